Source: an optimization exercise on an open RTL-to-GDS flow (aim: small area). Production flows keep margins and buffers that such runs may drop.
The RTL was checked by simulation tests, not by an equivalence proof against the original design.
Order is by start time. A run may have started before the one above it ended, and the first run may already hold edits.
The series may have gaps, and a smaller design here may also do less where the tests do not look.

==> flow/design.v <==
`default_nettype none
package game_pkg;
  typedef enum logic [1:0] {
    tile_empty = 2'd0,
    tile_wall  = 2'd1,
    tile_candy = 2'd2,
    tile_power = 2'd3
  } tile_t;
  typedef logic [5:0] col_t;
  typedef logic [5:0] row_t;
  typedef logic [8:0] px_t;
  typedef struct packed {
    col_t col;
    row_t row;
  } tile_pos_t;
  typedef struct packed {
    px_t  sx;
    px_t  sy;
    logic de;
    logic frame_stb;
  } beam_t;
  typedef struct packed {
    logic [3:0] r;
    logic [3:0] g;
    logic [3:0] b;
  } rgb_t;
  typedef enum logic [2:0] {
    dir_none  = 3'd0,
    dir_up    = 3'd1,
    dir_down  = 3'd2,
    dir_left  = 3'd3,
    dir_right = 3'd4
  } dir_t;
  typedef logic [11:0] score_t;
  localparam rgb_t col_black  = 12'h000;
  localparam rgb_t col_wall   = 12'h00F;
  localparam rgb_t col_candy  = 12'hFFF;
  localparam rgb_t col_power  = 12'hF80;
  localparam rgb_t col_player = 12'hFF0;
  localparam score_t candy_points = 12'd1;
  localparam score_t power_points = 12'd10;
endpackage
`default_nettype wire
`default_nettype none
`timescale 1ns/1ps
module map_store #(
  parameter int MAP_COLS = 28,
  parameter int MAP_ROWS = 36
) (
  input  wire logic                vga_pix_clk,
  input  wire logic                rst,
  input  wire game_pkg::tile_pos_t rd_addr,
  output logic                     rd_eaten,
  input  wire game_pkg::tile_pos_t pb_addr,
  input  wire logic                pb_we,
  output logic                     pb_eaten,
  output logic                     map_ready
);
  localparam int FILL_CYCLES = MAP_COLS * MAP_ROWS + 1;
  function automatic logic [9:0] lfsr_step(input logic [9:0] s);
    lfsr_step = {s[8:0], ~(s[9] ^ s[6])};
  endfunction
  function automatic logic [9:0] lfsr_at(input int n);
    logic [9:0] s;
    s = '0;
    for (int i = 0; i < n; i++) s = lfsr_step(s);
    lfsr_at = s;
  endfunction
  localparam logic [9:0] LFSR_LAST = lfsr_at(FILL_CYCLES - 1);
  logic [9:0] lfsr;
  logic       ready_q;
  always_ff @(posedge vga_pix_clk) begin
    if (rst) begin
      lfsr    <= '0;
      ready_q <= 1'b0;
    end else begin
      lfsr    <= lfsr_step(lfsr);
      ready_q <= ready_q | (lfsr == LFSR_LAST);
    end
  end
  assign map_ready = ready_q;
  function automatic logic is_wall(input int c, input int r);
    is_wall = (c == 0) || (c == MAP_COLS - 1) || (r == 0) || (r == MAP_ROWS - 1) ||
              ((c % 4 == 2) && (r % 4 == 2));
  endfunction
  logic [MAP_ROWS-1:0][MAP_COLS-1:0] eaten;
  logic [MAP_ROWS-1:0]               wr_row;
  logic [MAP_COLS-1:0]               wr_col;
  always_comb begin
    for (int r = 0; r < MAP_ROWS; r++) wr_row[r] = pb_we && (pb_addr.row == 6'(r));
    for (int c = 0; c < MAP_COLS; c++) wr_col[c] = (pb_addr.col == 6'(c));
  end
  for (genvar r = 0; r < MAP_ROWS; r++) begin : g_row
    for (genvar c = 0; c < MAP_COLS; c++) begin : g_col
      if (is_wall(c, r)) begin : g_wall
        assign eaten[r][c] = 1'b0;
      end else begin : g_tile
        logic bit_q;
        always_ff @(posedge vga_pix_clk) begin
          if (rst) begin
            bit_q <= 1'b0;
          end else if (wr_row[r] && wr_col[c]) begin
            bit_q <= 1'b1;
          end
        end
        assign eaten[r][c] = bit_q;
      end
    end
  end
  assign rd_eaten = eaten[rd_addr.row][rd_addr.col];
  assign pb_eaten = eaten[pb_addr.row][pb_addr.col];
endmodule
`default_nettype wire
`default_nettype none
`timescale 1ns/1ps
module player_ctrl #(
  parameter int MAP_COLS  = 28,
  parameter int MAP_ROWS  = 36,
  parameter int START_COL = 2,
  parameter int START_ROW = 1
) (
  input  wire logic                vga_pix_clk,
  input  wire logic                rst,
  input  wire logic                frame_stb,
  input  wire logic                map_ready,
  input  wire logic                btn_up,
  input  wire logic                btn_down,
  input  wire logic                btn_left,
  input  wire logic                btn_right,
  input  wire logic                pb_eaten,
  output logic                     pb_we,
  output game_pkg::tile_pos_t      pac_tile,
  output game_pkg::score_t         score
);
  logic st_look, st_step, st_taste, st_eat;
  logic idle;
  logic mv_q, vert_q, neg_q;
  logic       blocked;
  logic       power_here;
  logic       ate;
  assign idle = !(st_look | st_step | st_taste | st_eat);
  always_ff @(posedge vga_pix_clk) begin
    if (rst) begin
      st_look  <= 1'b0;
      st_step  <= 1'b0;
      st_taste <= 1'b0;
      st_eat   <= 1'b0;
    end else begin
      st_look  <= idle && frame_stb && map_ready;
      st_step  <= st_look;
      st_taste <= st_step;
      st_eat   <= st_taste;
    end
  end
  always_ff @(posedge vga_pix_clk) begin
    if (idle) begin
      mv_q   <= btn_up | btn_down | btn_left | btn_right;
      vert_q <= btn_up | btn_down;
      neg_q  <= btn_up | (!btn_down && btn_left);
    end
  end
  always_comb begin
    if (vert_q) begin
      blocked = neg_q ? (pac_tile.row == 6'd1) : (pac_tile.row == 6'(MAP_ROWS - 2));
      blocked = blocked || (pac_tile.col[1:0] == 2'd2 &&
                            pac_tile.row[1:0] == (neg_q ? 2'd3 : 2'd1));
    end else begin
      blocked = neg_q ? (pac_tile.col == 6'd1) : (pac_tile.col == 6'(MAP_COLS - 2));
      blocked = blocked || (pac_tile.row[1:0] == 2'd2 &&
                            pac_tile.col[1:0] == (neg_q ? 2'd3 : 2'd1));
    end
  end
  always_ff @(posedge vga_pix_clk) begin
    if (rst) begin
      pac_tile <= {6'(START_COL), 6'(START_ROW)};
    end else if (st_step && mv_q && !blocked) begin
      if (vert_q) pac_tile.row <= neg_q ? pac_tile.row - 1'b1 : pac_tile.row + 1'b1;
      else        pac_tile.col <= neg_q ? pac_tile.col - 1'b1 : pac_tile.col + 1'b1;
    end
  end
  assign power_here = (pac_tile.col == 6'd1 || pac_tile.col == 6'(MAP_COLS - 2)) &&
                      (pac_tile.row == 6'd1 || pac_tile.row == 6'(MAP_ROWS - 2));
  assign ate   = st_eat && !pb_eaten;
  assign pb_we = st_eat;
  always_ff @(posedge vga_pix_clk) begin
    if (rst) begin
      score <= '0;
    end else if (ate) begin
      score <= score + (power_here ? game_pkg::power_points : game_pkg::candy_points);
    end
  end
endmodule
`default_nettype wire
`default_nettype none
`timescale 1ns/1ps
module pixel_renderer #(
  parameter int MAP_COLS = 28,
  parameter int MAP_ROWS = 36,
  parameter int TILE_PX  = 8
) (
  input  wire logic                vga_pix_clk,
  input  wire logic                rst,
  input  wire game_pkg::beam_t     beam,
  input  wire logic                map_ready,
  input  wire game_pkg::tile_pos_t pac_tile,
  output game_pkg::tile_pos_t      rd_addr,
  input  wire logic                rd_eaten,
  output game_pkg::rgb_t           rgb
);
  localparam int OW = $clog2(TILE_PX);
  logic [8-OW:0] tile_x, tile_y;
  logic [OW-1:0] ox, oy;
  logic          in_map, hit, wall, power, dot_small, dot_big;
  logic [2:0]    cls;
  logic [2:0]    cls1, cls2;
  assign tile_x = beam.sx[8:OW];
  assign tile_y = beam.sy[8:OW];
  assign ox     = beam.sx[OW-1:0];
  assign oy     = beam.sy[OW-1:0];
  assign in_map = (tile_x < MAP_COLS) && (tile_y < MAP_ROWS);
  assign rd_addr.col = tile_x[5:0];
  assign rd_addr.row = tile_y[5:0];
  assign hit   = (rd_addr == pac_tile);
  assign wall  = (tile_x == 0) || (tile_x == MAP_COLS - 1) ||
                 (tile_y == 0) || (tile_y == MAP_ROWS - 1) ||
                 (tile_x[1:0] == 2'd2 && tile_y[1:0] == 2'd2);
  assign power = (tile_x == 1 || tile_x == MAP_COLS - 2) &&
                 (tile_y == 1 || tile_y == MAP_ROWS - 2);
  assign dot_small = (ox == 3'd3 || ox == 3'd4) && (oy == 3'd3 || oy == 3'd4);
  assign dot_big   = (ox >= 3'd2 && ox <= 3'd5) && (oy >= 3'd2 && oy <= 3'd5);
  always_comb begin
    if (!beam.de || !map_ready || !in_map) cls = 3'b000;
    else if (hit)                          cls = 3'b110;
    else if (wall)                         cls = 3'b001;
    else if (rd_eaten)                     cls = 3'b000;
    else if (power)                        cls = dot_big ? 3'b100 : 3'b000;
    else                                   cls = dot_small ? 3'b111 : 3'b000;
  end
  always_ff @(posedge vga_pix_clk) begin
    if (rst) begin
      cls1 <= 3'b000;
      cls2 <= 3'b000;
    end else begin
      cls1 <= cls;
      cls2 <= cls1;
    end
  end
  assign rgb = {{4{cls2[2]}}, cls2[2], {3{cls2[1]}}, {4{cls2[0]}}};
endmodule
`default_nettype wire
`default_nettype none
`timescale 1ns/1ps
module pacman_game #(
  parameter int MAP_COLS  = 28,
  parameter int MAP_ROWS  = 36,
  parameter int TILE_PX   = 8,
  parameter int START_COL = 2,
  parameter int START_ROW = 1
) (
  input  wire logic            vga_pix_clk,
  input  wire logic            rst,
  input  wire game_pkg::beam_t beam,
  input  wire logic            btn_up,
  input  wire logic            btn_down,
  input  wire logic            btn_left,
  input  wire logic            btn_right,
  output game_pkg::rgb_t       rgb,
  output game_pkg::score_t     score,
  output game_pkg::tile_pos_t  pac_tile
);
  game_pkg::tile_pos_t rd_addr;
  logic                rd_eaten;
  logic                pb_we;
  logic                pb_eaten;
  logic                map_ready;
  map_store #(
    .MAP_COLS (MAP_COLS),
    .MAP_ROWS (MAP_ROWS)
  ) u_map_store (
    .vga_pix_clk (vga_pix_clk),
    .rst         (rst),
    .rd_addr     (rd_addr),
    .rd_eaten    (rd_eaten),
    .pb_addr     (pac_tile),
    .pb_we       (pb_we),
    .pb_eaten    (pb_eaten),
    .map_ready   (map_ready)
  );
  player_ctrl #(
    .MAP_COLS  (MAP_COLS),
    .MAP_ROWS  (MAP_ROWS),
    .START_COL (START_COL),
    .START_ROW (START_ROW)
  ) u_player_ctrl (
    .vga_pix_clk (vga_pix_clk),
    .rst         (rst),
    .frame_stb   (beam.frame_stb),
    .map_ready   (map_ready),
    .btn_up      (btn_up),
    .btn_down    (btn_down),
    .btn_left    (btn_left),
    .btn_right   (btn_right),
    .pb_eaten    (pb_eaten),
    .pb_we       (pb_we),
    .pac_tile    (pac_tile),
    .score       (score)
  );
  pixel_renderer #(
    .MAP_COLS (MAP_COLS),
    .MAP_ROWS (MAP_ROWS),
    .TILE_PX  (TILE_PX)
  ) u_pixel_renderer (
    .vga_pix_clk (vga_pix_clk),
    .rst         (rst),
    .beam        (beam),
    .map_ready   (map_ready),
    .pac_tile    (pac_tile),
    .rd_addr     (rd_addr),
    .rd_eaten    (rd_eaten),
    .rgb         (rgb)
  );
endmodule
`default_nettype wire
==> flow/run.sh <==
#!/bin/bash
# synth_recipe.tcl (not shown) runs the flow's synth.tcl, then flattens the netlist and writes it again
# the make line also repeats each setting of config.mk as NAME=value (left out here)
make -C /OpenROAD-flow-scripts/flow DESIGN_CONFIG=/design/flow/config.mk WORK_HOME=/design/flow/orfs CLKGATE_MAP_FILE= SYNTH_SCRIPT=/design/flow/synth_recipe.tcl finish
==> flow/config.mk <==
export PLATFORM = sky130hd
export DESIGN_NAME = pacman_game
export DESIGN_NICKNAME = pacman_game
export VERILOG_FILES = /design/flow/design.v
export SDC_FILE = /design/flow/constraint.sdc
export NUM_CORES = 4
export LEC_CHECK = 0
export CAP_MARGIN = 20
export CORE_MARGIN = 2
export CORE_UTILIZATION = 30
export SLEW_MARGIN = 20
==> flow/constraint.sdc <==
create_clock -name core_clock -period 10.0 [get_ports {vga_pix_clk}]
set_input_delay 2.0000 -clock core_clock [delete_from_list [all_inputs] [get_ports {vga_pix_clk}]]
set_output_delay 2.0000 -clock core_clock [all_outputs]
set_load 0.01 [all_outputs]
==> results of run 1 <==
[layout by cell type, fill, tap and decap left out, drive strengths merged, types with 15 or more instances in the layout]
master and instances:
nor2 968, a21oi 901, dfxtp 866, mux4 269, mux2i 174, clkbuf 148, nand2 136, mux2 131
buf 103, o21ai 77, a221oi 63, clkdlybuf4s50 58, ha 55, inv 45, nand3 40, o2bb2ai 40
xnor2 39, nor2b 34, a22oi 29, o211ai 24, o22ai 24, and2 23, a211oi 22, nor3 21
nand4 21, nand2b 20, a31oi 19, a221o 18, and3 16, fa 15
[flip-flops by register name (all words and copies together), names as in the netlist, 3 cells and up]
name and cells:
u_pixel_renderer.cls2 3, u_pixel_renderer.cls1 3, u_player_ctrl.score 12, u_player_ctrl.pac_tile 12, u_map_store.g_row.g_col.g_tile.bit_q 821, u_map_store.lfsr 10
[cells in the mapped netlist, types with 36 or more instances]
cell | number | share of area (%)
xnor2_1 | 38 | 0.76
dfxtp_1 | 866 | 40
mux2_2 | 124 | 3.2
nand3_1 | 40 | 0.46
o2bb2ai_1 | 40 | 0.80
clkbuf_1 | 312 | 2.7
buf_2 | 61 | 0.70
a221oi_1 | 62 | 1.2
o21ai_0 | 73 | 0.83
ha_1 | 55 | 1.6
buf_4 | 40 | 0.69
a21oi_1 | 900 | 10
mux4_2 | 267 | 14
mux2i_1 | 174 | 4.0
inv_1 | 36 | 0.31
nor2_1 | 968 | 8.3
nand2_1 | 135 | 1.2
[per-layer routing]
layer	global-route usage, %	wire length (um)
met2	32.67	72780
met4	12.01	10150
met5	0	37
met3	5.064	18770
met1	29.45	67290
[cell families (layout without fill, tap and decap cells)]
kind of cell,after synthesis,count (layout)
simple gates,1332,1332
compound gates,1328,1328
flops,869,869
mux,574,574
buf+inv,503,380
fa+ha+maj,70,70
xor+xnor,48,48
other cells,0,4
[metrics by stage]
stage,setup WS (ns),utilization (%),instances
5_1_grt,3.087,33.89,6519
4_1_cts,3.516,33.87,6517
3_5_place_dp,2.817,31.58,6339
6_report,3.172,33.89,6522
2_1_floorplan,4.596,-,4724
3_3_place_gp,2.845,31.55,6338
[critical path: cells and delay by family, from the launching register on]
| kind | cells | cell delay, ns |
|---|---|---|
| AO/OA/AOI/OAI | 6 | 2.03 |
| buffers and inverters | 5 | 1.85 |
| adder cells (fa/ha/maj) | 2 | 1.26 |
| flip-flops | 1 | 0.71 |
| AND/OR/NAND/NOR | 2 | 0.43 |
| multiplexers | 1 | 0.31 |
[worst paths after layout]
path,endpoint
worst max-delay path,u_player_ctrl.score[11]
worst min-delay path,u_map_store.lfsr[2]
worst max register to register,u_player_ctrl.score[11]
worst min register to register,u_map_store.lfsr[2]
[cell type report]
class                   count  area (um^2)
inverters                  40        152.6
repair buffers            162         1473
multi-input cells        3352        24420
well taps                1917         2399
clock inverters            31        420.4
fillers                 14800        96000
clock buffers             147         2905
diodes                      4        10.01
flip-flops and latches    869        17430
==> results_dict.tcl, run 1 <==
set metrics [dict create \
    cts.sinks 869 \
    clk_root_buffer_cell "clkbuf_16" \
    seq_area_frac_synth_pct 39.82 \
    syn_to_final_growth_pct 12.44 \
    syn_inst 4724 \
    ys_async_sr_fraction_pct 0 \
    yosysUniqueCellTypes 88 \
    crit_path_start "u_player_ctrl.pac_tile[0]" \
    synth_comb_area_leader "multiplexers" \
    cts_max_level 3 \
    clock_latency_ns 0.71 \
    drt_first_pass_iters 6 \
    worstPathCellList "inv_1 > ha_1 > inv_1 > fa_4 > inv_2 > buf_4 > buf_4 > a221oi_1 > o21ai_0 > a211oi_1 > o31ai_1 > a221oi_2 > a311oi_4 > nand2_1 > nor3b_1 > mux2_4" \
    drive_gt1_share_pct 15.93 \
    routed_wl_um 169000 \
    postPlaceCellArea_um2 45850 \
    drcViolationCount 0 \
    min_period_over_period_pct 68.28 \
    arrival_ns 7.41 \
    fin_nets 4617 \
    ant_nets 0 \
    die_y_um 386.0 \
    max_freq_mhz 146.5 \
    required_ns 10.58 \
    grt_pass1_wl_um 247100 \
    yosys_warnings 3 \
    critPathMaxFanout 24 \
    hold_viol_final 0 \
    cts_setup_buffers 0 \
    tightestPinTransition_ns 1.265 \
    port_buffers 61 \
    rows 140 \
    critical-path-max-stage-delay_ns 0.91 \
    setup_viol 0 \
    synth_compound_area_share_pct 17.84 \
    viasPerCell 5.954 \
    hold_class "register to register" \
    worst_path_max_delay_cell "o31ai_1" \
    ys.flop_type "dfxtp_1" \
    synth_area_um2 43770 \
    rsz0062_at_grt "false" \
    r2r_cells 16 \
    critPathLaunchType "register" \
    reg2reg_slack_ns 3.17 \
    setup_tns_ns 0 \
    synthSimpleGateAreaFrac_pct 12.68 \
    synth-xor-area-share_pct 0.9948 \
    place.gp.congestion 0.9454 \
    grt_pass1_vias 35910 \
    track_usage_pct 22.01 \
    synth_edf_count 3 \
    fin_area_um2 49210 \
    worstReg2RegStart "u_player_ctrl.pac_tile[0]" \
    boundaryPins 62 \
    drt_iter0_drc 5762 \
    ys_ff_latch 869 \
    grt_max_degree 223 \
    synthAdderAreaFrac_pct 2.258 \
    dieWidth_um 386.0 \
    endpoint_kind "register" \
    clk_path_buf_depth 3 \
    dieArea_um2 149000 \
    cts.reportedPaths.clkPinSlew_ns 0.06 \
    holdBufCountCts 0 \
    avgRoutedWirePerCell_um 25.92 \
    clock_skew_ns 0.04160 \
    relSlewSlack_pct 14.63 \
    synthMuxAreaShare_pct 21.22 \
    overflow 0 \
    hold_start "u_map_store.lfsr[1]" \
    dpl.hpwl_um 99240 \
    holdWs_ns 0.4594 \
    syn_area_per_cell_um2 9.265 \
    maxCapViolCount 0 \
    finalCriticalPeriod_ns 6.828 \
    vias 38840 \
    cts_tree "done" \
    drv_slew 0 \
    ctsResizeCount 0 \
    status "timing/DRC/antenna clean" \
    initial_core_util_pct 30.14 \
    antenna_found_initial 10 \
    cts_buffers 96 \
    critPathKind "register to register" \
    whs_path_depth 1 \
    coreArea_um2 145200 \
]
Power of run 1 is not shown: the default activity estimate is doubtful for this run.
==> run 2: changes to the inputs <==
--- a/flow/design.v
+++ b/flow/design.v
@@ -84,11 +84,18 @@
               ((c % 4 == 2) && (r % 4 == 2));
   endfunction
   logic [MAP_ROWS-1:0][MAP_COLS-1:0] eaten;
-  logic [MAP_ROWS-1:0]               wr_row;
-  logic [MAP_COLS-1:0]               wr_col;
+  logic [MAP_ROWS-1:0]               pb_row, rd_row, rd_hits;
+  logic [MAP_COLS-1:0]               pb_col, rd_col;
+  logic [MAP_ROWS-1:0]               pb_hits;
   always_comb begin
-    for (int r = 0; r < MAP_ROWS; r++) wr_row[r] = pb_we && (pb_addr.row == 6'(r));
-    for (int c = 0; c < MAP_COLS; c++) wr_col[c] = (pb_addr.col == 6'(c));
+    for (int r = 0; r < MAP_ROWS; r++) begin
+      pb_row[r] = (pb_addr.row == 6'(r));
+      rd_row[r] = (rd_addr.row == 6'(r));
+    end
+    for (int c = 0; c < MAP_COLS; c++) begin
+      pb_col[c] = (pb_addr.col == 6'(c));
+      rd_col[c] = (rd_addr.col == 6'(c));
+    end
   end
   for (genvar r = 0; r < MAP_ROWS; r++) begin : g_row
     for (genvar c = 0; c < MAP_COLS; c++) begin : g_col
@@ -99,16 +106,18 @@
         always_ff @(posedge vga_pix_clk) begin
           if (rst) begin
             bit_q <= 1'b0;
-          end else if (wr_row[r] && wr_col[c]) begin
+          end else if (pb_we && pb_row[r] && pb_col[c]) begin
             bit_q <= 1'b1;
           end
         end
         assign eaten[r][c] = bit_q;
       end
     end
+    assign rd_hits[r] = |(eaten[r] & rd_col);
+    assign pb_hits[r] = |(eaten[r] & pb_col);
   end
-  assign rd_eaten = eaten[rd_addr.row][rd_addr.col];
-  assign pb_eaten = eaten[pb_addr.row][pb_addr.col];
+  assign rd_eaten = |(rd_hits & rd_row);
+  assign pb_eaten = |(pb_hits & pb_row);
 endmodule
 `default_nettype wire
 `default_nettype none
==> run 2 against run 1 <==
Critical path depth down 2. Clock skew down 0.014 ns. Final area down 9.3%. Fmax up 8.4%. First-iteration DRC count up 56%. Global-route usage up 7.6 points. Via count up 9.0%. Highest routed layer unchanged. Utilization up 1.0 points. Still clean. Register-to-register slack better by 0.53 ns.
==> results_dict.tcl, run 2 <==
set metrics [dict create \
    seqCellArea_um2 17440 \
    dpl.hpwl_um 125900 \
    grt_max_degree 212 \
    ys_ff_latch 869 \
    yosysUniqueCellTypes 86 \
    critPathMaxFanout 25 \
    syn_inst 4772 \
    finalCriticalPeriod_ns 6.300 \
    dieWidth_um 363.5 \
    syn_area_per_cell_um2 8.126 \
    vias 42320 \
    routed_wl_um 203400 \
    topRoutingLayerUsed "met5" \
    cts.sinks 869 \
    synth_top_cell_area_share_pct 44.71 \
    reg2reg_slack_ns 3.70 \
    synthSimpleGateAreaFrac_pct 18.59 \
    synth_most_common_cell "nor2_1" \
    whs_path_depth 1 \
    track_usage_pct 29.58 \
    tightestPinTransition_ns 1.257 \
    place.gp.congestion 1.061 \
    synth_area_um2 38780 \
    synth_area_leaders "dfxtp_1 (45%), a21oi_1 (11%), a22oi_1 (10%)" \
    required_ns 10.57 \
    overflow 0 \
    met1Wirelength_um 73180 \
    clk_root_buffer_cell "clkbuf_16" \
    drive_gt1_share_pct 9.392 \
    ys_async_sr_fraction_pct 0 \
    boundaryPins 62 \
    synth_edf_count 3 \
    hold_class "register to register" \
    holdBufCountCts 0 \
    seq_area_frac_synth_pct 44.94 \
    clock_latency_ns 0.68 \
    dieArea_um2 132200 \
    grt_pass1_vias 38660 \
    min_period_over_period_pct 63.00 \
    cts.reportedPaths.clkPinSlew_ns 0.06 \
    worst_slack_ns 3.700 \
    wl_met2_um 78960 \
    fillers 13200 \
    ctsResizeCount 0 \
    viasPerCell 6.625 \
    rows 131 \
    critical-path-max-stage-delay_ns 0.75 \
    status "timing/DRC/antenna clean" \
    syn_to_final_growth_pct 15.13 \
    drv_slew 0 \
    synthMuxAreaShare_pct 1.468 \
    largest_register "u_map_store.g_row.g_col.g_tile.bit_q" \
    crit_top_cell "buf_4" \
    ant_nets 0 \
    rsz0062_at_grt "false" \
    drt_first_pass_iters 10 \
    endpoint_kind "register" \
    final_cell_mix "nor2_1 (937), dfxtp_1 (862), a21oi_1 (857)" \
    setup_tns_ns 0 \
    critPathLaunchType "register" \
    holdWs_ns 0.4591 \
    relSlewSlack_pct 14.99 \
    mostFrequentLayoutCell "nor2_1" \
    ys.flop_type "dfxtp_1" \
    cts_buffers 97 \
    wl_met3_um 33630 \
    largest_reg_flops 821 \
    antenna_found_initial 19 \
    critPathKind "register to register" \
    grt_pass1_wl_um 286100 \
    synth_compound_area_share_pct 28.64 \
    clock_skew_ns 0.02795 \
    utilization_pct 34.92 \
    drt_iter0_drc 8961 \
    worstPathCellList "ha_2 > buf_4 > or3b_1 > nor2_4 > buf_4 > buf_4 > a22o_1 > nor4_1 > a31oi_1 > o21ai_0 > o2111a_1 > o211ai_2 > nor4_1 > mux2_2" \
    setup_viol 0 \
    fin_nets 4667 \
    reg_top3 "u_map_store.g_row.g_col.g_tile.bit_q: 821 flops, u_player_ctrl.pac_tile: 12 flops, u_player_ctrl.score: 12 flops" \
    clk_path_buf_depth 3 \
    coreArea_um2 127800 \
    dp_slack_ns 3.191 \
    yosys-top-cells-count "nor2_1 (967), dfxtp_1 (866), a21oi_1 (857)" \
    synth_comb_area_leader "compound AO/OA/AOI/OAI gates" \
    arrival_ns 6.87 \
    drcViolationCount 0 \
    port_buffers 61 \
    multi_input_area_um2 19680 \
    cts_tree "done" \
    yosysTopAreaCell "dfxtp_1" \
    synthAdderAreaFrac_pct 0.4711 \
    r2r_cells 14 \
    cts_max_level 3 \
    max_freq_mhz 158.7 \
    die_y_um 363.5 \
    avgRoutedWirePerCell_um 31.84 \
    initial_core_util_pct 30.33 \
    cts_setup_buffers 0 \
    worst_path_max_delay_cell "or3b_1" \
    maxCapViolCount 0 \
    yosys_warnings 3 \
    synth-xor-area-share_pct 0.6550 \
    hold_viol_final 0 \
]
[run 2: critical path, delay by kind of cell, from the launching register on]
kind	cells	cell delay, ns
AO/OA/AOI/OAI	5	1.55
adder cells (fa/ha/maj)	1	0.31
buffers and inverters	3	1.53
flip-flops	1	0.71
multiplexers	1	0.30
AND/OR/NAND/NOR	4	1.67
[run 2: layout make-up]
type                       instances  area share (%)
tap                             1662           4.658
timing repair buffer             234           4.344
inverter                          20          0.1682
sequential                       869           39.06
clock inverter                    37           1.169
antenna                           20          0.1121
multi-input combinational       3405           44.07
clock buffer                     141           6.421
[run 2: cells by family (layout without fill, tap and decap cells)]
logic type | count (synthesis) | in the layout
flip-flops | 869 | 869
XOR/XNOR | 29 | 29
buffers and inverters | 498 | 432
AND/OR/NAND/NOR | 1578 | 1578
AO/OA/AOI/OAI | 1730 | 1730
multiplexers | 54 | 54
adder cells (fa/ha/maj) | 14 | 14
other | 0 | 20
[run 2: layer usage]
layer  vias to the layer above  global-route usage, %
met4                         6                  20.54
met1                     19770                  36.65
met3                      1225                  13.14
li1                      17160                      -
met5                         -                      0
met2                      4159                  40.59
[run 2: worst paths after layout]
kind / from / endpoint
worst max-delay path: u_player_ctrl.pac_tile[6] / u_player_ctrl.score[6]
worst min-delay path: u_map_store.lfsr[2] / u_map_store.lfsr[3]
worst min register to register: u_map_store.lfsr[2] / u_map_store.lfsr[3]
worst max register to register: u_player_ctrl.pac_tile[6] / u_player_ctrl.score[6]
[run 2: per-stage QoR]
step	std cells	cell area [um^2]
finish	6388	44640
floorplan	4772	38780
global route	6370	44600
global placement	6189	41160
CTS	6368	44570
detailed placement	6190	41180
Power of run 2 is not shown: the default activity estimate is doubtful for this run.
==> run 3: changes to the inputs <==
--- a/flow/design.v
+++ b/flow/design.v
@@ -83,10 +83,24 @@
     is_wall = (c == 0) || (c == MAP_COLS - 1) || (r == 0) || (r == MAP_ROWS - 1) ||
               ((c % 4 == 2) && (r % 4 == 2));
   endfunction
-  logic [MAP_ROWS-1:0][MAP_COLS-1:0] eaten;
-  logic [MAP_ROWS-1:0]               pb_row, rd_row, rd_hits;
-  logic [MAP_COLS-1:0]               pb_col, rd_col;
-  logic [MAP_ROWS-1:0]               pb_hits;
+  function automatic int row_tiles(input int r);
+    row_tiles = 0;
+    for (int c = 0; c < MAP_COLS; c++) if (!is_wall(c, r)) row_tiles++;
+  endfunction
+  function automatic int tile_col(input int r, input int k);
+    int n;
+    n = 0;
+    tile_col = 0;
+    for (int c = 0; c < MAP_COLS; c++) begin
+      if (!is_wall(c, r)) begin
+        if (n == k) tile_col = c;
+        n++;
+      end
+    end
+  endfunction
+  logic [MAP_ROWS-1:0] pb_row, rd_row;
+  logic [MAP_COLS-1:0] pb_col, rd_col;
+  logic [MAP_ROWS-1:0] pb_hits, rd_hits;
   always_comb begin
     for (int r = 0; r < MAP_ROWS; r++) begin
       pb_row[r] = (pb_addr.row == 6'(r));
@@ -98,29 +112,56 @@
     end
   end
   for (genvar r = 0; r < MAP_ROWS; r++) begin : g_row
-    for (genvar c = 0; c < MAP_COLS; c++) begin : g_col
-      if (is_wall(c, r)) begin : g_wall
-        assign eaten[r][c] = 1'b0;
-      end else begin : g_tile
-        logic bit_q;
-        always_ff @(posedge vga_pix_clk) begin
-          if (rst) begin
-            bit_q <= 1'b0;
-          end else if (pb_we && pb_row[r] && pb_col[c]) begin
-            bit_q <= 1'b1;
+    localparam int N  = row_tiles(r);
+    localparam int NG = (N + 2) / 3;
+    if (N == 0) begin : g_none
+      assign pb_hits[r] = 1'b0;
+      assign rd_hits[r] = 1'b0;
+    end else begin : g_some
+      logic [3*NG-1:0] q, pb_sel, rd_sel;
+      logic [NG-1:0]   pb_grp_n, rd_grp_n;
+      for (genvar k = 0; k < 3 * NG; k++) begin : g_tile
+        if (k < N) begin : g_open
+          localparam int C = tile_col(r, k);
+          logic bit_q;
+          always_ff @(posedge vga_pix_clk) begin
+            if (rst) begin
+              bit_q <= 1'b0;
+            end else if (pb_we && pb_row[r] && pb_col[C]) begin
+              bit_q <= 1'b1;
+            end
           end
+          assign q[k]      = bit_q;
+          assign pb_sel[k] = pb_col[C];
+          assign rd_sel[k] = rd_col[C];
+        end else begin : g_pad
+          assign q[k]      = 1'b0;
+          assign pb_sel[k] = 1'b0;
+          assign rd_sel[k] = 1'b0;
         end
-        assign eaten[r][c] = bit_q;
       end
+      for (genvar g = 0; g < NG; g++) begin : g_grp
+        aoi222 u_pb (.a(pb_sel[3*g +: 3]), .b(q[3*g +: 3]), .y_n(pb_grp_n[g]));
+        aoi222 u_rd (.a(rd_sel[3*g +: 3]), .b(q[3*g +: 3]), .y_n(rd_grp_n[g]));
+      end
+      assign pb_hits[r] = !(&pb_grp_n);
+      assign rd_hits[r] = !(&rd_grp_n);
     end
-    assign rd_hits[r] = |(eaten[r] & rd_col);
-    assign pb_hits[r] = |(eaten[r] & pb_col);
   end
   assign rd_eaten = |(rd_hits & rd_row);
   assign pb_eaten = |(pb_hits & pb_row);
 endmodule
 `default_nettype wire
 `default_nettype none
+module aoi222 (
+  input  wire logic [2:0] a,
+  input  wire logic [2:0] b,
+  output logic            y_n
+);
+  assign y_n = !((a[0] & b[0]) | (a[1] & b[1]) | (a[2] & b[2]));
+endmodule
+`default_nettype wire
+`default_nettype none
 `timescale 1ns/1ps
 module player_ctrl #(
   parameter int MAP_COLS  = 28,
@@ -179,12 +220,17 @@
                             pac_tile.col[1:0] == (neg_q ? 2'd3 : 2'd1));
     end
   end
+  logic [5:0] coord, stepped;
+  logic       do_move;
+  assign coord   = vert_q ? pac_tile.row : pac_tile.col;
+  assign stepped = coord + {{5{neg_q}}, 1'b1};
+  assign do_move = st_step && mv_q && !blocked;
   always_ff @(posedge vga_pix_clk) begin
     if (rst) begin
       pac_tile <= {6'(START_COL), 6'(START_ROW)};
-    end else if (st_step && mv_q && !blocked) begin
-      if (vert_q) pac_tile.row <= neg_q ? pac_tile.row - 1'b1 : pac_tile.row + 1'b1;
-      else        pac_tile.col <= neg_q ? pac_tile.col - 1'b1 : pac_tile.col + 1'b1;
+    end else if (do_move) begin
+      if (vert_q) pac_tile.row <= stepped;
+      else        pac_tile.col <= stepped;
     end
   end
   assign power_here = (pac_tile.col == 6'd1 || pac_tile.col == 6'(MAP_COLS - 2)) &&
@@ -195,7 +241,7 @@
     if (rst) begin
       score <= '0;
     end else if (ate) begin
-      score <= score + (power_here ? game_pkg::power_points : game_pkg::candy_points);
+      score <= score + {8'd0, power_here, 1'b0, power_here, !power_here};
     end
   end
 endmodule
--- a/flow/config.mk
+++ b/flow/config.mk
@@ -8,4 +8,9 @@
 export CAP_MARGIN = 20
 export CORE_MARGIN = 2
 export CORE_UTILIZATION = 30
+export CTS_BUF_LIST = sky130_fd_sc_hd__clkbuf_8
+export CTS_CLUSTER_DIAMETER = 50
+export CTS_CLUSTER_SIZE = 24
 export SLEW_MARGIN = 20
+export SYNTH_HIERARCHICAL = 1
+export SYNTH_MINIMUM_KEEP_SIZE = 0
==> run 3 against run 2 <==
Area after synthesis fell by 7.5%. Utilization fell by 0.18 points. Via count fell by 15%. Clock-buffer cell count fell by 44. Non-clock buffer count fell by 72.
==> results_dict.tcl, run 3 <==
set metrics [dict create \
    critPathBufInv 2 \
    arrival_ns 7.48 \
    clock_skew_ns 0.06031 \
    routed_wl_um 142400 \
    yosys_warnings 9 \
    clock_latency_ns 0.79 \
    antenna_found_initial 4 \
    tightestPinTransition_ns 1.239 \
    place.gp.congestion 0.9098 \
    grt_pass1_wl_um 207800 \
    overflow 0 \
    initial_core_util_pct 30.31 \
    cts.reportedPaths.clkPinSlew_ns 0.10 \
    utilization_pct 34.74 \
    clk_path_buf_depth 3 \
    required_ns 10.66 \
    crit_top_cell "nand4_1" \
    worstPathCellList "nand2b_1 > nand2b_1 > nor2_4 > buf_4 > buf_4 > a222oi_1 > nand4_1 > o311ai_0 > nand4_1 > nor4_1 > nand4_1 > nor2b_1 > o21ai_1 > or3_1 > a21oi_1" \
    dieWidth_um 349.9 \
    port_buffers 61 \
    critPathMaxFanout 38 \
    ctsResizeCount 0 \
    hold_class "register to register" \
    synth_top_cell_area_share_pct 48.31 \
    vias 35930 \
    max_freq_mhz 146.8 \
    dpl.hpwl_um 84970 \
    synth_area_leaders "dfxtp_1 (48%), a222oi_1 (16%), a21oi_1 (12%)" \
    yosys-top-cells-count "nor2_1 (890), dfxtp_1 (866), a21oi_1 (831)" \
    critPathKind "register to register" \
    synth_area_um2 35890 \
    rsz0062_at_grt "false" \
    track_usage_pct 22.02 \
    drv_slew 0 \
    cts_tree "done" \
    largest_register "u_map_store.g_row.g_some.g_tile.g_open.bit_q" \
    cts_buffers 91 \
    synth_most_common_cell "nor2_1" \
    relSlewSlack_pct 16.38 \
    maxCapViolCount 0 \
    cp_top_family "simple AND/OR/NAND/NOR gates" \
    fin_area_um2 41130 \
    holdBufCountCts 0 \
    holdWs_ns 0.4481 \
    mostFrequentLayoutCell "dfxtp_1" \
    cts_max_level 3 \
    ys_ff_latch 869 \
    cts_setup_buffers 0 \
    grt_pass1_vias 32470 \
    avgRoutedWirePerCell_um 24.30 \
    postPlaceCellArea_um2 39070 \
    die_y_um 349.9 \
    finalCriticalPeriod_ns 6.813 \
    yosysTopAreaCell "dfxtp_1" \
    reg_top3 "u_map_store.g_row.g_some.g_tile.g_open.bit_q: 821 flops, u_player_ctrl.pac_tile: 12 flops, u_player_ctrl.score: 12 flops" \
    seq_area_frac_synth_pct 48.56 \
    endpoint_kind "register" \
    largest_reg_flops 821 \
    drt_iter0_drc 8513 \
    coreArea_um2 118400 \
    syn_inst 4024 \
    synth_edf_count 3 \
    drt_first_pass_iters 15 \
    setup_viol 0 \
    rows 126 \
    boundaryPins 62 \
    critPathLaunchType "register" \
    ys_async_sr_fraction_pct 0 \
    drive_gt1_share_pct 8.758 \
    syn_area_per_cell_um2 8.918 \
    yosysUniqueCellTypes 76 \
    setup_tns_ns 0 \
    dieArea_um2 122400 \
    ys.flop_type "dfxtp_1" \
    syn_to_final_growth_pct 14.62 \
    viasPerCell 6.130 \
    clk_root_buffer_cell "clkbuf_8" \
    ant_nets 0 \
    hold_viol_final 0 \
    drcViolationCount 0 \
    cts.sinks 869 \
    critical-path-max-stage-delay_ns 0.91 \
    worst_path_max_delay_cell "o311ai_0" \
    fin_nets 4220 \
    min_period_over_period_pct 68.13 \
    final_cell_mix "dfxtp_1 (866), nor2_1 (861), a21oi_1 (831)" \
    status "timing/DRC/antenna clean" \
    fillers 12270 \
    grt_max_degree 232 \
]
run 3: layout make-up:
cell class              instances  area [um^2]  area share (%)
inverters                       8        30.03         0.07301
multi-input cells            3053        18190           44.23
flip-flops and latches        869        17430           42.37
clock buffers                  97         1335           3.246
repair buffers                162         1481           3.602
well taps                    1600         2002           4.867
diodes                          2        5.005         0.01217
clock inverters                70        656.9           1.597
run 3: cell families (layout without fill, tap and decap cells):
family / Yosys count / in the layout / share of synthesized area (%)
buffers and inverters: 273 / 337 / 3.616
AO/OA/AOI/OAI: 1503 / 1503 / 29.77
AND/OR/NAND/NOR: 1328 / 1328 / 16.62
adder cells (fa/ha/maj): 9 / 9 / 0.3556
other: 1 / 174 / 0.01045
multiplexers: 14 / 14 / 0.4079
XOR/XNOR: 27 / 27 / 0.6590
flip-flops: 869 / 869 / 48.56
run 3: final timing paths:
check | from | endpoint | slack, ns | cells past startpoint
setup reg to reg | u_player_ctrl.pac_tile[9] | u_player_ctrl.score[6] | 3.19 | 15
setup / recovery | u_player_ctrl.pac_tile[9] | u_player_ctrl.score[6] | 3.19 | 15
hold / removal | u_pixel_renderer.cls1[2] | u_pixel_renderer.cls2[2] | 0.45 | 1
hold reg to reg | u_pixel_renderer.cls1[2] | u_pixel_renderer.cls2[2] | 0.45 | 1
run 3: through the flow:
stage          std cells  worst slack (ns)
3_5_place_dp        5692             2.893
4_1_cts             5859             3.532
5_1_grt             5861             3.213
3_3_place_gp        5691             2.822
2_1_floorplan       4195             3.977
6_report            5861             3.187
run 3: per-layer routing:
layer	up-vias	track usage [%]	wire (um)
li1	15900	-	-
met1	17230	29.51	57050
met2	2341	33.26	60510
met5	-	0	49
met3	451	5.039	17780
met4	3	10.65	7025
Power of run 3 is not shown: the default activity estimate is doubtful for this run.
==> run 4: changes to the inputs <==
==> flow/flow/run.sh (new file) <==
#!/bin/bash
# Own layout flow: the standard flow (standard.sh, with the standard
# synthesis unchanged), except that clock tree synthesis inserts no dummy
# loads and builds the tree from clkbuf_8 cells, and the ports are buffered
# with the smallest buffer. make's output goes to standard_flow.log; each
# ORFS step keeps its own log under orfs/logs/.
set -euo pipefail
export CTS_ARGS="-sink_clustering_enable -repair_clock_nets -dont_use_dummy_load -buf_list {sky130_fd_sc_hd__clkbuf_8} -sink_clustering_size 24 -sink_clustering_max_diameter 50"
export BUFFER_PORTS_ARGS="-buffer_cell sky130_fd_sc_hd__buf_1"
bash standard.sh finish > standard_flow.log 2>&1
==> flow/standard.sh (new file) <==
#!/bin/bash
# synth_recipe.tcl (not shown) runs the flow's synth.tcl, then flattens the netlist and writes it again
# the make line also repeats each setting of config.mk as NAME=value (left out here)
make -C /OpenROAD-flow-scripts/flow DESIGN_CONFIG=/design/flow/config.mk WORK_HOME=/design/flow/orfs CLKGATE_MAP_FILE= SYNTH_SCRIPT=/design/flow/synth_recipe.tcl "${@:-finish}"
removed: flow/run.sh
==> run 4 against run 3 <==
Clock-buffer cell count unchanged. Still clean. Sequential cell count unchanged. Die area unchanged. Sequential share of layout area increased by 1.1 points. Synthesized cell count unchanged. Final cell count decreased by 0.99%. Clock skew increased by 0.038 ns. Hold slack got worse by 0.020 ns. Area after synthesis unchanged. Register-to-register slack improved by 0.26 ns. Setup slack improved by 0.26 ns. Critical endpoint is now u_player_ctrl.score[10].
==> results_dict.tcl, run 4 <==
set metrics [dict create \
    status "timing/DRC/antenna clean" \
    ctsResizeCount 0 \
    fin_area_um2 40130 \
    maxCapViolCount 0 \
    required_ns 10.63 \
    reg_top3 "u_map_store.g_row.g_some.g_tile.g_open.bit_q: 821 flops, u_player_ctrl.pac_tile: 12 flops, u_player_ctrl.score: 12 flops" \
    drt_first_pass_iters 15 \
    place.gp.congestion 0.9321 \
    final_cell_mix "dfxtp_1 (866), nor2_1 (861), a21oi_1 (831)" \
    yosys-top-cells-count "nor2_1 (890), dfxtp_1 (866), a21oi_1 (831)" \
    yosysTopAreaCell "dfxtp_1" \
    worstReg2RegStart "u_player_ctrl.pac_tile[7]" \
    relSlewSlack_pct 21.74 \
    dieArea_um2 122400 \
    cts.reportedPaths.clkPinSlew_ns 0.08 \
    mostFrequentLayoutCell "dfxtp_1" \
    hold_start "u_pixel_renderer.cls1[2]" \
    synth_edf_count 3 \
    drcViolationCount 0 \
    clk_path_buf_depth 3 \
    yosysUniqueCellTypes 76 \
    fin_cells 5803 \
    reg2reg_slack_ns 3.45 \
    cts_tree "done" \
    ys.flop_type "dfxtp_1" \
    ys_async_sr_fraction_pct 0 \
    cts_max_level 3 \
    dpl.hpwl_um 85160 \
    hold-path-endpoint "u_pixel_renderer.cls2[2]" \
    synth_top_cell_area_share_pct 48.31 \
    critPathBufInv 1 \
    reg2reg_to "u_player_ctrl.score[10]" \
    rsz0062_at_grt "false" \
    wl_met3_um 20060 \
    fin_nets 4239 \
    antenna_found_initial 4 \
    grt_max_degree 216 \
    avgRoutedWirePerCell_um 24.74 \
    critPathKind "register to register" \
    synth_area_leaders "dfxtp_1 (48%), a222oi_1 (16%), a21oi_1 (12%)" \
    met1Wirelength_um 57520 \
    critical-path-max-stage-delay_ns 0.94 \
    cts_buffers 97 \
    synth_most_common_cell "nor2_1" \
    setup_tns_ns 0 \
    cts_setup_buffers 0 \
    holdWs_ns 0.4277 \
    yosys_warnings 9 \
    routed_wl_um 143500 \
    multi_input_area_um2 18140 \
    holdBufCountCts 0 \
    hold_class "register to register" \
    finalCriticalPeriod_ns 6.552 \
    port_buffers 61 \
    whs_path_depth 1 \
    overflow 0 \
    clock_latency_ns 0.79 \
    clock_skew_ns 0.09805 \
    dp_cells 5700 \
    ant_nets 0 \
    syn_to_final_growth_pct 11.83 \
    worst_path_max_delay_cell "dfxtp_1" \
    track_usage_pct 22.18 \
    viasPerCell 6.200 \
    largest_reg_flops 821 \
    setup_viol 0 \
    min_period_over_period_pct 65.52 \
    largest_register "u_map_store.g_row.g_some.g_tile.g_open.bit_q" \
    topRoutingLayerUsed "met5" \
    cp_top_family "simple AND/OR/NAND/NOR gates" \
    seq_area_frac_synth_pct 48.56 \
    grt_pass1_vias 32200 \
    seqCellArea_um2 17430 \
    die_y_um 349.9 \
    ys_ff_latch 869 \
    vias 35980 \
    max_freq_mhz 152.6 \
    worstPathCellList "nand2b_1 > nand2b_1 > nor2_4 > buf_12 > a222oi_1 > nand2_1 > o311ai_0 > nand4_1 > nor4_1 > nand4_1 > nor2b_1 > o21ai_1 > or3_1 > a21oi_1" \
    syn_area_per_cell_um2 8.918 \
    arrival_ns 7.18 \
    rows 126 \
    r2r_cells 14 \
    dieWidth_um 349.9 \
    boundaryPins 62 \
    drv_slew 0 \
    fillers 12310 \
    tightestPinTransition_ns 1.159 \
    grt_pass1_wl_um 208700 \
    coreArea_um2 118400 \
    syn_inst 4024 \
    hold_viol_final 0 \
    endpoint_kind "register" \
    initial_core_util_pct 30.31 \
    postPlaceCellArea_um2 38690 \
    cts.sinks 869 \
    drt_iter0_drc 9270 \
    critPathLaunchType "register" \
    clk_root_buffer_cell "clkbuf_8" \
    synth_area_um2 35890 \
    wl_met2_um 59390 \
    critPathMaxFanout 68 \
    drive_gt1_share_pct 7.520 \
]
run 4: cell types whose count changed in the layout (fill, tap and decap cells not counted), moves of 12 or more:
cell             delta
buf_4              +12
clkdlybuf4s50_1    -60
buf_1              +60
clkinv_2           -12
inv_6              -17
inv_8              -12
run 4: cell families after synthesis:
group,synth area share [%]
muxes,0.4079
other,0.01045
buffers and inverters,3.616
adders and majority gates,0.3556
AOI/OAI and AO/OA,29.77
and+or+nand+nor,16.62
xor gates and xnor gates,0.6590
DFF,48.56
run 4: worst max-delay path by stage:
| stage | startpoint | to | slack, ns | depth (start not counted) |
|---|---|---|---|---|
| floorplan | beam[15] | u_pixel_renderer.cls1[0] | 3.98 | 13 |
| finish | u_player_ctrl.pac_tile[7] | u_player_ctrl.score[10] | 3.45 | 14 |
| CTS | u_player_ctrl.pac_tile[7] | u_player_ctrl.score[6] | 3.59 | 14 |
| global placement | beam[15] | u_pixel_renderer.cls1[2] | 3.12 | 15 |
| detailed placement | beam[17] | u_pixel_renderer.cls1[2] | 3.15 | 15 |
| global route | u_player_ctrl.pac_tile[7] | u_player_ctrl.score[6] | 3.27 | 14 |
run 4: metal layers:
metal	vias to the layer above	track usage [%]
met5	-	0
met4	4	9.773
met3	390	6.113
met2	2512	32.48
met1	17240	30.27
li1	15830	-
run 4: layout make-up:
class,count,share of cell area [%]
inverter,8,0.07483
timing repair buffer,175,2.965
antenna,1,0.006236
multi-input combinational,3053,45.21
clock buffer,97,3.327
sequential,869,43.43
tap,1600,4.989
run 4: worst reg2reg max path: stages, from the launching register on:
cell      delay, ns
dfxtp_1        0.94
nand2b_1       0.45
nand2b_1       0.43
nor2_4         0.08
buf_12         0.26
a222oi_1       0.41
nand2_1        0.17
o311ai_0       0.92
nand4_1        0.40
nor4_1         0.72
nand4_1        0.42
nor2b_1        0.44
o21ai_1        0.27
or3_1          0.40
a21oi_1        0.14
run 4: metrics by stage:
stage | setup slack [ns] | util, %
after floorplan | 3.977 | -
after global placement | 3.116 | 32.67
after detailed placement | 3.154 | 32.68
after CTS | 3.589 | 33.81
after global routing | 3.269 | 33.89
final | 3.448 | 33.89
Power of run 4 is not shown: the default activity estimate is doubtful for this run.
==> run 5: changes to the inputs <==
--- a/flow/design.v
+++ b/flow/design.v
@@ -118,31 +118,34 @@
       assign pb_hits[r] = 1'b0;
       assign rd_hits[r] = 1'b0;
     end else begin : g_some
-      logic [3*NG-1:0] q, pb_sel, rd_sel;
-      logic [NG-1:0]   pb_grp_n, rd_grp_n;
-      for (genvar k = 0; k < 3 * NG; k++) begin : g_tile
-        if (k < N) begin : g_open
-          localparam int C = tile_col(r, k);
-          logic bit_q;
-          always_ff @(posedge vga_pix_clk) begin
-            if (rst) begin
-              bit_q <= 1'b0;
-            end else if (pb_we && pb_row[r] && pb_col[C]) begin
-              bit_q <= 1'b1;
-            end
+      logic [N-1:0]  q, pb_sel, rd_sel;
+      logic [NG-1:0] pb_grp_n, rd_grp_n;
+      for (genvar k = 0; k < N; k++) begin : g_tile
+        localparam int C = tile_col(r, k);
+        logic bit_q;
+        always_ff @(posedge vga_pix_clk) begin
+          if (rst) begin
+            bit_q <= 1'b0;
+          end else if (pb_we && pb_row[r] && pb_col[C]) begin
+            bit_q <= 1'b1;
           end
-          assign q[k]      = bit_q;
-          assign pb_sel[k] = pb_col[C];
-          assign rd_sel[k] = rd_col[C];
-        end else begin : g_pad
-          assign q[k]      = 1'b0;
-          assign pb_sel[k] = 1'b0;
-          assign rd_sel[k] = 1'b0;
         end
+        assign q[k]      = bit_q;
+        assign pb_sel[k] = pb_col[C];
+        assign rd_sel[k] = rd_col[C];
       end
       for (genvar g = 0; g < NG; g++) begin : g_grp
-        aoi222 u_pb (.a(pb_sel[3*g +: 3]), .b(q[3*g +: 3]), .y_n(pb_grp_n[g]));
-        aoi222 u_rd (.a(rd_sel[3*g +: 3]), .b(q[3*g +: 3]), .y_n(rd_grp_n[g]));
+        localparam int W = (N - 3 * g < 3) ? N - 3 * g : 3;
+        if (W == 3) begin : g_3
+          aoi222 u_pb (.a(pb_sel[3*g +: 3]), .b(q[3*g +: 3]), .y_n(pb_grp_n[g]));
+          aoi222 u_rd (.a(rd_sel[3*g +: 3]), .b(q[3*g +: 3]), .y_n(rd_grp_n[g]));
+        end else if (W == 2) begin : g_2
+          assign pb_grp_n[g] = !((pb_sel[3*g] & q[3*g]) | (pb_sel[3*g+1] & q[3*g+1]));
+          assign rd_grp_n[g] = !((rd_sel[3*g] & q[3*g]) | (rd_sel[3*g+1] & q[3*g+1]));
+        end else begin : g_1
+          assign pb_grp_n[g] = !(pb_sel[3*g] & q[3*g]);
+          assign rd_grp_n[g] = !(rd_sel[3*g] & q[3*g]);
+        end
       end
       assign pb_hits[r] = !(&pb_grp_n);
       assign rd_hits[r] = !(&rd_grp_n);
==> flow/config.mk (replaced) <==
export PLATFORM = sky130hd
export DESIGN_NAME = pacman_game
export DESIGN_NICKNAME = pacman_game
export VERILOG_FILES = /design/flow/design.v
export SDC_FILE = /design/flow/constraint.sdc
export NUM_CORES = 4
export LEC_CHECK = 0
export CAP_MARGIN = 5
export CORE_MARGIN = 2
export CORE_UTILIZATION = 30
export SLEW_MARGIN = 5
export SYNTH_HIERARCHICAL = 1
export SYNTH_MINIMUM_KEEP_SIZE = 0
==> run 5 against run 4 <==
Sequential cell count unchanged. Area after synthesis down 0.71%. Sequential share of layout area up 1.0 points. Setup slack worse by 0.12 ns. Via count down 1.4%. Clock-buffer cell count down 4. Die area down 0.71%. Global-route usage down 0.31 points. Clock skew about the same. Utilization down 0.66 points.
==> results_dict.tcl, run 5 <==
set metrics [dict create \
    syn_area_per_cell_um2 8.804 \
    ys.flop_type "dfxtp_1" \
    drt_iter0_drc 8433 \
    overflow 0 \
    synth_top_cell_area_share_pct 48.66 \
    avgRoutedWirePerCell_um 25.09 \
    arrival_ns 7.26 \
    fillers 12370 \
    vias 35490 \
    yosysTopAreaCell "dfxtp_1" \
    utilization_pct 33.24 \
    mostFrequentLayoutCell "nor2_1" \
    initial_core_util_pct 30.21 \
    required_ns 10.59 \
    synth_area_leaders "dfxtp_1 (49%), a222oi_1 (14%), a21oi_1 (12%)" \
    clk_root_buffer_cell "clkbuf_8" \
    cts_tree "done" \
    coreArea_um2 117900 \
    reg_top3 "u_map_store.g_row.g_some.g_tile.bit_q: 821 flops, u_player_ctrl.pac_tile: 12 flops, u_player_ctrl.score: 12 flops" \
    cts_buffers 93 \
    min_period_over_period_pct 66.71 \
    drcViolationCount 0 \
    relSlewSlack_pct 15.90 \
    routed_wl_um 140200 \
    fin_nets 4084 \
    antenna_found_initial 3 \
    track_usage_pct 21.87 \
    grt_pass1_wl_um 206600 \
    finalCriticalPeriod_ns 6.671 \
    grt_pass1_vias 32630 \
    viasPerCell 6.352 \
    die_y_um 348.6 \
    ys_ff_latch 869 \
    syn_to_final_growth_pct 10.01 \
    setup_tns_ns 0 \
    synth_area_um2 35630 \
    max_freq_mhz 149.9 \
    synth_most_common_cell "nor2_1" \
    port_buffers 61 \
    yosys-top-cells-count "nor2_1 (924), dfxtp_1 (866), a21oi_1 (850)" \
    grt_max_degree 155 \
    rows 126 \
    endpoint_kind "register" \
    clock_skew_ns 0.09755 \
    drt_first_pass_iters 14 \
    critPathMaxFanout 20 \
    cts.sinks 869 \
    dieWidth_um 348.6 \
    place.gp.congestion 0.9284 \
    syn_inst 4047 \
    critPathKind "input pin to register" \
    ant_nets 0 \
    tightestPinTransition_ns 1.257 \
    final_cell_mix "nor2_1 (888), dfxtp_1 (866), a21oi_1 (850)" \
    clock_latency_ns 0.76 \
    hold_class "register to register" \
    seq_area_frac_synth_pct 48.91 \
    cts.reportedPaths.clkPinSlew_ns 0.07 \
    ctsResizeCount 0 \
    maxCapViolCount 0 \
    dieArea_um2 121500 \
    hold_viol_final 0 \
    clk_path_buf_depth 3 \
    cts_max_level 3 \
    setup_viol 0 \
    largest_reg_flops 821 \
    yosysUniqueCellTypes 90 \
    critPathLaunchType "input pin" \
    rsz0062_at_grt "false" \
    status "timing/DRC/antenna clean" \
    yosys_warnings 9 \
    dpl.hpwl_um 81410 \
    drive_gt1_share_pct 7.536 \
    cts_setup_buffers 0 \
    drv_slew 0 \
    holdBufCountCts 0 \
    synth_edf_count 3 \
    ys_async_sr_fraction_pct 0 \
    largest_register "u_map_store.g_row.g_some.g_tile.bit_q" \
    boundaryPins 62 \
]
## run 5: cell count changes after synthesis, moves of 11 or more
cell,before,now
a21oi_1,831,850
nor2_1,890,924
nand3_1,75,51
nand4_1,89,100
a222oi_1,576,508
buf_2,98,36
o21ai_0,19,8
a211o_1,1,17
a211oi_1,3,28
clkbuf_1,130,214
o311ai_0,34,2
nor2_2,36,3
## run 5: critical path, stage by stage
cell and delay [ns]:
buf_1 0.51, nor2b_1 0.57, nand2_1 0.37, nor2_4 0.70, buf_4 0.52, a222oi_1 0.19
nand4_1 0.18, a211oi_1 0.09, a2111oi_0 0.96, a31o_2 0.22, a22oi_1 0.13, nand3_1 0.37
inv_1 0.10, a221oi_2 0.25, nor3_1 0.07
## run 5: routing by layer
layer	wire, um	vias up	global-route usage, %	part of all wire, %
li1	-	15580	-	-
met1	54860	16980	28.81	39
met2	60440	2415	33.13	43
met3	16710	504	4.738	12
met4	8135	2	12.11	5.8
met5	13	-	0	0.0093
## run 5: cell families after synthesis
family                   after synthesis  synth area share (%)
AO/OA/AOI/OAI                       1499                 29.50
flip-flops                           869                 48.91
XOR/XNOR                              27                0.6637
multiplexers                          14                0.4109
AND/OR/NAND/NOR                     1328                 16.43
adder cells (fa/ha/maj)                9                0.3582
buffers and inverters                301                 3.719
## run 5: worst paths after layout
check / slack (ns) / start / cells after the start / endpoint
worst max-delay path: 3.33 / beam[14] / 15 / u_pixel_renderer.cls1[0]
worst min-delay path: 0.44 / u_pixel_renderer.cls1[1] / 1 / u_pixel_renderer.cls2[1]
worst max register to register: 3.92 / u_player_ctrl.pac_tile[9] / 16 / u_player_ctrl.score[10]
worst min register to register: 0.44 / u_pixel_renderer.cls1[1] / 1 / u_pixel_renderer.cls2[1]
## run 5: per-stage QoR
step	cells	hold slack (ns)	setup slack (ns)	area, um^2
2_1_floorplan	4047	0.4138	3.648	35630
3_3_place_gp	5489	0.4241	2.967	37900
3_5_place_dp	5489	0.4273	2.883	37900
4_1_cts	5582	0.4359	3.631	39180
5_1_grt	5584	0.4507	3.040	39190
6_report	5586	0.4412	3.329	39200
## run 5: layout make-up
| class | instances | area [um^2] | share of cell area (%) |
|---|---|---|---|
| inverters | 16 | 60.06 | 0.1532 |
| repair buffers | 192 | 1266 | 3.231 |
| diodes | 3 | 7.507 | 0.01915 |
| flip-flops and latches | 869 | 17430 | 44.46 |
| well taps | 1536 | 1922 | 4.903 |
| multi-input cells | 2877 | 17230 | 43.97 |
| clock buffers | 93 | 1280 | 3.266 |
Power of run 5 is not shown: the default activity estimate is doubtful for this run.
==> run 6: changes to the inputs <==
==> flow/flow/run.sh (replaced) <==
#!/bin/bash
# Own layout flow: the standard flow (standard.sh, with the standard
# synthesis unchanged), except that clock tree synthesis inserts no dummy
# loads and builds the tree from clkbuf_8 cells, and the ports are buffered
# with the smallest buffer. make's output goes to standard_flow.log; each
# ORFS step keeps its own log under orfs/logs/.
set -euo pipefail
export CTS_ARGS="-sink_clustering_enable -repair_clock_nets -dont_use_dummy_load -buf_list {sky130_fd_sc_hd__clkbuf_8} -sink_clustering_size 16 -sink_clustering_max_diameter 80"
export BUFFER_PORTS_ARGS="-buffer_cell sky130_fd_sc_hd__buf_1"
bash standard.sh finish > standard_flow.log 2>&1
==> run 6 against run 5 <==
Still clean. Fmax about the same. Utilization shrank 0.32 points. Hold slack gained 0.0037 ns. Die area unchanged. Critical endpoint unchanged. Largest cell class unchanged. Highest routed layer is now met4.
==> results_dict.tcl, run 6 <==
set metrics [dict create \
    status "timing/DRC/antenna clean" \
    hold_viol_final 0 \
    coreArea_um2 117900 \
    antenna_found_initial 2 \
    fillers 12400 \
    reg2reg_slack_ns 3.92 \
    arrival_ns 7.22 \
    drt_iter0_drc 8195 \
    clock_skew_ns 0.08521 \
    ys.flop_type "dfxtp_1" \
    dieWidth_um 348.6 \
    setup_viol 0 \
    seq_area_frac_synth_pct 48.91 \
    boundaryPins 62 \
    use_met3_pct 4.413 \
    grt.met1_usage_pct 28.78 \
    required_ns 10.55 \
    crit_cells 15 \
    endpoint_kind "register" \
    finalCriticalPeriod_ns 6.668 \
    synth_area_leaders "dfxtp_1 (49%), a222oi_1 (14%), a21oi_1 (12%)" \
    yosysUniqueCellTypes 90 \
    yosys_warnings 9 \
    hold_class "register to register" \
    cp_top_family "simple AND/OR/NAND/NOR gates" \
    holdBufCountCts 0 \
    synth-xor-area-share_pct 0.6637 \
    synthSimpleGateAreaFrac_pct 16.43 \
    cts_buffers 66 \
    yosysTopAreaCell "dfxtp_1" \
    ctsResizeCount 0 \
    vias 35160 \
    synthAdderAreaFrac_pct 0.3582 \
    min_period_over_period_pct 66.68 \
    maxCapViolCount 0 \
    synth_area_um2 35630 \
    cts_max_level 3 \
    worstPathCellList "buf_1 > nor2b_1 > nand2_1 > nor2_4 > buf_4 > a222oi_1 > nand4_1 > a211oi_1 > a2111oi_0 > a31o_2 > a22oi_1 > nand3_1 > inv_1 > a221oi_2 > nor3_1" \
    drt_first_pass_iters 13 \
    whs_path_depth 1 \
    gr-usage-met2_pct 33.32 \
    dpl.hpwl_um 81410 \
    syn_to_final_growth_pct 8.958 \
    mostFrequentLayoutCell "nor2_1" \
    hold_start "u_pixel_renderer.cls1[1]" \
    drcViolationCount 0 \
    syn_inst 4047 \
    worst_path_max_delay_cell "a2111oi_0" \
    synthMuxAreaShare_pct 0.4109 \
    worstReg2RegStart "u_player_ctrl.pac_tile[9]" \
    ys_async_sr_fraction_pct 0 \
    rsz0062_at_grt "false" \
    relSlewSlack_pct 11.38 \
    critical-path-max-stage-delay_ns 0.95 \
    avgRoutedWirePerCell_um 25.14 \
    crit_path_start "beam[14]" \
    die_y_um 348.6 \
    ys_ff_latch 869 \
    synth_most_common_cell "nor2_1" \
    syn_area_per_cell_um2 8.804 \
    cts_setup_buffers 0 \
    final_cell_mix "nor2_1 (888), dfxtp_1 (866), a21oi_1 (850)" \
    synth_comb_area_leader "compound AO/OA/AOI/OAI gates" \
    critPathKind "input pin to register" \
    cts_tree "done" \
    grt_max_degree 155 \
    rows 126 \
    r2r_cells 16 \
    port_buffers 61 \
    clk_root_buffer_cell "clkbuf_8" \
    drv_slew 0 \
    largest_register "u_map_store.g_row.g_some.g_tile.bit_q" \
    clock_latency_ns 0.70 \
    cts.sinks 869 \
    critPathBufInv 3 \
    dieArea_um2 121500 \
    cts.reportedPaths.clkPinSlew_ns 0.09 \
    grt_pass1_wl_um 206100 \
    fin_nets 4057 \
    track_usage_pct 21.80 \
    place.gp.congestion 0.9284 \
    routed_wl_um 139700 \
    hold-path-endpoint "u_pixel_renderer.cls2[1]" \
    clk_path_buf_depth 3 \
    drive_gt1_share_pct 6.915 \
    viasPerCell 6.326 \
    overflow 0 \
    setup_tns_ns 0 \
    max_freq_mhz 150.0 \
    critPathLaunchType "input pin" \
    initial_core_util_pct 30.21 \
    largest_reg_flops 821 \
    grt-busiest-layer "met2" \
    grt_pass1_vias 32420 \
    critPathMaxFanout 20 \
    synth_compound_area_share_pct 29.50 \
    reg2reg_to "u_player_ctrl.score[10]" \
    yosys-top-cells-count "nor2_1 (924), dfxtp_1 (866), a21oi_1 (850)" \
    synth_top_cell_area_share_pct 48.66 \
    reg_top3 "u_map_store.g_row.g_some.g_tile.bit_q: 821 flops, u_player_ctrl.pac_tile: 12 flops, u_player_ctrl.score: 12 flops" \
    ant_nets 0 \
    tightestPinTransition_ns 1.324 \
    synth_edf_count 3 \
]
## run 6: layer usage
layer / part of all wire, % / wire length [um]
met4: 5.4 / 7481
met2: 44 / 60980
met3: 12 / 16710
met5: 0 / 0
met1: 39 / 54570
## run 6: worst max-delay path by stage
| stage | to | slack (ns) |
|---|---|---|
| detailed placement | u_pixel_renderer.cls1[0] | 2.88 |
| CTS | u_pixel_renderer.cls1[0] | 3.59 |
| global route | u_pixel_renderer.cls1[0] | 3.00 |
| floorplan | u_pixel_renderer.cls1[0] | 3.65 |
| global placement | u_pixel_renderer.cls1[0] | 2.97 |
| finish | u_pixel_renderer.cls1[0] | 3.33 |
## run 6: per-stage QoR
step / worst slack [ns] / cell area (um^2) / util [%] / cells / hold slack [ns]
after floorplan: 3.648 / 35630 / - / 4047 / 0.4138
after global placement: 2.967 / 37900 / 32.14 / 5489 / 0.4241
after detailed placement: 2.883 / 37900 / 32.14 / 5489 / 0.4273
after CTS: 3.589 / 38810 / 32.91 / 5555 / 0.4439
after global routing: 2.998 / 38820 / 32.92 / 5557 / 0.4608
final: 3.332 / 38820 / 32.92 / 5558 / 0.4449
## run 6: final cells by class
class                      instances  area (um^2)  area share, %
antenna                            2        5.005        0.01289
timing repair buffer             192         1266          3.262
tap                             1536         1922          4.951
inverter                          16        60.06         0.1547
clock buffer                      66        908.4          2.340
multi-input combinational       2877        17230          44.39
sequential                       869        17430          44.89
## run 6: cells by family after synthesis
family | after synthesis
mux | 14
simple gates | 1328
flops | 869
fa+ha+maj | 9
compound gates | 1499
buf+inv | 301
xor+xnor | 27
## run 6: worst register-to-register path, stage by stage (launching register included)
cell and delay (ns):
dfxtp_1 0.72, nand2b_1 0.49, or3b_1 0.42, nor2_4 0.03, buf_4 0.26, buf_4 0.39, a222oi_1 0.41, nand4_1 0.17
a211o_1 0.30, a21oi_1 0.25, o22ai_1 0.31, a2111oi_0 0.68, o211ai_1 0.35, nor2b_1 0.41, o21ai_1 0.29, or3_1 0.40
a21oi_1 0.14
Power of run 6 is not shown: the default activity estimate is doubtful for this run.
==> run 7: changes to the inputs <==
--- a/flow/config.mk
+++ b/flow/config.mk
@@ -7,7 +7,7 @@
 export LEC_CHECK = 0
 export CAP_MARGIN = 5
 export CORE_MARGIN = 2
-export CORE_UTILIZATION = 30
+export CORE_UTILIZATION = 45
 export SLEW_MARGIN = 5
 export SYNTH_HIERARCHICAL = 1
 export SYNTH_MINIMUM_KEEP_SIZE = 0
==> run 7 against run 6 <==
First-iteration DRC count is 11% higher. Fmax is 2.8% lower. Final area is 1.5% lower. Utilization is 16 points higher. Global-route usage is 12 points higher. Sequential cell count stayed put. Clock-buffer cell count is 5 lower. Clock skew is 0.032 ns lower. Synthesized cell count stayed put. Non-clock buffer count is 1 lower. Hold slack better by 0.022 ns. Final cell count is 8.9% lower. Critical endpoint unchanged. Largest cell class unchanged.
==> results_dict.tcl, run 7 <==
set metrics [dict create \
    status "timing/DRC/antenna clean" \
    arrival_ns 7.48 \
    clk_root_buffer_cell "clkbuf_8" \
    synth_top_cell_area_share_pct 48.66 \
    grt_max_degree 200 \
    routed_wl_um 143600 \
    grt_pass1_vias 32320 \
    drv_slew 0 \
    cts_tree "done" \
    min_period_over_period_pct 68.56 \
    ys_async_sr_fraction_pct 0 \
    drcViolationCount 0 \
    ys_ff_latch 869 \
    synth_area_um2 35630 \
    hold_class "register to register" \
    cts.reportedPaths.clkPinSlew_ns 0.09 \
    dpl.hpwl_um 85610 \
    cts_buffers 61 \
    grt_pass1_wl_um 210000 \
    synth_comb_area_leader "compound AO/OA/AOI/OAI gates" \
    dieWidth_um 285.4 \
    drive_gt1_share_pct 6.801 \
    yosysTopAreaCell "dfxtp_1" \
    synth_compound_area_share_pct 29.50 \
    worst_path_max_delay_cell "a2111oi_0" \
    holdBufCountCts 0 \
    viasPerCell 7.018 \
    port_buffers 61 \
    largest_reg_flops 821 \
    fin_nets 4051 \
    clock_skew_ns 0.05366 \
    syn_area_per_cell_um2 8.804 \
    synth_edf_count 3 \
    rows 103 \
    final_cell_mix "nor2_1 (888), dfxtp_1 (866), a21oi_1 (850)" \
    yosys_warnings 9 \
    worstPathCellList "buf_1 > or2b_1 > or3b_2 > nor2_4 > buf_4 > a222oi_1 > nand4_1 > a211oi_1 > a2111oi_0 > a211o_1 > o32ai_1 > nand3_1 > inv_1 > a221oi_2 > nor3_1" \
    max_freq_mhz 145.9 \
    clock_latency_ns 0.76 \
    dieArea_um2 81440 \
    utilization_pct 48.57 \
    cts_setup_buffers 0 \
    initial_core_util_pct 45.25 \
    cts.sinks 869 \
    required_ns 10.63 \
    setup_viol 0 \
    finalCriticalPeriod_ns 6.856 \
    setup_tns_ns 0 \
    endpoint_kind "register" \
    synth_area_leaders "dfxtp_1 (49%), a222oi_1 (14%), a21oi_1 (12%)" \
    synth-xor-area-share_pct 0.6637 \
    syn_inst 4047 \
    overflow 0 \
    reg_top3 "u_map_store.g_row.g_some.g_tile.bit_q: 821 flops, u_player_ctrl.pac_tile: 12 flops, u_player_ctrl.score: 12 flops" \
    cts_max_level 2 \
    clk_path_buf_depth 3 \
    critPathMaxFanout 19 \
    tightestPinTransition_ns 1.438 \
    antenna_found_initial 1 \
    maxCapViolCount 0 \
    coreArea_um2 78740 \
    largest_register "u_map_store.g_row.g_some.g_tile.bit_q" \
    synthSimpleGateAreaFrac_pct 16.43 \
    ctsResizeCount 0 \
    ant_nets 0 \
    seq_area_frac_synth_pct 48.91 \
    critPathKind "input pin to register" \
    critPathLaunchType "input pin" \
    track_usage_pct 33.56 \
    mostFrequentLayoutCell "nor2_1" \
    boundaryPins 62 \
    hold_viol_final 0 \
    critical-path-max-stage-delay_ns 1.18 \
    synthMuxAreaShare_pct 0.4109 \
    synthAdderAreaFrac_pct 0.3582 \
    relSlewSlack_pct 3.351 \
    avgRoutedWirePerCell_um 28.35 \
    die_y_um 285.4 \
    syn_to_final_growth_pct 7.336 \
    vias 35550 \
    yosys-top-cells-count "nor2_1 (924), dfxtp_1 (866), a21oi_1 (850)" \
    yosysUniqueCellTypes 90 \
    rsz0062_at_grt "false" \
    drt_iter0_drc 9087 \
    ys.flop_type "dfxtp_1" \
    place.gp.congestion 0.9205 \
    drt_first_pass_iters 17 \
    synth_most_common_cell "nor2_1" \
]
==> run 7: cell types whose count changed in the layout (fill, tap and decap cells not counted), sizes merged <==
| cell | change |
|---|---|
| buf | -1 |
| clkbuf | -5 |
==> run 7: worst paths after layout <==
check / from / to / slack, ns / cells past startpoint
worst max-delay path: beam[16] / u_pixel_renderer.cls1[0] / 3.14 / 15
worst min-delay path: u_player_ctrl.st_look / u_player_ctrl.st_step / 0.47 / 1
worst max register to register: u_player_ctrl.pac_tile[9] / u_player_ctrl.score[10] / 4.06 / 15
worst min register to register: u_player_ctrl.st_look / u_player_ctrl.st_step / 0.47 / 1
==> run 7: worst max-delay path: cells and delay by family <==
kind | cells | cell delay [ns]
AO/OA/AOI/OAI | 6 | 2.07
buffers and inverters | 3 | 1.12
AND/OR/NAND/NOR | 6 | 2.27
==> run 7: cells by family after synthesis <==
family,count (synthesis)
compound gates,1499
simple gates,1328
flops,869
buf+inv,301
xor+xnor,27
mux,14
fa+ha+maj,9
==> run 7: cell type report <==
cell class	instances	area [um^2]
fillers	7751	40500
flip-flops and latches	869	17430
multi-input cells	2877	17240
repair buffers	191	1359
well taps	1050	1314
clock buffers	61	839.6
inverters	16	60.06
diodes	2	5.005
==> run 7: metrics by stage <==
| stage | hold WS, ns | instance area [um^2] | std cells | setup slack, ns |
|---|---|---|---|---|
| after floorplan | 0.4138 | 35630 | 4047 | 3.648 |
| after global placement | 0.4418 | 37400 | 5003 | 2.726 |
| after detailed placement | 0.4551 | 37400 | 5003 | 2.695 |
| after CTS | 0.4701 | 38240 | 5064 | 3.506 |
| after global routing | 0.4778 | 38240 | 5066 | 3.237 |
| final | 0.4673 | 38240 | 5066 | 3.144 |
==> run 7: layer usage <==
metal / share of wire, % / GRT usage [%] / wire length, um / up-vias
met2: 43 / 50.31 / 61450 / 2561
met5: 0 / 0 / 0 / -
met3: 13 / 6.904 / 18500 / 507
met1: 39 / 45.63 / 55860 / 16940
li1: - / - / - / 15550
met4: 5.4 / 17.30 / 7796 / 0
Power of run 7 is not shown: the default activity estimate is doubtful for this run.
==> run 8: changes to the inputs <==
==> flow/flow/run.sh (replaced) <==
#!/bin/bash
# Own layout flow: the standard flow (standard.sh, with the standard
# synthesis unchanged), except that clock tree synthesis inserts no dummy
# loads and builds the tree from clkbuf_4 cells, and the ports are buffered
# with the smallest buffer. make's output goes to standard_flow.log; each
# ORFS step keeps its own log under orfs/logs/.
set -euo pipefail
export CTS_ARGS="-sink_clustering_enable -repair_clock_nets -dont_use_dummy_load -buf_list {sky130_fd_sc_hd__clkbuf_4} -sink_clustering_size 10 -sink_clustering_max_diameter 50"
export BUFFER_PORTS_ARGS="-buffer_cell sky130_fd_sc_hd__buf_1"
bash standard.sh finish > standard_flow.log 2>&1
==> flow/config.mk (replaced) <==
export PLATFORM = sky130hd
export DESIGN_NAME = pacman_game
export DESIGN_NICKNAME = pacman_game
export VERILOG_FILES = /design/flow/design.v
export SDC_FILE = /design/flow/constraint.sdc
export NUM_CORES = 4
export LEC_CHECK = 0
export CAP_MARGIN = 0
export CORE_MARGIN = 2
export CORE_UTILIZATION = 30
export SLEW_MARGIN = 0
export SYNTH_HIERARCHICAL = 1
export SYNTH_MINIMUM_KEEP_SIZE = 0
==> run 8 against run 7 <==
Clock skew increased by 0.080 ns. Die area increased by 49%. Final area increased by 1.3%. Setup slack improved by 0.32 ns. Critical path depth unchanged. Still clean. Fmax increased by 4.9%. Hold slack got worse by 0.070 ns. Via count increased by 0.24%. Non-clock buffer count unchanged. Utilization decreased by 16 points. Sequential cell count unchanged.
==> results_dict.tcl, run 8 <==
set metrics [dict create \
    arrival_ns 7.32 \
    clock_skew_ns 0.1339 \
    seq_area_frac_synth_pct 48.91 \
    critPathLaunchType "input pin" \
    final_cell_mix "nor2_1 (889), dfxtp_1 (866), a21oi_1 (850)" \
    drt_first_pass_iters 13 \
    ys_ff_latch 869 \
    dieWidth_um 348.6 \
    coreArea_um2 117900 \
    endpoint_kind "register" \
    syn_to_final_growth_pct 8.706 \
    critPathKind "input pin to register" \
    setup_tns_ns 0 \
    viasPerCell 6.362 \
    grt_max_degree 155 \
    cts.sinks 869 \
    setup_viol 0 \
    cts_setup_buffers 0 \
    routed_wl_um 140500 \
    yosysUniqueCellTypes 90 \
    synth_area_leaders "dfxtp_1 (49%), a222oi_1 (14%), a21oi_1 (12%)" \
    drcViolationCount 0 \
    cts_tree "done" \
    grt_pass1_wl_um 207100 \
    max_freq_mhz 152.9 \
    antenna_found_initial 5 \
    holdBufCountCts 0 \
    synth_edf_count 3 \
    rows 126 \
    cts.reportedPaths.clkPinSlew_ns 0.10 \
    relSlewSlack_pct 13.30 \
    finalCriticalPeriod_ns 6.539 \
    mostFrequentLayoutCell "nor2_1" \
    place.gp.congestion 0.9284 \
    avgRoutedWirePerCell_um 25.07 \
    syn_inst 4047 \
    die_y_um 348.6 \
    required_ns 10.78 \
    cp_top_family "simple AND/OR/NAND/NOR gates" \
    critPathMaxFanout 20 \
    cts_max_level 3 \
    critPathBufInv 3 \
    yosys-top-cells-count "nor2_1 (924), dfxtp_1 (866), a21oi_1 (850)" \
    synth_most_common_cell "nor2_1" \
    critical-path-max-stage-delay_ns 0.99 \
    r2r_cells 16 \
    cts_buffers 110 \
    ys_async_sr_fraction_pct 0 \
    maxCapViolCount 0 \
    tightestPinTransition_ns 1.296 \
    overflow 0 \
    clk_path_buf_depth 3 \
    fin_nets 4100 \
    hold_class "register to register" \
    postPlaceCellArea_um2 37900 \
    vias 35640 \
    grt_pass1_vias 32760 \
    dieArea_um2 121500 \
    reg_top3 "u_map_store.g_row.g_some.g_tile.bit_q: 821 flops, u_player_ctrl.pac_tile: 12 flops, u_player_ctrl.score: 12 flops" \
    hold_viol_final 0 \
    synth_area_um2 35630 \
    crit_cells 15 \
    port_buffers 61 \
    drt_iter0_drc 8236 \
    largest_reg_flops 821 \
    status "timing/DRC/antenna clean" \
    ant_nets 0 \
    worstPathCellList "buf_1 > nor2b_1 > nand2_1 > nor2_4 > buf_4 > a222oi_1 > nand4_1 > a211oi_1 > a2111oi_0 > a31o_2 > a22oi_1 > nand3_1 > inv_1 > a221oi_2 > nor3_1" \
    drive_gt1_share_pct 7.876 \
    largest_register "u_map_store.g_row.g_some.g_tile.bit_q" \
    worst_path_max_delay_cell "a2111oi_0" \
    clk_root_buffer_cell "clkbuf_4" \
    whs_path_depth 1 \
    min_period_over_period_pct 65.39 \
    synth_top_cell_area_share_pct 48.66 \
    boundaryPins 62 \
    ctsResizeCount 0 \
    holdWs_ns 0.3972 \
    fillers 12420 \
    yosysTopAreaCell "dfxtp_1" \
    syn_area_per_cell_um2 8.804 \
    rsz0062_at_grt "false" \
    fin_area_um2 38730 \
    track_usage_pct 21.95 \
    dpl.hpwl_um 81410 \
    drv_slew 0 \
    yosys_warnings 9 \
    clock_latency_ns 1.04 \
    ys.flop_type "dfxtp_1" \
    initial_core_util_pct 30.21 \
]
run 8: cell counts after synthesis:
Identical to the previous run, type by type.
run 8: metrics by stage:
step,utilization (%),setup WS [ns],cells
final,32.84,3.461,5602
after global routing,32.84,3.247,5602
after detailed placement,32.14,2.883,5489
after global placement,32.14,2.967,5489
after floorplan,-,3.648,4047
after CTS,32.84,3.840,5599
run 8: cell families after synthesis:
family,count (synthesis),synth area share [%]
flip-flops,869,48.91
adder cells (fa/ha/maj),9,0.3582
AND/OR/NAND/NOR,1328,16.43
multiplexers,14,0.4109
AO/OA/AOI/OAI,1499,29.50
buffers and inverters,301,3.719
XOR/XNOR,27,0.6637
run 8: layout make-up:
class / instances / area (um^2) / share of cell area [%]
antenna: 3 / 7.507 / 0.01938
clock buffer: 110 / 825.8 / 2.132
inverter: 16 / 60.06 / 0.1551
multi-input combinational: 2877 / 17230 / 44.49
sequential: 869 / 17430 / 44.99
tap: 1536 / 1922 / 4.962
timing repair buffer: 191 / 1259 / 3.250
run 8: worst paths after layout:
check	startpoint	to	slack, ns
hold reg to reg	u_pixel_renderer.cls1[0]	u_pixel_renderer.cls2[0]	0.40
setup / recovery	beam[14]	u_pixel_renderer.cls1[0]	3.46
setup reg to reg	u_player_ctrl.pac_tile[9]	u_player_ctrl.score[10]	3.87
hold / removal	u_pixel_renderer.cls1[0]	u_pixel_renderer.cls2[0]	0.40
run 8: layer usage:
layer / part of all wire [%] / GRT usage, %
met5: 0.010 / 0
met4: 5.7 / 12.24
met3: 12 / 5.036
met2: 43 / 33.18
met1: 39 / 28.77
Power of run 8 is not shown: the default activity estimate is doubtful for this run.
==> run 9: changes to the inputs <==
--- a/flow/design.v
+++ b/flow/design.v
@@ -83,24 +83,23 @@
     is_wall = (c == 0) || (c == MAP_COLS - 1) || (r == 0) || (r == MAP_ROWS - 1) ||
               ((c % 4 == 2) && (r % 4 == 2));
   endfunction
+  function automatic int line_tiles(input int len, input bit pillars);
+    line_tiles = pillars ? (len - 2) - ((len - 4) / 4 + 1) : len - 2;
+  endfunction
+  function automatic int line_tile(input int k, input bit pillars);
+    line_tile = pillars ? k + 1 + (k + 2) / 3 : k + 1;
+  endfunction
   function automatic int row_tiles(input int r);
-    row_tiles = 0;
-    for (int c = 0; c < MAP_COLS; c++) if (!is_wall(c, r)) row_tiles++;
+    row_tiles = (r == 0 || r == MAP_ROWS - 1) ? 0 : line_tiles(MAP_COLS, r % 4 == 2);
   endfunction
-  function automatic int tile_col(input int r, input int k);
-    int n;
-    n = 0;
-    tile_col = 0;
-    for (int c = 0; c < MAP_COLS; c++) begin
-      if (!is_wall(c, r)) begin
-        if (n == k) tile_col = c;
-        n++;
-      end
-    end
+  function automatic int col_tiles(input int c);
+    col_tiles = (c == 0 || c == MAP_COLS - 1) ? 0 : line_tiles(MAP_ROWS, c % 4 == 2);
   endfunction
   logic [MAP_ROWS-1:0] pb_row, rd_row;
   logic [MAP_COLS-1:0] pb_col, rd_col;
-  logic [MAP_ROWS-1:0] pb_hits, rd_hits;
+  logic [MAP_ROWS-1:0] pb_hits;
+  logic [MAP_COLS-1:0] rd_hits;
+  wire  [MAP_ROWS-1:0][MAP_COLS-1:0] eaten;
   always_comb begin
     for (int r = 0; r < MAP_ROWS; r++) begin
       pb_row[r] = (pb_addr.row == 6'(r));
@@ -114,14 +113,18 @@
   for (genvar r = 0; r < MAP_ROWS; r++) begin : g_row
     localparam int N  = row_tiles(r);
     localparam int NG = (N + 2) / 3;
+    for (genvar c = 0; c < MAP_COLS; c++) begin : g_wall
+      if (is_wall(c, r)) begin : g_w
+        assign eaten[r][c] = 1'b0;
+      end
+    end
     if (N == 0) begin : g_none
       assign pb_hits[r] = 1'b0;
-      assign rd_hits[r] = 1'b0;
     end else begin : g_some
-      logic [N-1:0]  q, pb_sel, rd_sel;
-      logic [NG-1:0] pb_grp_n, rd_grp_n;
+      logic [N-1:0]  q, pb_sel;
+      logic [NG-1:0] pb_grp_n;
       for (genvar k = 0; k < N; k++) begin : g_tile
-        localparam int C = tile_col(r, k);
+        localparam int C = line_tile(k, r % 4 == 2);
         logic bit_q;
         always_ff @(posedge vga_pix_clk) begin
           if (rst) begin
@@ -130,28 +133,50 @@
             bit_q <= 1'b1;
           end
         end
-        assign q[k]      = bit_q;
-        assign pb_sel[k] = pb_col[C];
-        assign rd_sel[k] = rd_col[C];
+        assign q[k]        = bit_q;
+        assign pb_sel[k]   = pb_col[C];
+        assign eaten[r][C] = bit_q;
       end
       for (genvar g = 0; g < NG; g++) begin : g_grp
         localparam int W = (N - 3 * g < 3) ? N - 3 * g : 3;
         if (W == 3) begin : g_3
           aoi222 u_pb (.a(pb_sel[3*g +: 3]), .b(q[3*g +: 3]), .y_n(pb_grp_n[g]));
-          aoi222 u_rd (.a(rd_sel[3*g +: 3]), .b(q[3*g +: 3]), .y_n(rd_grp_n[g]));
         end else if (W == 2) begin : g_2
           assign pb_grp_n[g] = !((pb_sel[3*g] & q[3*g]) | (pb_sel[3*g+1] & q[3*g+1]));
-          assign rd_grp_n[g] = !((rd_sel[3*g] & q[3*g]) | (rd_sel[3*g+1] & q[3*g+1]));
         end else begin : g_1
           assign pb_grp_n[g] = !(pb_sel[3*g] & q[3*g]);
-          assign rd_grp_n[g] = !(rd_sel[3*g] & q[3*g]);
         end
       end
       assign pb_hits[r] = !(&pb_grp_n);
-      assign rd_hits[r] = !(&rd_grp_n);
     end
   end
-  assign rd_eaten = |(rd_hits & rd_row);
+  for (genvar c = 0; c < MAP_COLS; c++) begin : g_rcol
+    localparam int N  = col_tiles(c);
+    localparam int NG = (N + 2) / 3;
+    if (N == 0) begin : g_none
+      assign rd_hits[c] = 1'b0;
+    end else begin : g_some
+      logic [N-1:0]  q, rd_sel;
+      logic [NG-1:0] rd_grp_n;
+      for (genvar k = 0; k < N; k++) begin : g_tile
+        localparam int R = line_tile(k, c % 4 == 2);
+        assign q[k]      = eaten[R][c];
+        assign rd_sel[k] = rd_row[R];
+      end
+      for (genvar g = 0; g < NG; g++) begin : g_grp
+        localparam int W = (N - 3 * g < 3) ? N - 3 * g : 3;
+        if (W == 3) begin : g_3
+          aoi222 u_rd (.a(rd_sel[3*g +: 3]), .b(q[3*g +: 3]), .y_n(rd_grp_n[g]));
+        end else if (W == 2) begin : g_2
+          assign rd_grp_n[g] = !((rd_sel[3*g] & q[3*g]) | (rd_sel[3*g+1] & q[3*g+1]));
+        end else begin : g_1
+          assign rd_grp_n[g] = !(rd_sel[3*g] & q[3*g]);
+        end
+      end
+      assign rd_hits[c] = !(&rd_grp_n);
+    end
+  end
+  assign rd_eaten = |(rd_hits & rd_col);
   assign pb_eaten = |(pb_hits & pb_row);
 endmodule
 `default_nettype wire
==> run 9 against run 8 <==
Global-route usage increased by 1.8 points. Critical endpoint is now u_player_ctrl.score[6]. Clock-buffer cell count decreased by 6. Non-clock buffer count decreased by 12. Register-to-register slack got worse by 0.46 ns. Final cell count decreased by 1.2%. Die area decreased by 1.2%. Via count decreased by 0.70%. Area after synthesis decreased by 1.2%. Synthesized cell count decreased by 1.3%. Utilization about the same.
==> results_dict.tcl, run 9 <==
set metrics [dict create \
    boundaryPins 62 \
    dieArea_um2 120100 \
    gr-usage-met2_pct 35.47 \
    min_period_over_period_pct 65.90 \
    grt_pass1_vias 31450 \
    required_ns 10.89 \
    reg_top3 "u_map_store.g_row.g_some.g_tile.bit_q: 821 flops, u_player_ctrl.pac_tile: 12 flops, u_player_ctrl.score: 12 flops" \
    hold_viol_final 0 \
    dpl.hpwl_um 102800 \
    status "timing/DRC/antenna clean" \
    track_usage_pct 23.77 \
    reg2reg_slack_ns 3.41 \
    critical-path-max-stage-delay_ns 0.76 \
    grt.met1_usage_pct 33.05 \
    ys_async_sr_fraction_pct 0 \
    antenna_found_initial 6 \
    worst_path_max_delay_cell "dfxtp_1" \
    place.gp.congestion 1.068 \
    clock_skew_ns 0.09878 \
    finalCriticalPeriod_ns 6.590 \
    hold_class "register to register" \
    endpoint_kind "register" \
    avgRoutedWirePerCell_um 27.13 \
    yosys_warnings 9 \
    coreArea_um2 116400 \
    die_y_um 346.5 \
    largest_register "u_map_store.g_row.g_some.g_tile.bit_q" \
    overflow 0 \
    initial_core_util_pct 30.25 \
    critPathLaunchType "register" \
    grt-busiest-layer "met2" \
    critPathKind "register to register" \
    clk_root_buffer_cell "clkbuf_4" \
    fillers 12270 \
    drv_slew 0 \
    grt_pass1_wl_um 218400 \
    arrival_ns 7.48 \
    viasPerCell 6.396 \
    dieWidth_um 346.5 \
    clk_path_buf_depth 3 \
    holdBufCountCts 0 \
    drt_first_pass_iters 13 \
    syn_inst 3994 \
    cts_tree "done" \
    final_cell_mix "nor2_1 (877), dfxtp_1 (866), a21oi_1 (858)" \
    multi_input_area_um2 16900 \
    cts_max_level 3 \
    ys.flop_type "dfxtp_1" \
    synth_top_cell_area_share_pct 49.25 \
    synth_edf_count 3 \
    largest_reg_flops 821 \
    mostFrequentLayoutCell "nor2_1" \
    syn_area_per_cell_um2 8.814 \
    yosys-top-cells-count "nor2_1 (938), dfxtp_1 (866), a21oi_1 (858)" \
    use_met3_pct 5.092 \
    syn_to_final_growth_pct 8.641 \
    seqCellArea_um2 17430 \
    cts.sinks 869 \
    rows 125 \
    drive_gt1_share_pct 7.923 \
    worstPathCellList "nand2b_1 > or3b_1 > nor2_4 > buf_4 > a222oi_1 > nand4_1 > a211oi_1 > nor4_1 > or4_1 > nor4b_1 > o2111ai_1 > nor2b_1 > o21ai_1 > or3_1 > a21oi_1" \
    relSlewSlack_pct 8.509 \
    routed_wl_um 150100 \
    grt_max_degree 231 \
    clock_latency_ns 1.01 \
    port_buffers 61 \
    whs_path_depth 1 \
    worstReg2RegStart "u_player_ctrl.pac_tile[9]" \
    setup_tns_ns 0 \
    fin_nets 4038 \
    vias 35390 \
    ctsResizeCount 0 \
    maxCapViolCount 0 \
    r2r_cells 15 \
    ant_nets 0 \
    setup_viol 0 \
    max_freq_mhz 151.7 \
    synth_area_um2 35200 \
    seq_area_frac_synth_pct 49.51 \
    synth_most_common_cell "nor2_1" \
    reg2reg_to "u_player_ctrl.score[6]" \
    cts.reportedPaths.clkPinSlew_ns 0.10 \
    ys_ff_latch 869 \
    drcViolationCount 0 \
    cts_setup_buffers 0 \
    yosysUniqueCellTypes 81 \
    drt_iter0_drc 8982 \
    tightestPinTransition_ns 1.371 \
    synth_area_leaders "dfxtp_1 (49%), a222oi_1 (15%), a21oi_1 (12%)" \
    hold-path-endpoint "u_map_store.lfsr[8]" \
    yosysTopAreaCell "dfxtp_1" \
    rsz0062_at_grt "false" \
    critPathMaxFanout 42 \
    hold_start "u_map_store.lfsr[7]" \
    cts_buffers 104 \
]
[run 9: cell types whose count changed after synthesis, sizes merged, moves of 6 or more]
| cell | before | now |
|---|---|---|
| a211o | 17 | 4 |
| a22o | 9 | 1 |
| a2111oi | 9 | 16 |
| nand2 | 82 | 57 |
| nor4 | 20 | 12 |
| clkbuf | 214 | 229 |
| nand3 | 51 | 33 |
| nor2 | 927 | 939 |
| a222oi | 508 | 519 |
| and4 | 9 | 3 |
| buf | 71 | 47 |
| nand4 | 100 | 120 |
| a21oi | 851 | 859 |
[run 9: area by class of cell]
| class | instances | share of cell area, % |
|---|---|---|
| tap | 1524 | 4.986 |
| sequential | 869 | 45.57 |
| multi-input combinational | 2835 | 44.19 |
| inverter | 14 | 0.1374 |
| antenna | 8 | 0.05235 |
| clock buffer | 104 | 2.042 |
| timing repair buffer | 179 | 3.023 |
[run 9: metrics by stage]
stage	hold WS [ns]	setup WS, ns	area [um^2]	util (%)	cells
after floorplan	0.4138	3.990	35200	-	3994
after global placement	0.4386	2.915	37440	32.18	5421
after detailed placement	0.4491	2.968	37440	32.18	5421
after CTS	0.4015	3.698	38220	32.85	5525
after global routing	0.3990	3.044	38240	32.86	5530
final	0.3961	3.410	38240	32.87	5533
[run 9: worst max-delay path, delay by kind of cell (launching register included)]
kind                   cells  cell delay, ns
flip-flops                 1            0.76
AND/OR/NAND/NOR            9            3.25
AO/OA/AOI/OAI              5            2.06
buffers and inverters      1            0.37
[run 9: cells by family after synthesis]
family / share of synthesized area [%]
fa+ha+maj: 0.3625
compound gates: 29.57
buf+inv: 3.412
mux: 0.4159
simple gates: 16.06
xor+xnor: 0.6718
flops: 49.51
[run 9: worst max path at each step]
| stage | from | endpoint | slack, ns | depth (start not counted) |
|---|---|---|---|---|
| finish | u_player_ctrl.pac_tile[9] | u_player_ctrl.score[6] | 3.41 | 15 |
| global route | u_player_ctrl.pac_tile[9] | u_player_ctrl.score[6] | 3.04 | 15 |
| CTS | u_player_ctrl.pac_tile[9] | u_player_ctrl.score[6] | 3.70 | 15 |
| detailed placement | beam[7] | u_pixel_renderer.cls1[2] | 2.97 | 15 |
| global placement | beam[7] | u_pixel_renderer.cls1[2] | 2.92 | 15 |
| floorplan | beam[7] | u_pixel_renderer.cls1[0] | 3.99 | 16 |
[run 9: layer usage]
layer | vias to the layer above | wire [um] | share of wire [%]
met2 | 2391 | 64500 | 43
met4 | 2 | 6773 | 4.5
met3 | 311 | 17640 | 12
met5 | - | 12 | 0.0080
met1 | 17170 | 61170 | 41
li1 | 15520 | - | -
Power of run 9 is not shown: the default activity estimate is doubtful for this run.
==> run 10: changes to the inputs <==
==> flow/flow/run.sh (replaced) <==
#!/bin/bash
# Own layout flow: the standard flow (standard.sh, with the standard
# synthesis unchanged), except that clock tree synthesis inserts no dummy
# loads and builds the tree from clkbuf_8 cells, and the ports are buffered
# with the smallest buffer. make's output goes to standard_flow.log; each
# ORFS step keeps its own log under orfs/logs/.
set -euo pipefail
export CTS_ARGS="-sink_clustering_enable -repair_clock_nets -dont_use_dummy_load -buf_list {sky130_fd_sc_hd__clkbuf_8} -sink_clustering_size 16 -sink_clustering_max_diameter 80"
export BUFFER_PORTS_ARGS="-buffer_cell sky130_fd_sc_hd__buf_1"
bash standard.sh finish > standard_flow.log 2>&1
==> run 10 against run 9 <==
Final cell count shrank 0.81%. Hold slack gained 0.037 ns. Clock skew down 0.023 ns. Sequential cell count stayed put. Global-route usage is 0.12 points lower. Utilization grew 0.095 points. Register-to-register slack better by 0.04 ns. Synthesized cell count unchanged. Setup slack improved by 0.036 ns. Largest cell class unchanged.
==> results_dict.tcl, run 10 <==
set metrics [dict create \
    status "timing/DRC/antenna clean" \
    critPathKind "register to register" \
    drive_gt1_share_pct 7.040 \
    final_cell_mix "nor2_1 (877), dfxtp_1 (866), a21oi_1 (858)" \
    grt_pass1_wl_um 217700 \
    viasPerCell 6.411 \
    mostFrequentLayoutCell "nor2_1" \
    setup_viol 0 \
    vias 35180 \
    synth_most_common_cell "nor2_1" \
    reg2reg_to "u_player_ctrl.score[6]" \
    synth_comb_area_leader "compound AO/OA/AOI/OAI gates" \
    ys.flop_type "dfxtp_1" \
    clock_latency_ns 0.73 \
    critPathLaunchType "register" \
    grt_pass1_vias 31170 \
    setup_tns_ns 0 \
    synthMuxAreaShare_pct 0.4159 \
    reg_top3 "u_map_store.g_row.g_some.g_tile.bit_q: 821 flops, u_player_ctrl.pac_tile: 12 flops, u_player_ctrl.score: 12 flops" \
    drcViolationCount 0 \
    dieWidth_um 346.5 \
    overflow 0 \
    die_y_um 346.5 \
    rsz0062_at_grt "false" \
    yosys_warnings 9 \
    initial_core_util_pct 30.25 \
    tightestPinTransition_ns 1.388 \
    syn_inst 3994 \
    ant_nets 0 \
    r2r_cells 15 \
    maxCapViolCount 0 \
    utilization_pct 32.96 \
    track_usage_pct 23.66 \
    cts.reportedPaths.clkPinSlew_ns 0.10 \
    clk_root_buffer_cell "clkbuf_8" \
    drt_iter0_drc 8989 \
    routed_wl_um 149700 \
    yosys-top-cells-count "nor2_1 (938), dfxtp_1 (866), a21oi_1 (858)" \
    antenna_found_initial 6 \
    arrival_ns 7.18 \
    cts_tree "done" \
    clock_skew_ns 0.07590 \
    hold_viol_final 0 \
    dieArea_um2 120100 \
    fin_nets 4000 \
    synth-xor-area-share_pct 0.6718 \
    seq_area_frac_synth_pct 49.51 \
    finalCriticalPeriod_ns 6.555 \
    cts_max_level 3 \
    largest_reg_flops 821 \
    coreArea_um2 116400 \
    clk_path_buf_depth 3 \
    rows 125 \
    synth_compound_area_share_pct 29.57 \
    synth_area_um2 35200 \
    synthAdderAreaFrac_pct 0.3626 \
    holdBufCountCts 0 \
    boundaryPins 62 \
    endpoint_kind "register" \
    cts_buffers 66 \
    fillers 12230 \
    cp-endpoint "u_player_ctrl.score[6]" \
    synth_top_cell_area_share_pct 49.25 \
    hold_class "register to register" \
    synth_edf_count 3 \
    dpl.hpwl_um 102800 \
    synth_area_leaders "dfxtp_1 (49%), a222oi_1 (15%), a21oi_1 (12%)" \
    grt_max_degree 231 \
    place.gp.congestion 1.068 \
    crit_path_start "u_player_ctrl.pac_tile[9]" \
    ctsResizeCount 0 \
    cts.sinks 869 \
    relSlewSlack_pct 7.397 \
    largest_register "u_map_store.g_row.g_some.g_tile.bit_q" \
    ys_async_sr_fraction_pct 0 \
    yosysUniqueCellTypes 81 \
    port_buffers 61 \
    reg2reg_slack_ns 3.45 \
    worstReg2RegStart "u_player_ctrl.pac_tile[9]" \
    synthSimpleGateAreaFrac_pct 16.06 \
    yosysTopAreaCell "dfxtp_1" \
    drv_slew 0 \
    max_freq_mhz 152.6 \
    avgRoutedWirePerCell_um 27.28 \
    drt_first_pass_iters 11 \
    ys_ff_latch 869 \
    syn_area_per_cell_um2 8.814 \
    required_ns 10.63 \
    syn_to_final_growth_pct 8.953 \
    min_period_over_period_pct 65.55 \
    critPathMaxFanout 42 \
    cts_setup_buffers 0 \
]
-- run 10: routing by layer --
metal	vias up	routed length (um)	global-route usage, %
met5	-	29	0
met4	4	6676	9.139
met3	301	17060	4.464
met2	2370	64570	35.63
met1	17140	61360	33.26
li1	15370	-	-
-- run 10: how the worst min path moves through the flow --
| stage | startpoint | to | cells after the start |
|---|---|---|---|
| floorplan | u_pixel_renderer.cls1[0] | u_pixel_renderer.cls2[0] | 1 |
| global placement | u_map_store.lfsr[5] | u_map_store.lfsr[6] | 1 |
| detailed placement | u_map_store.lfsr[5] | u_map_store.lfsr[6] | 1 |
| CTS | u_map_store.lfsr[4] | u_map_store.lfsr[5] | 1 |
| global route | u_map_store.lfsr[1] | u_map_store.lfsr[2] | 1 |
| finish | u_map_store.lfsr[4] | u_map_store.lfsr[5] | 1 |
-- run 10: cell families after synthesis --
group | count (synthesis)
multiplexers | 14
XOR/XNOR | 27
AND/OR/NAND/NOR | 1295
AO/OA/AOI/OAI | 1490
adder cells (fa/ha/maj) | 9
buffers and inverters | 290
flip-flops | 869
-- run 10: cell type report --
class,instances,area (um^2),share of cell area [%]
sequential,869,17430,45.44
inverter,14,52.55,0.1370
multi-input combinational,2835,16900,44.06
clock buffer,66,908.4,2.368
timing repair buffer,179,1156,3.014
tap,1524,1907,4.972
antenna,1,2.502,0.006525
-- run 10: per-stage QoR --
step | area [um^2] | setup WS [ns] | hold WS (ns) | std cells
final | 38350 | 3.445 | 0.4331 | 5488
after global placement | 37440 | 2.915 | 0.4386 | 5421
after detailed placement | 37440 | 2.968 | 0.4491 | 5421
after floorplan | 35200 | 3.990 | 0.4138 | 3994
after CTS | 38350 | 3.682 | 0.4382 | 5487
after global routing | 38350 | 3.117 | 0.4514 | 5488
-- run 10: worst max-delay path, stage by stage, from the launching register on --
cell	delay [ns]
dfxtp_1	0.76
nand2b_1	0.49
or3b_1	0.42
nor2_4	0.24
buf_4	0.36
a222oi_1	0.67
nand4_1	0.18
a211oi_1	0.56
nor4_1	0.10
or4_1	0.57
nor4b_1	0.39
o2111ai_1	0.42
nor2b_1	0.45
o21ai_1	0.25
or3_1	0.39
a21oi_1	0.14
Power of run 10 is not shown: the default activity estimate is doubtful for this run.
==> run 11: changes to the inputs <==
--- a/flow/design.v
+++ b/flow/design.v
@@ -97,8 +97,7 @@
   endfunction
   logic [MAP_ROWS-1:0] pb_row, rd_row;
   logic [MAP_COLS-1:0] pb_col, rd_col;
-  logic [MAP_ROWS-1:0] pb_hits;
-  logic [MAP_COLS-1:0] rd_hits;
+  logic [MAP_COLS-1:0] pb_hits, rd_hits;
   wire  [MAP_ROWS-1:0][MAP_COLS-1:0] eaten;
   always_comb begin
     for (int r = 0; r < MAP_ROWS; r++) begin
@@ -112,42 +111,22 @@
   end
   for (genvar r = 0; r < MAP_ROWS; r++) begin : g_row
     localparam int N  = row_tiles(r);
-    localparam int NG = (N + 2) / 3;
     for (genvar c = 0; c < MAP_COLS; c++) begin : g_wall
       if (is_wall(c, r)) begin : g_w
         assign eaten[r][c] = 1'b0;
       end
     end
-    if (N == 0) begin : g_none
-      assign pb_hits[r] = 1'b0;
-    end else begin : g_some
-      logic [N-1:0]  q, pb_sel;
-      logic [NG-1:0] pb_grp_n;
-      for (genvar k = 0; k < N; k++) begin : g_tile
-        localparam int C = line_tile(k, r % 4 == 2);
-        logic bit_q;
-        always_ff @(posedge vga_pix_clk) begin
-          if (rst) begin
-            bit_q <= 1'b0;
-          end else if (pb_we && pb_row[r] && pb_col[C]) begin
-            bit_q <= 1'b1;
-          end
+    for (genvar k = 0; k < N; k++) begin : g_tile
+      localparam int C = line_tile(k, r % 4 == 2);
+      logic bit_q;
+      always_ff @(posedge vga_pix_clk) begin
+        if (rst) begin
+          bit_q <= 1'b0;
+        end else if (pb_we && pb_row[r] && pb_col[C]) begin
+          bit_q <= 1'b1;
         end
-        assign q[k]        = bit_q;
-        assign pb_sel[k]   = pb_col[C];
-        assign eaten[r][C] = bit_q;
       end
-      for (genvar g = 0; g < NG; g++) begin : g_grp
-        localparam int W = (N - 3 * g < 3) ? N - 3 * g : 3;
-        if (W == 3) begin : g_3
-          aoi222 u_pb (.a(pb_sel[3*g +: 3]), .b(q[3*g +: 3]), .y_n(pb_grp_n[g]));
-        end else if (W == 2) begin : g_2
-          assign pb_grp_n[g] = !((pb_sel[3*g] & q[3*g]) | (pb_sel[3*g+1] & q[3*g+1]));
-        end else begin : g_1
-          assign pb_grp_n[g] = !(pb_sel[3*g] & q[3*g]);
-        end
-      end
-      assign pb_hits[r] = !(&pb_grp_n);
+      assign eaten[r][C] = bit_q;
     end
   end
   for (genvar c = 0; c < MAP_COLS; c++) begin : g_rcol
@@ -155,29 +134,35 @@
     localparam int NG = (N + 2) / 3;
     if (N == 0) begin : g_none
       assign rd_hits[c] = 1'b0;
+      assign pb_hits[c] = 1'b0;
     end else begin : g_some
-      logic [N-1:0]  q, rd_sel;
-      logic [NG-1:0] rd_grp_n;
+      logic [N-1:0]  q, rd_sel, pb_sel;
+      logic [NG-1:0] rd_grp_n, pb_grp_n;
       for (genvar k = 0; k < N; k++) begin : g_tile
         localparam int R = line_tile(k, c % 4 == 2);
         assign q[k]      = eaten[R][c];
         assign rd_sel[k] = rd_row[R];
+        assign pb_sel[k] = pb_row[R];
       end
       for (genvar g = 0; g < NG; g++) begin : g_grp
         localparam int W = (N - 3 * g < 3) ? N - 3 * g : 3;
         if (W == 3) begin : g_3
           aoi222 u_rd (.a(rd_sel[3*g +: 3]), .b(q[3*g +: 3]), .y_n(rd_grp_n[g]));
+          aoi222 u_pb (.a(pb_sel[3*g +: 3]), .b(q[3*g +: 3]), .y_n(pb_grp_n[g]));
         end else if (W == 2) begin : g_2
           assign rd_grp_n[g] = !((rd_sel[3*g] & q[3*g]) | (rd_sel[3*g+1] & q[3*g+1]));
+          assign pb_grp_n[g] = !((pb_sel[3*g] & q[3*g]) | (pb_sel[3*g+1] & q[3*g+1]));
         end else begin : g_1
           assign rd_grp_n[g] = !(rd_sel[3*g] & q[3*g]);
+          assign pb_grp_n[g] = !(pb_sel[3*g] & q[3*g]);
         end
       end
       assign rd_hits[c] = !(&rd_grp_n);
+      assign pb_hits[c] = !(&pb_grp_n);
     end
   end
   assign rd_eaten = |(rd_hits & rd_col);
-  assign pb_eaten = |(pb_hits & pb_row);
+  assign pb_eaten = |(pb_hits & pb_col);
 endmodule
 `default_nettype wire
 `default_nettype none
==> flow/flow/run.sh (replaced) <==
#!/bin/bash
# Own layout flow: the standard flow (standard.sh, with the standard
# synthesis unchanged), except that clock tree synthesis inserts no dummy
# loads and builds the tree from clkbuf_4 cells, and the ports are buffered
# with the smallest buffer. make's output goes to standard_flow.log; each
# ORFS step keeps its own log under orfs/logs/.
set -euo pipefail
export CTS_ARGS="-sink_clustering_enable -repair_clock_nets -dont_use_dummy_load -buf_list {sky130_fd_sc_hd__clkbuf_4} -sink_clustering_size 10 -sink_clustering_max_diameter 50"
export BUFFER_PORTS_ARGS="-buffer_cell sky130_fd_sc_hd__buf_1"
bash standard.sh finish > standard_flow.log 2>&1
==> run 11 against run 10 <==
Global-route usage is 0.89 points higher. Fmax is 12% higher. Highest routed layer unchanged. Hold slack better by 0.033 ns. Still clean. Final cell count is 0.97% higher. Via count is 2.2% higher. Setup slack better by 0.70 ns. Critical endpoint is now u_player_ctrl.score[10]. First-iteration DRC count is 7.0% higher.
==> results_dict.tcl, run 11 <==
set metrics [dict create \
    max_freq_mhz 170.7 \
    synth_area_leaders "dfxtp_1 (49%), a222oi_1 (15%), a21oi_1 (12%)" \
    synth_top_cell_area_share_pct 49.21 \
    syn_area_per_cell_um2 8.823 \
    setup_viol 0 \
    seq_area_frac_synth_pct 49.47 \
    ys_ff_latch 869 \
    drcViolationCount 0 \
    drive_gt1_share_pct 8.994 \
    cts.sinks 869 \
    worst_path_max_delay_cell "dfxtp_1" \
    reg_top3 "u_map_store.g_row.g_tile.bit_q: 821 flops, u_player_ctrl.pac_tile: 12 flops, u_player_ctrl.score: 12 flops" \
    ant_nets 0 \
    worstPathCellList "nor2_1 > nand2_1 > nor2_2 > buf_4 > a222oi_1 > nand4_1 > a2111o_1 > a22oi_1 > nand3_1 > or4_1 > nor2b_1 > o21ai_1 > or3_1 > a21oi_1" \
    relSlewSlack_pct 8.986 \
    worstReg2RegStart "u_player_ctrl.pac_tile[1]" \
    ys_async_sr_fraction_pct 0 \
    port_buffers 61 \
    final_cell_mix "nor2_1 (874), dfxtp_1 (866), a21oi_1 (832)" \
    viasPerCell 6.492 \
    wl_met2_um 64280 \
    synth_most_common_cell "nor2_1" \
    rsz0062_at_grt "false" \
    holdBufCountCts 0 \
    vias 35970 \
    avgRoutedWirePerCell_um 28.05 \
    grt_pass1_vias 32620 \
    reg2reg_slack_ns 4.14 \
    cts_tree "done" \
    critPathLaunchType "register" \
    grt_pass1_wl_um 224200 \
    cts_buffers 109 \
    critPathKind "register to register" \
    met1Wirelength_um 59860 \
    fin_cells 5541 \
    clock_skew_ns 0.09380 \
    clk_root_buffer_cell "clkbuf_4" \
    whs_path_depth 1 \
    drv_slew 0 \
    synth_edf_count 3 \
    antenna_found_initial 11 \
    yosys_warnings 9 \
    maxCapViolCount 0 \
    hold_class "register to register" \
    arrival_ns 6.75 \
    drt_first_pass_iters 14 \
    reg2reg_to "u_player_ctrl.score[10]" \
    mostFrequentLayoutCell "nor2_1" \
    critical-path-max-stage-delay_ns 0.78 \
    cts_setup_buffers 0 \
    syn_to_final_growth_pct 9.067 \
    dieArea_um2 120200 \
    overflow 0 \
    min_period_over_period_pct 58.58 \
    die_y_um 346.7 \
    dieWidth_um 346.7 \
    clock_latency_ns 1.03 \
    ys.flop_type "dfxtp_1" \
    hold_start "u_map_store.lfsr[1]" \
    hold_viol_final 0 \
    setup_tns_ns 0 \
    largest_register "u_map_store.g_row.g_tile.bit_q" \
    drt_iter0_drc 9616 \
    place.gp.congestion 0.9934 \
    rows 125 \
    r2r_cells 14 \
    status "timing/DRC/antenna clean" \
    initial_core_util_pct 30.28 \
    finalCriticalPeriod_ns 5.858 \
    coreArea_um2 116400 \
    hold-path-endpoint "u_map_store.lfsr[2]" \
    routed_wl_um 155400 \
    yosys-top-cells-count "nor2_1 (972), dfxtp_1 (866), a21oi_1 (832)" \
    cts.reportedPaths.clkPinSlew_ns 0.11 \
    syn_inst 3993 \
    fin_nets 4051 \
    critPathBufInv 1 \
    dpl.hpwl_um 95680 \
    track_usage_pct 24.55 \
    boundaryPins 62 \
    critPathMaxFanout 26 \
    synth_area_um2 35230 \
    topRoutingLayerUsed "met5" \
    dp_cells 5429 \
    grt_max_degree 240 \
    tightestPinTransition_ns 1.365 \
    yosysUniqueCellTypes 76 \
    cp_top_family "simple AND/OR/NAND/NOR gates" \
    required_ns 10.89 \
    endpoint_kind "register" \
    wl_met3_um 23300 \
    largest_reg_flops 821 \
    clk_path_buf_depth 3 \
    worst_slack_ns 4.142 \
    cts_max_level 3 \
    ctsResizeCount 0 \
    yosysTopAreaCell "dfxtp_1" \
    dp_slack_ns 3.593 \
]
==> run 11: changes by cell type after synthesis, sizes merged, moves of 7 or more <==
cell and change:
nand4 -7, nor2 +36, a22oi +13, buf -16
nor3 -12, a222oi +11, a21oi -26, nand2 -11
clkbuf +13, nand3 +17, a2111o +19, nor2b +8
a211oi -26
==> run 11: area by class of cell <==
type	count	area, um^2
antenna	3	7.507
clock buffer	109	818.3
fill	12220	77940
inverter	11	41.29
multi-input combinational	2840	17030
sequential	869	17430
tap	1524	1907
timing repair buffer	185	1189
==> run 11: worst max-delay path by stage <==
stage                                          from                        to  cells past startpoint
after floorplan                             beam[5]  u_pixel_renderer.cls1[0]                     15
after global placement                      beam[5]  u_pixel_renderer.cls1[2]                     14
after detailed placement                    beam[6]  u_pixel_renderer.cls1[2]                     14
after CTS                 u_player_ctrl.pac_tile[1]   u_player_ctrl.score[10]                     14
after global routing      u_player_ctrl.pac_tile[1]    u_player_ctrl.score[6]                     14
final                     u_player_ctrl.pac_tile[1]   u_player_ctrl.score[10]                     14
==> run 11: logic make-up (layout without fill, tap and decap cells) <==
family                   after synthesis  in the layout  synth area share, %
adder cells (fa/ha/maj)                9              9               0.3623
buffers and inverters                284            305                3.317
multiplexers                          15             15               0.4440
AO/OA/AOI/OAI                       1473           1473                29.60
XOR/XNOR                              27             27               0.6712
flip-flops                           869            869                49.47
AND/OR/NAND/NOR                     1316           1316                16.14
other                                  0              3                    0
==> run 11: worst register-to-register path, delay by kind of cell (launching register included) <==
family | cells | cell delay [ns]
AND/OR/NAND/NOR | 8 | 2.73
AO/OA/AOI/OAI | 5 | 2.00
flip-flops | 1 | 0.78
buffers and inverters | 1 | 0.28
==> run 11: layer usage <==
layer  track usage [%]  vias to the layer above
met5                 0                        -
met4             12.58                       10
met3             7.586                      454
met2             35.26                     2769
met1             32.93                    17260
li1                  -                    15470
==> run 11: per-stage QoR <==
| step | hold slack, ns | instance area (um^2) | util (%) |
|---|---|---|---|
| 2_1_floorplan | 0.4138 | 35230 | - |
| 3_3_place_gp | 0.4472 | 37600 | 32.31 |
| 3_5_place_dp | 0.4460 | 37600 | 32.31 |
| 4_1_cts | 0.4565 | 38420 | 33.01 |
| 5_1_grt | 0.4738 | 38420 | 33.02 |
| 6_report | 0.4657 | 38420 | 33.02 |
Power of run 11 is not shown: the default activity estimate is doubtful for this run.

==> static timing again, ports no longer ideal <==
How much do the figures lean on ideal ports? The routed layouts below were timed once more, with nothing changed but the port constraints.
Step 1 assumes that a clkbuf_16 drives the clock port and a buf_2 every other input.
Step 2 times the ports against the registers' clock, not the clock port: input delays grow and output delays shrink by t, the midpoint of the rising clock arrivals with the driver on.
Three values: no drivers, after step 1, after step 2; two values: the first two.
run | shift t [ns] | slack for setup (ns) | worst setup path after step 2
run 1 | 0.770 | 3.172 / 3.172 / 2.617 | input to register
run 2 | 0.751 | 3.700 / 3.700 / 3.023 | input to register
run 3 | 0.836 | 3.187 / 3.187 / 2.418 | input to register
run 4 | 0.803 | 3.448 / 3.448 / 2.706 | input to register
run 5 | 0.775 | 3.329 / 3.372 / 2.597 | input to register
run 6 | 0.730 | 3.332 / 3.372 / 2.642 | input to register
run 7 | 0.799 | 3.144 / 3.183 / 2.383 | input to register
run 8 | 1.044 | 3.461 / 3.508 / 2.464 | input to register
run 9 | 1.046 | 3.410 / 3.410 / 2.783 | input to register
run 10 | 0.777 | 3.445 / 3.445 / 2.767 | input to register
run 11 | 1.036 | 4.142 / 4.142 / 3.273 | input to register
After both steps setup and hold are still met in every run listed. For run 8, which loses most, drivers alone change the setup slack by +0.047 ns; drivers and shift together by -0.997 ns.
